Context: an optimization exercise on an open-source flow, tuned for small area. The choices shown serve that exercise and are no tape-out recipe.
Only simulation tests tie the RTL to the original design; equivalence was not proved.
Runs are listed by start time; runs that overlapped did not see each other's results, and the first one shown may already differ from the original design.
The series may have gaps, and a smaller design here may also do less where the tests do not look.
Power and IR drop assume default switching activity. No driver is modelled on the clock port, so clocking that relies on it looks cheaper here than on a real chip.

==> design.v <==
module udp_rx_frame_ctrl #(
  parameter int unsigned DEPTH  = 64,
  parameter int unsigned FRAMES = 4
) (
  input  logic        sys_clk,
  input  logic        sys_rst,
  input  logic        rec_data_en,
  input  logic [31:0] rec_data,
  input  logic        rec_end,
  input  logic [15:0] rec_data_num,
  input  logic        err_flag,
  output logic        m_valid,
  input  logic        m_ready,
  output logic [31:0] m_data,
  output logic        m_last,
  output logic [15:0] m_len,
  output logic [15:0] drop_cnt
);
  localparam int unsigned AW = $clog2(DEPTH);
  localparam int unsigned FW = $clog2(FRAMES);
  localparam int unsigned CW = AW + 1;
  localparam int unsigned DW = CW + 16;
  typedef logic [AW:0] ptr_t;
  typedef logic [FW:0] dptr_t;
  localparam ptr_t  DepthP  = ptr_t'(DEPTH);
  localparam dptr_t FramesP = dptr_t'(FRAMES);
  localparam ptr_t  POne    = ptr_t'(1);
  localparam ptr_t  PTwo    = ptr_t'(2);
  localparam dptr_t DOne    = dptr_t'(1);
  typedef enum logic [1:0] {StIdle, StLoad, StStream} state_e;
  logic [31:0]   buf_mem  [DEPTH];
  logic [DW-1:0] desc_mem [FRAMES];
  ptr_t        wr_ptr_q, commit_ptr_q, wcnt_q;
  logic        bad_q, open_q;
  logic [15:0] drop_cnt_q;
  dptr_t       dq_wr_q;
  state_e      state_q, state_d;
  ptr_t        rd_ptr_q, rem_q;
  dptr_t       dq_rd_q, dq_rel_q;
  logic [31:0] m_data_q;
  logic        m_last_q;
  logic [15:0] m_len_q;
  logic buf_full, desc_full, err_hit, full_hit, do_write;
  logic frame_empty, frame_bad, commit, drop;
  ptr_t wr_next, wcnt_next;
  always_comb begin
    buf_full  = (wr_ptr_q - rd_ptr_q) == DepthP;
    desc_full = (dq_wr_q - dq_rel_q) == FramesP;
    err_hit   = err_flag && (open_q || rec_data_en || rec_end);
    full_hit    = rec_data_en && !bad_q && buf_full;
    do_write    = rec_data_en && !bad_q && !buf_full;
    wr_next     = wr_ptr_q + ptr_t'(do_write);
    wcnt_next   = wcnt_q + ptr_t'(do_write);
    frame_empty = (wcnt_next == '0) && !bad_q && !full_hit && !err_hit;
    frame_bad   = bad_q || full_hit || err_hit || desc_full;
    commit      = rec_end && !frame_empty && !frame_bad;
    drop        = rec_end && !frame_empty && frame_bad;
  end
  always_ff @(posedge sys_clk or posedge sys_rst) begin
    if (sys_rst) begin
      wr_ptr_q     <= '0;
      commit_ptr_q <= '0;
      wcnt_q       <= '0;
      bad_q        <= 1'b0;
      open_q       <= 1'b0;
      drop_cnt_q   <= '0;
      dq_wr_q      <= '0;
    end else begin
      if (rec_end) begin
        wr_ptr_q <= drop ? commit_ptr_q : wr_next;
        wcnt_q   <= '0;
        bad_q    <= 1'b0;
        open_q   <= 1'b0;
      end else begin
        wr_ptr_q <= wr_next;
        wcnt_q   <= wcnt_next;
        if (full_hit || err_hit) bad_q <= 1'b1;
        if (rec_data_en) open_q <= 1'b1;
      end
      if (commit) begin
        commit_ptr_q <= wr_next;
        dq_wr_q      <= dq_wr_q + DOne;
      end
      if (drop && (drop_cnt_q != 16'hFFFF)) drop_cnt_q <= drop_cnt_q + 16'd1;
    end
  end
  always_ff @(posedge sys_clk) begin
    if (do_write) buf_mem[wr_ptr_q[AW-1:0]] <= rec_data;
    if (commit) desc_mem[dq_wr_q[FW-1:0]] <= {wcnt_next, rec_data_num};
  end
  logic          pop, xfer, last_xfer, pending;
  logic [DW-1:0] desc_head;
  ptr_t          head_words, rd_next;
  assign desc_head  = desc_mem[dq_rd_q[FW-1:0]];
  assign head_words = desc_head[DW-1:16];
  assign rd_next    = rd_ptr_q + POne;
  assign pending    = dq_rd_q != dq_wr_q;
  always_comb begin
    state_d   = state_q;
    pop       = 1'b0;
    xfer      = 1'b0;
    last_xfer = 1'b0;
    unique case (state_q)
      StIdle: begin
        if (pending) state_d = StLoad;
      end
      StLoad: begin
        pop     = 1'b1;
        state_d = StStream;
      end
      StStream: begin
        if (m_ready) begin
          xfer = 1'b1;
          if (m_last_q) begin
            last_xfer = 1'b1;
            state_d   = pending ? StLoad : StIdle;
          end
        end
      end
      default: state_d = StIdle;
    endcase
  end
  always_ff @(posedge sys_clk or posedge sys_rst) begin
    if (sys_rst) begin
      state_q  <= StIdle;
      rd_ptr_q <= '0;
      rem_q    <= '0;
      dq_rd_q  <= '0;
      dq_rel_q <= '0;
      m_data_q <= '0;
      m_last_q <= 1'b0;
      m_len_q  <= '0;
    end else begin
      state_q <= state_d;
      if (pop) begin
        dq_rd_q  <= dq_rd_q + DOne;
        m_len_q  <= desc_head[15:0];
        rem_q    <= head_words;
        m_data_q <= buf_mem[rd_ptr_q[AW-1:0]];
        m_last_q <= head_words == POne;
      end
      if (xfer) begin
        rd_ptr_q <= rd_next;
        if (last_xfer) begin
          m_last_q <= 1'b0;
          dq_rel_q <= dq_rel_q + DOne;
        end else begin
          rem_q    <= rem_q - POne;
          m_data_q <= buf_mem[rd_next[AW-1:0]];
          m_last_q <= rem_q == PTwo;
        end
      end
    end
  end
  assign m_valid  = state_q == StStream;
  assign m_data   = m_data_q;
  assign m_last   = m_last_q;
  assign m_len    = m_len_q;
  assign drop_cnt = drop_cnt_q;
endmodule
==> run.sh <==
#!/bin/bash
# synth_recipe.tcl (not shown) runs the flow's synth.tcl, then flattens the netlist and writes it again
# the make line also repeats each setting of config.mk as NAME=value (left out here)
make -C /OpenROAD-flow-scripts/flow DESIGN_CONFIG=/design/flow/config.mk WORK_HOME=/design/flow/orfs CLKGATE_MAP_FILE= SYNTH_SCRIPT=/design/flow/synth_recipe.tcl finish
==> config.mk <==
export PLATFORM = sky130hd
export DESIGN_NAME = udp_rx_frame_ctrl
export DESIGN_NICKNAME = udp_rx_frame_ctrl
export VERILOG_FILES = /design/flow/design.v
export SDC_FILE = /design/flow/constraint.sdc
export NUM_CORES = 4
export LEC_CHECK = 0
export CAP_MARGIN = 20
export CORE_MARGIN = 2
export CORE_UTILIZATION = 40
export SLEW_MARGIN = 20
==> constraint.sdc <==
create_clock -name core_clock -period 8.0 [get_ports {sys_clk}]
set_input_delay 1.6000 -clock core_clock [delete_from_list [all_inputs] [get_ports {sys_clk}]]
set_output_delay 1.6000 -clock core_clock [all_outputs]
set_load 0.01 [all_outputs]
==> key figures, run 1 <==
Placement
  – DPL Wire Length: approximately 210000 um
  – Placed Area: ~110000 sq um
  – Place WS: 2320 ps
  – Placed cell count: approximately 9000
  – Port bufs: about 120
  – GPL Wtd Cong: slightly below 0.9

Drt
  – DRT Pass-1 Iters: 6
  – DR vias: 60073
  – Wire per inst: 37.1 um
  – Via-per-instance ratio: ~6.5
  – Met3 routed WL: 32000 um
  – Met2 WL: ~160000 um
  – WL met1: approximately 130000 um
  – DRT Wirelength: approximately 340000 um
  – DRT antenna net count: 0
  – Drt drc: 0
  – DR top layer: met5
  – Detailed Route Iter0 Violations: between 8000 and 9000

Floorplanning
  – Chip width: 514 um
  – Die height: 514 um
  – Core area: roughly 260000 sq um
  – I/O Pins: 120
  – Site Rows: 187
  – Die area: around 260000 sq um
  – Initial core utilization: between 40 and 50%

Logic synthesis
  – Top_reg_cell synth: edfxtp_1
  – Synthesized Nets: about 5500
  – Synthesized area: slightly above 100000 sq um
  – Top cells by count, synth: 2140 x edfxtp_1, 1048 x mux4_2, 491 x nand2_1
  – Sequential area share after synthesis: between 60 and 70%
  – Synth top area share: a little over 60%
  – Number of distinct library cells after synthesis: 67
  – Post-synth EDFFs: 2140
  – Top-count cell post-synth: edfxtp_1
  – Largest cells by area after synthesis: edfxtp_1 62%, mux4_2 23%, dfrtp_1 2.7%
  – Synth warn: 1
  – Async SR Flop Fraction: between 5 and 6%
  – Number of synthesized register bits: around 2300
  – Dominant cell type by area after synthesis: edfxtp_1
  – Mean Syn Cell Area: 19.2 sq um
  – Syn Inst Count: around 5400

Worst setup path
  – Worst path arrival time: ~6300 ps
  – FF-to-FF setup slack: ~2200 ps
  – Startpoint class of the critical path: flip-flop
  – Max Fanout on Critical Path: 24
  – R2R cell count: 15
  – End of the worst register-to-register path: desc_mem[3][7]
  – Data required, critical path: approximately 8500 ps
  – Cell mode on critical path: nand3_1
  – Crit-path cells: clkinv_2 -> ha_1 -> a2111oi_0 -> a21oi_1 -> xnor2_1 -> o211a_1 -> ha_1 -> nand3_1 -> xnor2_1 -> nor3_1 -> nand3_1 -> nand3_1 -> or4_1 -> nor2_2 -> buf_4
  – CP max stage delay: roughly 740 ps
  – Reg-to-reg startpoint: rd_ptr_q[3]
  – Slowest CP cell: or4_1
  – Worst setup path class: reg -> reg
  – Worst setup EP type: flip-flop

Timing
  – Rel. slew slack: around 21%
  – Unrepaired setup endpoints after global routing: no
  – WHS: 474 ps
  – Fmax: 0.173 GHz
  – Tmin final: roughly 5800 ps
  – Slew Viols, Final: 0
  – TNS Setup: 0 ps
  – Worst Tran Pin Value: between 1000 and 1500 ps
  – Setup violators final: 0
  – Clk_skew: a little under 70 ps
  – Final WS setup: ~2200 ps
  – Final Hold Viols: 0
  – Final period utilization: 72.3%

Global routing
  – First-pass GRT wire length: 477000 um
  – Vias in the first global route: around 60000
  – Antenna violations before repair: 12
  – Largest net degree at the start of global routing: 135
  – GR Util All Layers: 25.7%
  – GRT overflow: 0

Power
  – Tot Pwr: roughly 46 mW
  – Leak pwr: about 37 nW
  – Maximum VDD drop: between 0.4 and 0.5 mV
  – Cell Pwr Density: slightly below 400 nW/um^2

Clock network
  – Gates resized, CTS repair: 0
  – Clock transition at the registers of the reported paths: around 60 ps
  – CTS H-tree depth: 4
  – Clk latency of the worst-skew pair: between 900 and 1000 ps
  – CTS sink count: 2253
  – Clock root cell: clkbuf_16
  – Total CTS buffers: about 230
  – CTS Hold Bufs: 0
  – Bufs on Longest Clock Path: 3
  – Post-CTS Repair Setup Buffers: 0
  – CTS tree: built

Min path
  – Worst Hold Launch: m_len_q[10]
  – Hold Path Sink: m_len_q[10]
  – Hold path cells: 2
  – Tightest Hold Check Type: reg -> reg

Cells and area
  – Area growth, synth to finish: 12.7%
  – Finished Cell Area: between 100000 and 150000 sq um
  – Nets: about 5700
  – Fill count: ~22000
  – Final instance count without filler cells: between 9000 and 10000
  – Area of the multi-input gates: about 35000 sq um
  – Final core occ: roughly 45%
  – Fraction of layout cells with a size suffix above 1: 30.4%
  – Reg area: 67100 sq um

Flow run
  – Max cap viols: 0

Status
  – Outcome: timing/DRC/antenna clean
## power breakdown
group	switching (mW)	internal, mW
Combinational	11.6	9.08
Sequential	0.615	13.4
Clock	4.71	6.13
## registers in the layout, summed over array words and instances (netlist names)
register / flops
wcnt_q: 7
dq_wr_q: 3
rem_q: 7
m_data_q: 32
commit_ptr_q: 7
open_q: 1
drop_cnt_q: 16
buf_mem: 2048
dq_rel_q: 3
desc_mem: 92
dq_rd_q: 3
rd_ptr_q: 7
bad_q: 1
wr_ptr_q: 7
m_len_q: 16
state_q: 2
m_last_q: 1
## cells in the final DEF, fill, tap and decap left out, types with 9 or more instances in the layout
master              n
clkbuf_1           61
a31oi_1            46
clkbuf_16         228
mux2_2             19
mux4_2           1048
o22ai_1             9
nand3_1           141
buf_12             29
clkbuf_8           19
nand4_1            34
clkinv_1           30
nor2b_1            15
a22oi_1            39
a211oi_1           12
buf_2              17
a32o_1             10
ha_1               21
nor2_1             41
nor2_4             73
buf_4             197
o21ai_0            65
xnor2_1            34
xor2_1              9
clkinv_2           41
a21oi_1           116
a32oi_1            54
a221oi_1           90
edfxtp_1         2140
o211ai_1            9
inv_1              18
bufinv_16          21
clkdlybuf4s50_1    87
or4_1              14
mux2i_1           238
dfrtp_1           108
nor3_1             13
nand2_1           491
## logic make-up (layout without fill, tap and decap cells)
family                     Yosys count  count (layout)  synth area share (%)
AOI/OAI and AO/OA                  484             484                  3.24
xor gates and xnor gates            51              51                 0.455
adders and majority gates           22              22                 0.265
other                                0               3                     0
buffers and inverters              428             782                  2.50
DFF                               2253            2253                  64.6
muxes                             1309            1309                  25.3
and+or+nand+nor                    872             872                  3.64
## layer usage
metal | global-route usage [%] | vias up
li1 | - | 23357
met4 | 11.3 | 6
met3 | 5.29 | 649
met1 | 33.7 | 32538
met5 | 0 | -
met2 | 41.5 | 3523
## how the worst max path moves through the flow
stage	from	slack, ps	endpoint
final	rd_ptr_q[3]	2220	desc_mem[3][7]
after global routing	rd_ptr_q[3]	1940	desc_mem[1][14]
after CTS	rd_ptr_q[3]	2290	desc_mem[1][7]
after detailed placement	rd_ptr_q[3]	2320	buf_mem[53][21]
after global placement	rd_ptr_q[3]	2110	desc_mem[0][6]
after floorplan	rd_ptr_q[4]	1960	desc_mem[0][0]
## cell type report
class / count / area share (%)
multi-input cells: 2738 / 29.8
well taps: 3402 / 3.64
clock buffers: 308 / 5.29
repair buffers: 336 / 2.71
inverters: 23 / 0.0898
flip-flops and latches: 2253 / 57.3
clock inverters: 115 / 1.14
diodes: 3 / 0.00642
## critical path, delay by kind of cell, from the launching register on
| family | cells | cell delay [ps] |
|---|---|---|
| adder cells (fa/ha/maj) | 2 | 960 |
| XOR/XNOR | 2 | 620 |
| buffers and inverters | 2 | 970 |
| AND/OR/NAND/NOR | 6 | 1330 |
| flip-flops | 1 | 370 |
| AO/OA/AOI/OAI | 3 | 1130 |
==> inputs of run 2 (changes only) <==
==> design.v (replaced) <==
module udp_rx_frame_ctrl #(
  parameter int unsigned DEPTH  = 64,
  parameter int unsigned FRAMES = 4
) (
  input  logic        sys_clk,
  input  logic        sys_rst,
  input  logic        rec_data_en,
  input  logic [31:0] rec_data,
  input  logic        rec_end,
  input  logic [15:0] rec_data_num,
  input  logic        err_flag,
  output logic        m_valid,
  input  logic        m_ready,
  output logic [31:0] m_data,
  output logic        m_last,
  output logic [15:0] m_len,
  output logic [15:0] drop_cnt
);
  localparam int unsigned AW = $clog2(DEPTH);
  localparam int unsigned FW = $clog2(FRAMES);
  typedef logic [AW:0] ptr_t;
  typedef logic [FW:0] dptr_t;
  localparam ptr_t  DepthP  = ptr_t'(DEPTH);
  localparam dptr_t FramesP = dptr_t'(FRAMES);
  typedef enum logic [1:0] {StIdle, StLoad, StStream} state_e;
  logic [31:0]   buf_mem  [DEPTH];
  logic [15:0]   len_mem  [FRAMES];
  logic [AW-1:0] end_mem  [FRAMES];
  ptr_t        wr_ptr_q, commit_ptr_q;
  logic        bad_q, open_q;
  logic [15:0] drop_cnt_q;
  dptr_t       dq_wr_q;
  state_e      state_q, state_d;
  ptr_t        rd_ptr_q;
  dptr_t       dq_rel_q;
  logic buf_full, desc_full, err_hit, full_hit, do_write;
  logic frame_empty, frame_bad, commit, drop;
  ptr_t wr_next;
  always_comb begin
    buf_full    = (wr_ptr_q - rd_ptr_q) == DepthP;
    desc_full   = (dq_wr_q - dq_rel_q) == FramesP;
    err_hit     = err_flag && (open_q || rec_data_en || rec_end);
    full_hit    = rec_data_en && !bad_q && buf_full;
    do_write    = rec_data_en && !bad_q && !buf_full;
    wr_next     = wr_ptr_q + ptr_t'(do_write);
    frame_empty = (wr_ptr_q == commit_ptr_q) && !do_write && !bad_q && !full_hit && !err_hit;
    frame_bad   = bad_q || full_hit || err_hit || desc_full;
    commit      = rec_end && !frame_empty && !frame_bad;
    drop        = rec_end && !frame_empty && frame_bad;
  end
  always_ff @(posedge sys_clk or posedge sys_rst) begin
    if (sys_rst) begin
      wr_ptr_q     <= '0;
      commit_ptr_q <= '0;
      bad_q        <= 1'b0;
      open_q       <= 1'b0;
      drop_cnt_q   <= '0;
      dq_wr_q      <= '0;
    end else begin
      if (rec_end) begin
        wr_ptr_q <= drop ? commit_ptr_q : wr_next;
        bad_q    <= 1'b0;
        open_q   <= 1'b0;
      end else begin
        wr_ptr_q <= wr_next;
        if (full_hit || err_hit) bad_q <= 1'b1;
        if (rec_data_en) open_q <= 1'b1;
      end
      if (commit) begin
        commit_ptr_q <= wr_next;
        dq_wr_q      <= dq_wr_q + 1'b1;
      end
      if (drop && (drop_cnt_q != 16'hFFFF)) drop_cnt_q <= drop_cnt_q + 16'd1;
    end
  end
  always_ff @(posedge sys_clk) begin
    if (do_write) buf_mem[wr_ptr_q[AW-1:0]] <= rec_data;
    if (commit) begin
      len_mem[dq_wr_q[FW-1:0]] <= rec_data_num;
      end_mem[dq_wr_q[FW-1:0]] <= wr_next[AW-1:0];
    end
  end
  logic xfer, last_xfer, pending;
  ptr_t rd_next;
  assign rd_next = rd_ptr_q + 1'b1;
  assign m_last  = rd_next[AW-1:0] == end_mem[dq_rel_q[FW-1:0]];
  assign pending = (dq_rel_q + dptr_t'(state_q == StStream)) != dq_wr_q;
  always_comb begin
    state_d   = state_q;
    xfer      = 1'b0;
    last_xfer = 1'b0;
    unique case (state_q)
      StIdle: begin
        if (pending) state_d = StLoad;
      end
      StLoad: begin
        state_d = StStream;
      end
      StStream: begin
        if (m_ready) begin
          xfer = 1'b1;
          if (m_last) begin
            last_xfer = 1'b1;
            state_d   = pending ? StLoad : StIdle;
          end
        end
      end
      default: state_d = StIdle;
    endcase
  end
  always_ff @(posedge sys_clk or posedge sys_rst) begin
    if (sys_rst) begin
      state_q  <= StIdle;
      rd_ptr_q <= '0;
      dq_rel_q <= '0;
    end else begin
      state_q <= state_d;
      if (xfer) rd_ptr_q <= rd_next;
      if (last_xfer) dq_rel_q <= dq_rel_q + 1'b1;
    end
  end
  assign m_valid  = state_q == StStream;
  assign m_data   = buf_mem[rd_ptr_q[AW-1:0]];
  assign m_len    = len_mem[dq_rel_q[FW-1:0]];
  assign drop_cnt = drop_cnt_q;
endmodule
==> run 2 against run 1 <==
Largest power group is now registers. Total power fell by 29%. Utilization rose by 1.2 points. Synthesized area fell by 20%. Via count fell by 37%.
==> key figures, run 2 <==
Floorplanning
  – Core area: 207000 sq um (-20%)
  – Initial core utilization: 40.3% (+0.21 points)
  – I/O Pins: 120 (unchanged)
  – Die area: 213000 sq um (-19%)
  – Die height: 461 um (-10%)
  – Site Rows: 167 (-11%)
  – Chip width: 461 um (-10%)

Cells and area
  – Fraction of layout cells with a size suffix above 1: 31.7% (+1.3 points)
  – Area growth, synth to finish: 15.1%
  – Max reg flops: 2048 (unchanged)
  – Reg area: 65300 sq um (-2.6%)
  – Most frequent cells in the layout: 2136 x edfxtp_1, 662 x mux4_2, 211 x clkbuf_16
  – Finished Cell Area: 96200 sq um (-18%)
  – Commonest non-fill, non-tap cell in the layout: edfxtp_1
  – Fill count: 16900 (-22%)
  – Nets: 3795 (-33%)
  – Area of the multi-input gates: 18000 sq um (-48%)

Logic synthesis
  – Mean Syn Cell Area: 24.5 sq um (+28%)
  – Synth warn: 1 (unchanged)
  – Number of distinct library cells after synthesis: 44 (-34%)
  – Dominant cell type by area after synthesis: edfxtp_1
  – Top cells by count, synth: 2136 x edfxtp_1, 662 x mux4_2, 95 x clkbuf_1
  – Sequential area share after synthesis: 78.2% (+14 points)
  – Syn Inst Count: 3408 (-37%)
  – Synthesized area: 83600 sq um (-20%)
  – Largest cells by area after synthesis: edfxtp_1 77%, mux4_2 18%, dfrtp_1 1.4%
  – Post-synth EDFFs: 2136 (-0.19%)
  – Async SR Flop Fraction: 2.15% (-2.9 points)
  – Top_reg_cell synth: edfxtp_1
  – Synthesized Nets: 3481 (-37%)
  – Synth top area share: 76.8% (+15 points)
  – Number of synthesized register bits: 2183 (-3.1%)
  – Top-count cell post-synth: edfxtp_1

Power
  – Maximum VDD drop: 0.291 mV (-36%)
  – Cell Pwr Density: 335 nW/um^2 (-14%)
  – Leak pwr: 29.6 nW (-20%)

Timing
  – TNS Setup: 0 ps (unchanged)
  – Worst Tran Pin Value: 1100 ps (-89.3 ps)
  – Fmax: 0.150 GHz (-13%)
  – Clk_skew: 53.1 ps (-14.7 ps)
  – Slew Viols, Final: 0 (unchanged)
  – Final Hold Viols: 0 (unchanged)
  – Rel. slew slack: 26.7% (+5.9 points)
  – Setup violators final: 0 (unchanged)
  – Unrepaired setup endpoints after global routing: no
  – Final period utilization: 83.5% (+11 points)
  – Tmin final: 6680 ps (+894 ps)
  – Final WS setup: 1320 ps (-894 ps)

Global routing
  – GRT overflow: 0 (unchanged)
  – Antenna violations before repair: 12 (unchanged)
  – Grt met1 use: 27.2% (-6.5 points)
  – First-pass GRT wire length: 291000 um (-39%)
  – Largest net degree at the start of global routing: 76 (-44%)
  – Grt peak-use layer: met2
  – Met3 Usage GRT: 3.84% (-1.4 points)
  – Grt met2 use: 31.0% (-10 points)
  – Vias in the first global route: 38478 (-36%)
  – GR Util All Layers: 19.3% (-6.4 points)

Status
  – Outcome: timing/DRC/antenna clean

Min path
  – Worst Hold Launch: state_q[0]
  – Tightest Hold Check Type: reg -> reg

Placement
  – GPL Wtd Cong: 0.783 (-11%)
  – Port bufs: 119 (unchanged)
  – Placed Area: 89300 sq um (-18%)
  – Place WS: 2270 ps (-53.8 ps)
  – DPL Wire Length: 118000 um (-45%)

Worst setup path
  – Worst setup EP type: output port
  – Worst path arrival time: 5080 ps (-1230 ps)
  – Data required, critical path: 6400 ps (-2130 ps)
  – Crit path launch: rd_ptr_q[2]
  – Worst setup path class: reg -> out
  – Startpoint class of the critical path: flip-flop
  – Reg-to-reg startpoint: rd_ptr_q[0]
  – Max Fanout on Critical Path: 74 (+210%)

Clock network
  – Gates resized, CTS repair: 0 (unchanged)
  – Clock root cell: clkbuf_16
  – CTS H-tree depth: 4 (unchanged)
  – CTS tree: built
  – CTS sink count: 2183 (-3.1%)
  – Clock transition at the registers of the reported paths: 60 ps (about the same)
  – Bufs on Longest Clock Path: 3 (unchanged)
  – Clk latency of the worst-skew pair: 860 ps (-60 ps)
  – CTS Hold Bufs: 0 (unchanged)
  – Total CTS buffers: 211 (-7.5%)
  – Post-CTS Repair Setup Buffers: 0 (unchanged)

Drt
  – DRT antenna net count: 0 (unchanged)
  – DRT Pass-1 Iters: 6 (unchanged)
  – Detailed Route Iter0 Violations: 4199 (-49%)
  – Drt drc: 0 (unchanged)
  – Via-per-instance ratio: 5.69 (-13%)
  – DR vias: 38023 (-37%)
  – Wire per inst: 30.5 um (-18%)
  – DRT Wirelength: 204000 um (-40%)

Flow run
  – Max cap viols: 0 (unchanged)
## run 2: changes by cell type after synthesis, moves of 54 or more
cell,change
a221oi_1,-90
dfrtp_1,-66
nand3_1,-134
buf_4,-84
mux4_2,-386
a21oi_1,-110
o21ai_0,-61
buf_6,-66
a32oi_1,-54
buf_2,-58
nand2_1,-444
mux2i_1,-238
## run 2: path summary, 6_finish.rpt
path | end | slack, ps | cells past startpoint
min in group asynchronous | drop_cnt_q[15] | 1240 | 3
hold reg to reg | state_q[0] | 460 | 1
setup reg to reg | buf_mem[46][29] | 2520 | 9
hold / removal | state_q[0] | 460 | 1
setup / recovery | m_data[20] | 1320 | 6
max in group asynchronous | rd_ptr_q[2] | 6210 | 3
## run 2: cells by family after synthesis
family	Yosys count	synth area share [%]
flops	2183	78.2
mux	680	18.1
simple gates	192	1.09
buf+inv	188	0.924
compound gates	97	0.856
xor+xnor	49	0.563
fa+ha+maj	19	0.284
## run 2: stage by stage
stage | std cells | power (mW) | util [%] | hold slack, ps
finish | 6688 | 32.2 | 46.4 | 460
global route | 6687 | 33.3 | 46.4 | 515
CTS | 6679 | 32.5 | 46.3 | 458
detailed placement | 6291 | 22.9 | 43.1 | 443
global placement | 6282 | 22.9 | 43.0 | 437
floorplan | 3408 | 19.2 | - | 419
## run 2: worst max-delay path: stages, from the launching register on
cell and delay, ps:
dfrtp_4 970, buf_12 470, mux4_2 370, mux4_2 500
a22oi_1 820, nand2_1 370, clkdlybuf4s50_1 590
## run 2: layout make-up
| class | count | area share (%) |
|---|---|---|
| Sequential cell | 2183 | 67.9 |
| Multi-Input combinational cell | 1037 | 18.7 |
| Clock buffer | 261 | 5.70 |
| Tap cell | 2788 | 3.63 |
| Timing Repair Buffer | 274 | 2.69 |
| Clock inverter | 127 | 1.25 |
| Inverter | 15 | 0.0664 |
| Antenna cell | 3 | 0.00781 |
## run 2: where the power goes
| group | leakage, nW | internal, mW | switching [mW] |
|---|---|---|---|
| Clock | 3.24 | 5.36 | 4.26 |
| Sequential | 19.8 | 13.0 | 0.320 |
| Combinational | 6.57 | 4.40 | 4.89 |
| Total | 29.6 | 22.7 | 9.47 |
## run 2: routing by layer
| layer | vias to the layer above | wire (um) |
|---|---|---|
| li1 | 15401 | - |
| met1 | 21001 | 84500 |
| met2 | 1372 | 100000 |
| met3 | 245 | 14700 |
| met4 | 4 | 3980 |
| met5 | - | 34 |
==> inputs of run 3 (changes only) <==
--- a/design.v
+++ b/design.v
@@ -121,5 +121,10 @@
   end
   assign m_valid  = state_q == StStream;
-  assign m_data   = buf_mem[rd_ptr_q[AW-1:0]];
+  logic [DEPTH-1:0] rsel;
+  always_comb begin
+    for (int i = 0; i < DEPTH; i++) rsel[i] = rd_ptr_q[AW-1:0] == AW'(i);
+    m_data = '0;
+    for (int i = 0; i < DEPTH; i++) m_data = m_data | ({32{rsel[i]}} & buf_mem[i]);
+  end
   assign m_len    = len_mem[dq_rel_q[FW-1:0]];
   assign drop_cnt = drop_cnt_q;
==> run 3 against run 2 <==
Sequential power hardly changed. Clock skew is 22 ps higher. Sequential cell count stayed put. Clock power hardly changed. Critical path depth is 4 higher. Largest cell class unchanged. First-iteration DRC count grew to 2.5 times the previous value. Synthesized area is 4.8% lower. Still clean. Synthesized cell count is 30% higher. Count of clock-buffer cells in the layout is 3 higher. Non-clock buffer count is 49 higher.
==> key figures, run 3 <==
Placement
  – Placed cell count: 7168 (+14%)
  – GPL Wtd Cong: 0.899 (+15%)
  – Placed Area: 85700 sq um (-4.1%)
  – Port bufs: 119 (unchanged)
  – DPL Wire Length: 179000 um (+52%)

Drt
  – DRT Wirelength: 321000 um (+58%)
  – Wire per inst: 42.5 um (+39%)
  – DRT Pass-1 Iters: 8 (+2)
  – DR vias: 51070 (+34%)
  – Via-per-instance ratio: 6.75 (+19%)
  – Drt drc: 0 (unchanged)
  – Detailed Route Iter0 Violations: 10669 (+150%)
  – DRT antenna net count: 0 (unchanged)

Timing
  – Tmin final: 6920 ps (+243 ps)
  – Rel. slew slack: 15.9% (-11 points)
  – Unrepaired setup endpoints after global routing: no
  – Worst Tran Pin Value: 1260 ps (+161 ps)
  – WHS: 449 ps (-10.2 ps)
  – Fmax: 0.145 GHz (-3.5%)
  – Clk_skew: 74.8 ps (+21.6 ps)
  – Final period utilization: 86.5% (+3.0 points)
  – Final Hold Viols: 0 (unchanged)
  – TNS Setup: 0 ps (unchanged)
  – Setup violators final: 0 (unchanged)
  – Slew Viols, Final: 0 (unchanged)

Cells and area
  – Area of the multi-input gates: 14200 sq um (-21%)
  – Finished Cell Area: 92400 sq um (-3.9%)
  – Commonest non-fill, non-tap cell in the layout: edfxtp_1
  – Reg area: 65300 sq um (about the same)
  – Fraction of layout cells with a size suffix above 1: 13.8% (-18 points)
  – Most frequent cells in the layout: 2136 x edfxtp_1, 998 x a22oi_1, 342 x nand2_1
  – Nets: 4820 (+27%)
  – Fill count: 16652 (-1.5%)
  – Max reg flops: 2048 (unchanged)
  – Area growth, synth to finish: 16.1%
  – Final instance count without filler cells: 7565 (+13%)

Worst setup path
  – Max Fanout on Critical Path: 20 (-73%)
  – Worst setup EP type: output port
  – Crit-path cells: ha_1 -> nand2_1 -> nor2_4 -> buf_4 -> a22oi_1 -> and4_1 -> nand4_1 -> nor4_1 -> nand3_1 -> clkdlybuf4s50_1
  – Startpoint class of the critical path: flip-flop
  – FF-to-FF setup slack: 2840 ps (+320 ps)
  – Worst setup path class: reg -> out
  – End of the worst register-to-register path: buf_mem[55][31]
  – Worst path arrival time: 5320 ps (+240 ps)
  – R2R cell count: 10 (+1)
  – CP max stage delay: 940 ps (-30 ps)
  – Crit path max-delay family: simple AND/OR/NAND/NOR gates
  – Reg-to-reg startpoint: rd_ptr_q[4]
  – Slowest CP cell: nor4_1
  – Worst Path Buf+Inv: 2 (unchanged)
  – Data required, critical path: 6400 ps (about the same)

Floorplanning
  – Die height: 450 um (-2.4%)
  – Initial core utilization: 40.3% (about the same)
  – Site Rows: 163 (-2.4%)
  – Core area: 197000 sq um (-4.8%)
  – Chip width: 450 um (-2.4%)
  – I/O Pins: 120 (unchanged)
  – Die area: 202000 sq um (-4.8%)

Power
  – Cell Pwr Density: 303 nW/um^2 (-9.6%)
  – NetSw: 8.17 mW (-14%)
  – Switching Fraction: 29.2% (-0.23 points)
  – Tot Pwr: 28.0 mW (-13%)
  – Leak pwr: 29.4 nW (-0.78%)
  – Maximum VDD drop: 0.267 mV (-8.4%)
  – Seq pwr share: 47.4% (+6.2 points)
  – Combinational power share: 18.3% (-11 points)
  – P_int: 19.8 mW (-13%)
  – Clock share of power: 34.3% (+4.4 points)

Logic synthesis
  – Top-count cell post-synth: edfxtp_1
  – Number of distinct library cells after synthesis: 57 (+30%)
  – Dominant cell type by area after synthesis: edfxtp_1
  – Synth warn: 1 (unchanged)
  – Largest cells by area after synthesis: edfxtp_1 81%, a22oi_1 9.4%, nand2_1 1.6%
  – Synthesized area: 79600 sq um (-4.8%)
  – Synthesized Nets: 4515 (+30%)
  – Mean Syn Cell Area: 17.9 sq um (-27%)
  – Synth top area share: 80.6% (+3.9 points)
  – Async SR Flop Fraction: 2.15% (unchanged)
  – Syn Inst Count: 4439 (+30%)
  – Sequential area share after synthesis: 82.1% (+3.9 points)
  – Top_reg_cell synth: edfxtp_1
  – Number of synthesized register bits: 2183 (unchanged)
  – Top cells by count, synth: 2136 x edfxtp_1, 998 x a22oi_1, 342 x nand2_1
  – Post-synth EDFFs: 2136 (unchanged)

Global routing
  – GR Util All Layers: 31.1% (+12 points)
  – First-pass GRT wire length: 424000 um (+46%)
  – Vias in the first global route: 47156 (+23%)
  – Largest net degree at the start of global routing: 65 (-14%)
  – Antenna violations before repair: 12 (unchanged)
  – GRT overflow: 0 (unchanged)

Status
  – Outcome: timing/DRC/antenna clean

Clock network
  – CTS H-tree depth: 4 (unchanged)
  – Clk latency of the worst-skew pair: 900 ps (+40 ps)
  – Clock transition at the registers of the reported paths: 70 ps (about the same)
  – Post-CTS Repair Setup Buffers: 0 (unchanged)
  – Bufs on Longest Clock Path: 3 (unchanged)
  – CTS tree: built
  – CTS sink count: 2183 (unchanged)
  – Total CTS buffers: 208 (-1.4%)
  – Clock root cell: clkbuf_16
  – CTS Hold Bufs: 0 (unchanged)
  – Gates resized, CTS repair: 0 (unchanged)

Min path
  – Hold path cells: 1 (unchanged)
  – Tightest Hold Check Type: reg -> reg
  – Worst Hold Launch: state_q[0]
  – Hold Path Sink: state_q[0]

Flow run
  – Max cap viols: 0 (unchanged)
-- run 3: changes by cell type in the layout (fill, tap and decap cells not counted), moves of 13 or more --
cell,delta
nor2_4,+56
buf_4,+59
nand4_1,+110
a221oi_1,+13
nand2_1,+295
nor2_1,+43
nor4_1,+49
a22oi_1,+934
mux4_2,-642
a22o_1,+13
nor3_1,+58
nand3_1,+30
-- run 3: per-layer routing --
metal  global-route usage, %  wire length [um]  up-vias
met1                    40.8            109000    25979
met4                    18.4             23000       12
li1                        -                 -    18831
met5                       0               142        -
met2                    46.2            140000     5115
met3                    8.83             49400     1133
-- run 3: per-stage QoR --
step,util (%),setup WS [ps]
final,46.8,1080
after floorplan,-,3140
after global routing,46.8,1090
after CTS,46.7,1220
after global placement,43.3,2170
after detailed placement,43.4,2150
-- run 3: cells by family (layout without fill, tap and decap cells) --
logic type / after synthesis / after routing / share of synthesized area [%]
adder cells (fa/ha/maj): 22 / 22 / 0.346
XOR/XNOR: 50 / 50 / 0.560
AO/OA/AOI/OAI: 1054 / 1054 / 10.0
other: 0 / 10 / 0
flip-flops: 2183 / 2183 / 82.1
multiplexers: 31 / 31 / 0.758
AND/OR/NAND/NOR: 859 / 859 / 5.04
buffers and inverters: 240 / 716 / 1.20
-- run 3: final cells by class --
class | instances | share of cell area [%]
multi-input cells | 2016 | 15.4
diodes | 10 | 0.0271
clock buffers | 264 | 5.99
flip-flops and latches | 2183 | 70.7
well taps | 2640 | 3.57
clock inverters | 117 | 1.07
inverters | 12 | 0.0515
repair buffers | 323 | 3.18
-- run 3: power by group through the flow --
stage	logic (mW)	registers, mW	clock network (mW)
floorplan	2.15	13.4	0
finish	5.13	13.2	9.60
CTS	5.00	13.2	9.58
global route	5.20	13.3	10.0
global placement	4.96	13.5	0
detailed placement	4.99	13.5	0
-- run 3: how the worst max path moves through the flow --
stage | startpoint | end | slack (ps) | cells past startpoint
floorplan | rd_ptr_q[4] | buf_mem[30][0] | 3140 | 10
global placement | rd_ptr_q[4] | m_data[0] | 2170 | 9
detailed placement | rd_ptr_q[1] | m_data[0] | 2150 | 11
CTS | rd_ptr_q[0] | m_data[0] | 1220 | 10
global route | rd_ptr_q[0] | m_data[0] | 1090 | 10
finish | rd_ptr_q[0] | m_data[0] | 1080 | 10
==> inputs of run 4 (changes only) <==
--- a/config.mk
+++ b/config.mk
@@ -8,4 +8,5 @@
 export CAP_MARGIN = 20
 export CORE_MARGIN = 2
-export CORE_UTILIZATION = 40
+export CORE_UTILIZATION = 65
+export CTS_BUF_LIST = sky130_fd_sc_hd__clkbuf_4 sky130_fd_sc_hd__clkbuf_8
 export SLEW_MARGIN = 20
==> run 4 against run 3 <==
Combinational power fell by 3%. Die area fell by 38%. Critical path depth decreased by 2. Final cell count fell by 11%. Sequential power about the same. Highest routed layer unchanged. Worst hold slack gained 1.2 ps.
==> key figures, run 4 <==
Worst setup path
  – Data required, critical path: 6400 ps (about the same)
  – Crit path max-delay family: simple AND/OR/NAND/NOR gates
  – Max Fanout on Critical Path: 15 (-25%)
  – Worst setup path class: reg -> out
  – Slowest CP cell: nor2_4
  – Startpoint class of the critical path: flip-flop
  – Reg-to-reg startpoint: rd_ptr_q[4]
  – Worst path arrival time: 5460 ps (+140 ps)
  – CP max stage delay: 1280 ps (+340 ps)
  – R2R cell count: 10 (unchanged)
  – FF-to-FF setup slack: 2780 ps (-60 ps)
  – Worst setup EP type: output port
  – End of the worst register-to-register path: buf_mem[23][27]
  – Worst Path Buf+Inv: 2 (unchanged)
  – Crit-path cells: nand3_1 -> nor2_4 -> buf_4 -> a22oi_1 -> nand2_1 -> nor3_1 -> nand4_1 -> clkdlybuf4s50_1

Logic synthesis
  – Top-count cell post-synth: edfxtp_1
  – Async SR Flop Fraction: 2.15% (unchanged)
  – Complex-gate fraction of the synthesized area: 10.0% (unchanged)
  – Synthesized Nets: 4515 (unchanged)
  – Sequential area share after synthesis: 82.1% (unchanged)
  – Syn Inst Count: 4439 (unchanged)
  – Top cells by count, synth: 2136 x edfxtp_1, 998 x a22oi_1, 342 x nand2_1
  – Synth top area share: 80.6% (unchanged)
  – Mean Syn Cell Area: 17.9 sq um (unchanged)
  – Mux cell area share after synthesis: 0.758% (unchanged)
  – XOR/XNOR share of the synthesized area: 0.560% (unchanged)
  – Number of synthesized register bits: 2183 (unchanged)
  – Dominant cell type by area after synthesis: edfxtp_1
  – Number of distinct library cells after synthesis: 57 (unchanged)
  – Post-synthesis simple-gate area fraction: 5.04% (unchanged)
  – Adder-cell share of the synthesized area: 0.346% (unchanged)
  – Synthesized area: 79600 sq um (unchanged)
  – Largest cells by area after synthesis: edfxtp_1 81%, a22oi_1 9.4%, nand2_1 1.6%
  – Synth warn: 1 (unchanged)
  – Post-synth EDFFs: 2136 (unchanged)
  – Top_reg_cell synth: edfxtp_1
  – Main combinational cell family by area after synthesis: compound AO/OA/AOI/OAI gates

Floorplanning
  – Chip width: 354 um (-21%)
  – Site Rows: 128 (-21%)
  – Die area: 125000 sq um (-38%)
  – Initial core utilization: 65.5% (+25 points)
  – Core area: 122000 sq um (-38%)
  – Die height: 354 um (-21%)
  – I/O Pins: 120 (unchanged)

Power
  – Maximum VDD drop: 0.263 mV (-1.5%)
  – Cell Pwr Density: 302 nW/um^2 (-0.28%)
  – NetSw: 7.96 mW (-2.5%)
  – P_int: 19.4 mW (-1.9%)
  – Combinational power share: 18.3% (about the same)
  – Leak pwr: 29.5 nW (+0.31%)
  – Tot Pwr: 27.4 mW (-2.1%)
  – Switching Fraction: 29.1% (-0.12 points)
  – Seq pwr share: 48.4% (+1.0 points)
  – Clock share of power: 33.4% (-0.9 points)

Clock network
  – Post-CTS Repair Setup Buffers: 0 (unchanged)
  – Gates resized, CTS repair: 0 (unchanged)
  – Total CTS buffers: 350 (+68%)
  – Clock transition at the registers of the reported paths: 60 ps (about the same)
  – CTS H-tree depth: 5 (+1)
  – CTS tree: built
  – Bufs on Longest Clock Path: 4 (+1)
  – CTS sink count: 2183 (unchanged)
  – CTS Hold Bufs: 0 (unchanged)
  – Clk latency of the worst-skew pair: 1090 ps (+190 ps)
  – Clock root cell: clkbuf_8

Cells and area
  – Fill count: 7138 (-57%)
  – Fraction of layout cells with a size suffix above 1: 17.4% (+3.5 points)
  – Max reg flops: 2048 (unchanged)
  – Commonest non-fill, non-tap cell in the layout: edfxtp_1
  – Finished Cell Area: 90700 sq um (-1.8%)
  – Nets: 4942 (+2.5%)
  – Most frequent cells in the layout: 2136 x edfxtp_1, 998 x a22oi_1, 360 x clkbuf_8
  – Area growth, synth to finish: 14.1%

Placement
  – DPL Wire Length: 168000 um (-6.2%)
  – Port bufs: 119 (unchanged)
  – GPL Wtd Cong: 0.923 (+2.7%)
  – Place WS: 2300 ps (+151 ps)
  – Placed Area: 84100 sq um (-1.8%)

Drt
  – Via-per-instance ratio: 7.72 (+14%)
  – Drt drc: 0 (unchanged)
  – DRT Pass-1 Iters: 9 (+1)
  – DR vias: 52083 (+2.0%)
  – DRT antenna net count: 0 (unchanged)
  – Detailed Route Iter0 Violations: 11167 (+4.7%)
  – DRT Wirelength: 308000 um (-4.2%)
  – Wire per inst: 45.6 um (+7.4%)

Timing
  – Worst Tran Pin Value: 1300 ps (+43.1 ps)
  – Slew Viols, Final: 0 (unchanged)
  – Final WS setup: 937 ps (-142 ps)
  – Setup violators final: 0 (unchanged)
  – Clk_skew: 60.2 ps (-14.5 ps)
  – Fmax: 0.142 GHz (-2.0%)
  – Rel. slew slack: 13.0% (-2.9 points)
  – Tmin final: 7060 ps (+142 ps)
  – TNS Setup: 0 ps (unchanged)
  – Final Hold Viols: 0 (unchanged)
  – Final period utilization: 88.3% (+1.8 points)
  – Unrepaired setup endpoints after global routing: no

Min path
  – Hold path cells: 1 (unchanged)
  – Worst Hold Launch: state_q[0]
  – Tightest Hold Check Type: reg -> reg
  – Hold Path Sink: state_q[0]

Global routing
  – Vias in the first global route: 48895 (+3.7%)
  – Largest net degree at the start of global routing: 65 (unchanged)
  – GR Util All Layers: 49.4% (+18 points)
  – GRT overflow: 0 (unchanged)
  – Antenna violations before repair: 10 (-2)
  – First-pass GRT wire length: 409000 um (-3.6%)

Flow run
  – Max cap viols: 0 (unchanged)

Status
  – Outcome: timing/DRC/antenna clean
==> run 4: power groups by stage <==
stage          Clock (mW)  Sequential, mW  Combinational (mW)
4_1_cts              9.05            13.3                4.79
6_report             9.14            13.3                5.00
3_3_place_gp            0            13.5                4.72
2_1_floorplan           0            13.4                2.15
5_1_grt              9.52            13.3                5.04
3_5_place_dp            0            13.5                4.77
==> run 4: worst max path at each step <==
| stage | from | endpoint | slack, ps | cells past startpoint |
|---|---|---|---|---|
| 2_1_floorplan | rd_ptr_q[4] | buf_mem[30][0] | 3140 | 10 |
| 3_3_place_gp | rd_ptr_q[0] | m_data[0] | 2360 | 11 |
| 3_5_place_dp | rd_ptr_q[4] | m_data[4] | 2300 | 8 |
| 4_1_cts | rd_ptr_q[4] | m_data[4] | 1190 | 8 |
| 5_1_grt | rd_ptr_q[0] | m_data[4] | 1040 | 10 |
| 6_report | rd_ptr_q[4] | m_data[4] | 940 | 8 |
==> run 4: cells by family after synthesis <==
logic type / after synthesis
multiplexers: 31
flip-flops: 2183
AO/OA/AOI/OAI: 1054
buffers and inverters: 240
XOR/XNOR: 50
AND/OR/NAND/NOR: 859
adder cells (fa/ha/maj): 22
==> run 4: per-stage QoR <==
step	hold WS [ps]	cells	util, %
final	451	6747	74.7
after global placement	436	6132	69.1
after CTS	453	6731	74.5
after floorplan	427	4439	-
after detailed placement	451	6135	69.2
after global routing	482	6737	74.6
==> run 4: layout make-up <==
type | count | area [sq um] | share of cell area, %
Multi-Input combinational cell | 2016 | 14200 | 15.7
Antenna cell | 12 | 30.0 | 0.0331
Clock inverter | 132 | 727 | 0.801
Tap cell | 1625 | 2030 | 2.24
Sequential cell | 2183 | 65300 | 72.0
Inverter | 12 | 46.3 | 0.0510
Clock buffer | 464 | 5740 | 6.32
Timing Repair Buffer | 303 | 2610 | 2.88
==> run 4: metal layers <==
metal	share of wire (%)	up-vias	routed length (um)	GRT usage (%)
li1	-	19128	-	-
met1	31	25549	96800	65.8
met2	42	5978	128000	68.6
met3	19	1414	58300	19.8
met4	7.9	14	24500	30.6
met5	0.044	-	137	0
==> inputs of run 5 (changes only) <==
==> flow/run.sh (new file) <==
#!/bin/bash
# The standard layout, with three changes:
#  * clock tree synthesis without dummy loads, with larger sink clusters on clkbuf_16;
#  * ports buffered with buf_1.
set -euo pipefail
bash standard.sh \
  "CTS_ARGS=-sink_clustering_enable -repair_clock_nets -dont_use_dummy_load -buf_list sky130_fd_sc_hd__clkbuf_16 -sink_clustering_size 30 -sink_clustering_max_diameter 150" \
  "BUFFER_PORTS_ARGS=-buffer_cell sky130_fd_sc_hd__buf_1" \
  finish > standard_make.log 2>&1
==> standard.sh (new file) <==
#!/bin/bash
# synth_recipe.tcl (not shown) runs the flow's synth.tcl, then flattens the netlist and writes it again
# the make line also repeats each setting of config.mk as NAME=value (left out here)
make -C /OpenROAD-flow-scripts/flow DESIGN_CONFIG=/design/flow/config.mk WORK_HOME=/design/flow/orfs CLKGATE_MAP_FILE= SYNTH_SCRIPT=/design/flow/synth_recipe.tcl "${@:-finish}"
--- a/config.mk
+++ b/config.mk
@@ -9,4 +9,3 @@
 export CORE_MARGIN = 2
 export CORE_UTILIZATION = 65
-export CTS_BUF_LIST = sky130_fd_sc_hd__clkbuf_4 sky130_fd_sc_hd__clkbuf_8
 export SLEW_MARGIN = 20
removed: run.sh
==> run 5 against run 4 <==
First-iteration DRC count is 5.5% higher. Utilization decreased by 4.1 points. Final area fell by 5.5%. Via count decreased by 4.1%. Final cell count is 7.6% lower. Sequential cell count did not move. Combinational power fell by 8.2%. Non-clock buffer count increased by 3. Sequential power about the same. Worst setup slack improved by 560 ps. Synthesized area unchanged. Critical path type unchanged. Largest cell class unchanged.
==> key figures, run 5 <==
Cells and area
  – Area growth, synth to finish: 7.80%
  – Finished Cell Area: 85800 sq um (-5.5%)
  – Max reg flops: 2048 (unchanged)
  – Commonest non-fill, non-tap cell in the layout: edfxtp_1
  – Fraction of layout cells with a size suffix above 1: 10.2% (-7.2 points)
  – Most frequent cells in the layout: 2136 x edfxtp_1, 998 x a22oi_1, 342 x nand2_1
  – Final instance count without filler cells: 6231 (-7.6%)
  – Final core occ: 70.6% (-4.1 points)
  – Nets: 4677 (-5.4%)

Logic synthesis
  – Synthesized area: 79600 sq um (unchanged)
  – Synth warn: 1 (unchanged)
  – Syn Inst Count: 4439 (unchanged)
  – Top cells by count, synth: 2136 x edfxtp_1, 998 x a22oi_1, 342 x nand2_1
  – Sequential area share after synthesis: 82.1% (unchanged)
  – Synthesized Nets: 4515 (unchanged)
  – Top-count cell post-synth: edfxtp_1
  – Top_reg_cell synth: edfxtp_1
  – Dominant cell type by area after synthesis: edfxtp_1
  – Synth top area share: 80.6% (unchanged)
  – Largest cells by area after synthesis: edfxtp_1 81%, a22oi_1 9.4%, nand2_1 1.6%
  – Async SR Flop Fraction: 2.15% (unchanged)
  – Mean Syn Cell Area: 17.9 sq um (unchanged)
  – Number of distinct library cells after synthesis: 57 (unchanged)
  – Number of synthesized register bits: 2183 (unchanged)
  – Post-synth EDFFs: 2136 (unchanged)

Clock network
  – Clock root cell: clkbuf_16
  – Clk latency of the worst-skew pair: 760 ps (-330 ps)
  – Total CTS buffers: 82 (-77%)
  – Clock transition at the registers of the reported paths: 110 ps (+50 ps)
  – CTS H-tree depth: 3 (-2)
  – CTS tree: built
  – CTS sink count: 2183 (unchanged)
  – CTS Hold Bufs: 0 (unchanged)
  – Bufs on Longest Clock Path: 3 (-1)
  – Post-CTS Repair Setup Buffers: 0 (unchanged)
  – Gates resized, CTS repair: 0 (unchanged)

Placement
  – GPL Wtd Cong: 0.890 (-3.6%)
  – Port bufs: 119 (unchanged)
  – Placed cell count: 6138 (+0.049%)
  – Placed Area: 83600 sq um (-0.64%)
  – DPL Wire Length: 161000 um (-4.3%)

Global routing
  – GR Util All Layers: 47.8% (-1.6 points)
  – GRT overflow: 0 (unchanged)
  – Antenna violations before repair: 11 (+1)
  – First-pass GRT wire length: 396000 um (-3.1%)
  – Largest net degree at the start of global routing: 65 (unchanged)
  – Vias in the first global route: 45739 (-6.5%)

Floorplanning
  – Die height: 354 um (unchanged)
  – Core area: 122000 sq um (unchanged)
  – Chip width: 354 um (unchanged)
  – I/O Pins: 120 (unchanged)
  – Site Rows: 128 (unchanged)
  – Initial core utilization: 65.5% (unchanged)
  – Die area: 125000 sq um (unchanged)

Timing
  – Rel. slew slack: 12.7% (-0.38 points)
  – Unrepaired setup endpoints after global routing: no
  – Slew Viols, Final: 0 (unchanged)
  – Tmin final: 6500 ps (-565 ps)
  – Worst Tran Pin Value: 1310 ps (+5.65 ps)
  – Setup violators final: 0 (unchanged)
  – TNS Setup: 0 ps (unchanged)
  – Final period utilization: 81.2% (-7.1 points)
  – Final Hold Viols: 0 (unchanged)
  – Clk_skew: 68.7 ps (+8.45 ps)
  – Fmax: 0.154 GHz (+8.7%)

Worst setup path
  – Startpoint class of the critical path: flip-flop
  – FF-to-FF setup slack: 2660 ps (-120 ps)
  – Max Fanout on Critical Path: 22 (+7)
  – Worst setup path class: reg -> out
  – Worst path arrival time: 4900 ps (-560 ps)
  – R2R cell count: 10 (unchanged)
  – End of the worst register-to-register path: buf_mem[23][2]
  – Worst setup EP type: output port
  – Reg-to-reg startpoint: rd_ptr_q[4]
  – Data required, critical path: 6400 ps (about the same)

Power
  – Cell Pwr Density: 268 nW/um^2 (-11%)
  – Tot Pwr: 22.9 mW (-16%)
  – Leak pwr: 26.9 nW (-8.9%)
  – Maximum VDD drop: 0.210 mV (-20%)

Drt
  – DRT Pass-1 Iters: 6 (-3)
  – Wire per inst: 47.9 um (+5.1%)
  – Via-per-instance ratio: 8.01 (+3.8%)
  – DR vias: 49933 (-4.1%)
  – Detailed Route Iter0 Violations: 11776 (+5.5%)
  – DRT Wirelength: 299000 um (-3.0%)
  – Drt drc: 0 (unchanged)
  – DRT antenna net count: 0 (unchanged)

Status
  – Outcome: timing/DRC/antenna clean

Min path
  – Hold Path Sink: state_q[0]
  – Worst Hold Launch: state_q[0]
  – Tightest Hold Check Type: reg -> reg
  – Hold path cells: 1 (unchanged)

Flow run
  – Max cap viols: 0 (unchanged)
-- run 5: cell counts after synthesis --
Identical to the previous run, type by type.
-- run 5: how the worst max path moves through the flow --
stage                            from             end  slack [ps]  cells after the start
after global routing      rd_ptr_q[0]       m_data[0]        1560                     10
final                     rd_ptr_q[0]       m_data[0]        1500                     10
after global placement    rd_ptr_q[0]       m_data[0]        2610                     10
after CTS                 rd_ptr_q[0]       m_data[0]        1760                     10
after detailed placement  rd_ptr_q[0]       m_data[0]        2540                     10
after floorplan           rd_ptr_q[4]  buf_mem[30][0]        3140                     10
-- run 5: worst max-delay path, cell delays in order (launching register included) --
cell and delay (ps):
dfrtp_1 480, ha_1 290, nand2_1 710, nor2_4 330
buf_4 480, a22o_1 280, a221oi_1 250, nand4_1 180
nor4_1 460, nand3_1 420, buf_1 230
-- run 5: logic make-up after synthesis --
logic type / after synthesis / synth area share [%]
AND/OR/NAND/NOR: 859 / 5.04
multiplexers: 31 / 0.758
XOR/XNOR: 50 / 0.560
flip-flops: 2183 / 82.1
buffers and inverters: 240 / 1.20
adder cells (fa/ha/maj): 22 / 0.346
AO/OA/AOI/OAI: 1054 / 10.0
-- run 5: routing by layer --
layer / part of all wire, % / vias up / wire length [um] / track usage [%]
li1: - / 18363 / - / -
met1: 32 / 24654 / 94800 / 67.1
met2: 42 / 5735 / 126000 / 67.5
met3: 19 / 1177 / 56100 / 15.2
met4: 7.3 / 4 / 21800 / 26.3
met5: 0.0077 / - / 23 / 0.113
-- run 5: per-stage QoR --
stage | hold slack [ps] | worst slack [ps]
after CTS | 471 | 1760
after global routing | 475 | 1560
after floorplan | 427 | 3140
after detailed placement | 455 | 2540
after global placement | 441 | 2610
final | 468 | 1500
-- run 5: where the power goes --
group	leakage, nW	internal (mW)	switching, mW
clock	1.01	1.86	3.27
sequential	19.8	13.0	0.233
combinational	6.07	1.18	3.41
total	26.9	16.0	6.91
-- run 5: cell type report --
cell class | instances | area [sq um]
timing repair buffer | 306 | 2060
multi-input combinational | 2016 | 14200
fill | 7614 | 35800
antenna | 7 | 17.5
inverter | 12 | 46.3
tap | 1625 | 2030
clock buffer | 82 | 2050
sequential | 2183 | 65300
==> inputs of run 6 (changes only) <==
--- a/config.mk
+++ b/config.mk
@@ -6,6 +6,6 @@
 export NUM_CORES = 4
 export LEC_CHECK = 0
-export CAP_MARGIN = 20
+export CAP_MARGIN = 10
 export CORE_MARGIN = 2
 export CORE_UTILIZATION = 65
-export SLEW_MARGIN = 20
+export SLEW_MARGIN = 10
==> run 6 against run 5 <==
First-iteration DRC count grew 4.6%. Wire length rose by 0.13%. Worst hold slack gained 2.8 ps. Worst setup slack improved by 22 ps. Sequential power barely moved. Global-route usage about the same. Register-to-register slack better by 50 ps. Sequential cell count did not move. Critical endpoint unchanged. Die area unchanged. Final area decreased by 0.15%.
==> key figures, run 6 <==
Worst setup path
  – FF-to-FF setup slack: 2710 ps (+50 ps)
  – Data required, critical path: 6400 ps (about the same)
  – R2R cell count: 10 (unchanged)
  – Worst path arrival time: 4880 ps (-20 ps)
  – Reg-to-reg startpoint: rd_ptr_q[4]
  – Max Fanout on Critical Path: 22 (unchanged)
  – Worst setup EP type: output port
  – Startpoint class of the critical path: flip-flop
  – Worst setup path class: reg -> out
  – End of the worst register-to-register path: buf_mem[23][2]

Power
  – Combinational power share: 19.9% (about the same)
  – Clock share of power: 22.4% (about the same)
  – Cell Pwr Density: 268 nW/um^2 (about the same)
  – Switching Fraction: 30.1% (-0.032 points)
  – Seq pwr share: 57.7% (about the same)
  – Leak pwr: 26.8 nW (-0.21%)
  – NetSw: 6.90 mW (-0.19%)
  – Maximum VDD drop: 0.224 mV (+6.6%)
  – P_int: 16.0 mW (about the same)

Drt
  – Wire per inst: 48.0 um (+0.16%)
  – Drt drc: 0 (unchanged)
  – DRT Wirelength: 299000 um (+0.13%)
  – DR vias: 49807 (-0.25%)
  – Detailed Route Iter0 Violations: 12313 (+4.6%)
  – DRT antenna net count: 0 (unchanged)
  – DRT Pass-1 Iters: 6 (unchanged)
  – Via-per-instance ratio: 8.00 (-0.22%)

Min path
  – Tightest Hold Check Type: reg -> reg
  – Hold Path Sink: state_q[0]
  – Hold path cells: 1 (unchanged)
  – Worst Hold Launch: state_q[0]

Clock network
  – Clock transition at the registers of the reported paths: 110 ps (about the same)
  – Clk latency of the worst-skew pair: 760 ps (about the same)
  – Post-CTS Repair Setup Buffers: 0 (unchanged)
  – Total CTS buffers: 82 (unchanged)
  – CTS sink count: 2183 (unchanged)
  – CTS tree: built
  – Gates resized, CTS repair: 0 (unchanged)
  – Clock root cell: clkbuf_16
  – CTS Hold Bufs: 0 (unchanged)
  – Bufs on Longest Clock Path: 3 (unchanged)
  – CTS H-tree depth: 3 (unchanged)

Global routing
  – Vias in the first global route: 45472 (-0.58%)
  – GRT overflow: 0 (unchanged)
  – Largest net degree at the start of global routing: 65 (unchanged)
  – First-pass GRT wire length: 395000 um (-0.14%)
  – Antenna violations before repair: 12 (+1)
  – GR Util All Layers: 47.8% (about the same)

Logic synthesis
  – Synth top area share: 80.6% (unchanged)
  – Top-count cell post-synth: edfxtp_1
  – Async SR Flop Fraction: 2.15% (unchanged)
  – Syn Inst Count: 4439 (unchanged)
  – Number of distinct library cells after synthesis: 57 (unchanged)
  – Mean Syn Cell Area: 17.9 sq um (unchanged)
  – Post-synth EDFFs: 2136 (unchanged)
  – Top cells by count, synth: 2136 x edfxtp_1, 998 x a22oi_1, 342 x nand2_1
  – Sequential area share after synthesis: 82.1% (unchanged)
  – Synthesized area: 79600 sq um (unchanged)
  – Top_reg_cell synth: edfxtp_1
  – Synth warn: 1 (unchanged)
  – Largest cells by area after synthesis: edfxtp_1 81%, a22oi_1 9.4%, nand2_1 1.6%
  – Number of synthesized register bits: 2183 (unchanged)
  – Dominant cell type by area after synthesis: edfxtp_1
  – Synthesized Nets: 4515 (unchanged)

Cells and area
  – Most frequent cells in the layout: 2136 x edfxtp_1, 998 x a22oi_1, 342 x nand2_1
  – Final instance count without filler cells: 6229 (-0.032%)
  – Final core occ: 70.4% (-0.11 points)
  – Nets: 4672 (-0.11%)
  – Commonest non-fill, non-tap cell in the layout: edfxtp_1
  – Max reg flops: 2048 (unchanged)
  – Area growth, synth to finish: 7.63%
  – Fraction of layout cells with a size suffix above 1: 10.1% (-0.098 points)

Floorplanning
  – I/O Pins: 120 (unchanged)
  – Site Rows: 128 (unchanged)
  – Die height: 354 um (unchanged)
  – Chip width: 354 um (unchanged)
  – Die area: 125000 sq um (unchanged)
  – Core area: 122000 sq um (unchanged)
  – Initial core utilization: 65.5% (unchanged)

Placement
  – GPL Wtd Cong: 0.890 (unchanged)
  – Placed cell count: 6136 (-0.033%)
  – DPL Wire Length: 160000 um (-0.17%)
  – Place WS: 2520 ps (-16.5 ps)
  – Port bufs: 119 (unchanged)

Timing
  – Setup violators final: 0 (unchanged)
  – Unrepaired setup endpoints after global routing: no
  – Fmax: 0.154 GHz (+0.34%)
  – Rel. slew slack: 9.57% (-3.1 points)
  – Final period utilization: 81.0% (-0.27 points)
  – Slew Viols, Final: 0 (unchanged)
  – Tmin final: 6480 ps (-21.8 ps)
  – TNS Setup: 0 ps (unchanged)
  – Final Hold Viols: 0 (unchanged)
  – Worst Tran Pin Value: 1350 ps (+46.2 ps)
  – Final WS setup: 1520 ps (+21.8 ps)
  – Clk_skew: 41.5 ps (-27.1 ps)

Flow run
  – Max cap viols: 0 (unchanged)

Status
  – Outcome: timing/DRC/antenna clean
[run 6: worst max-delay path by stage]
| stage | cells after the start | start | slack (ps) | to |
|---|---|---|---|---|
| floorplan | 10 | rd_ptr_q[4] | 3140 | buf_mem[30][0] |
| global placement | 10 | rd_ptr_q[0] | 2610 | m_data[0] |
| detailed placement | 10 | rd_ptr_q[0] | 2520 | m_data[0] |
| CTS | 10 | rd_ptr_q[0] | 1750 | m_data[0] |
| global route | 10 | rd_ptr_q[0] | 1550 | m_data[0] |
| finish | 10 | rd_ptr_q[0] | 1520 | m_data[0] |
[run 6: metrics by stage]
| stage | hold slack (ps) | power (mW) | instance area (sq um) |
|---|---|---|---|
| final | 471 | 22.9 | 85600 |
| after CTS | 473 | 22.6 | 85600 |
| after detailed placement | 457 | 17.9 | 83500 |
| after global placement | 441 | 17.8 | 83500 |
| after global routing | 489 | 23.3 | 85600 |
| after floorplan | 427 | 15.5 | 79600 |
[run 6: routing by layer]
metal  share of wire (%)  vias up  global-route usage [%]
met1                  32    24710                    67.0
met4                 7.3       10                    25.2
met5               0.023        -                       0
li1                    -    18338                       -
met2                  42     5560                    68.1
met3                  18     1189                    15.3
[run 6: critical path, stage by stage, from the launching register on]
cell	delay (ps)
dfrtp_1	480
ha_1	280
nand2_1	680
nor2_4	320
buf_4	460
a22o_1	270
a221oi_1	270
nand4_1	200
nor4_1	470
nand3_1	420
buf_1	240
[run 6: final cells by class]
type,instances,area (sq um)
antenna,10,25.0
clock buffer,82,2050
multi-input combinational,2016,14200
inverter,12,45.0
sequential,2183,65300
fill,7623,35900
tap,1625,2030
timing repair buffer,301,1920
[run 6: power groups by stage]
| stage | sequential, mW | clock, mW | combinational (mW) |
|---|---|---|---|
| after floorplan | 13.4 | 0 | 2.15 |
| after global placement | 13.5 | 0 | 4.34 |
| after detailed placement | 13.5 | 0 | 4.37 |
| after CTS | 13.2 | 5.05 | 4.38 |
| after global routing | 13.3 | 5.39 | 4.63 |
| final | 13.2 | 5.13 | 4.57 |
[run 6: cell families (layout without fill, tap and decap cells)]
family | Yosys count | count (layout) | share of synthesized area [%]
DFF | 2183 | 2183 | 82.1
AOI/OAI and AO/OA | 1054 | 1054 | 10.0
and+or+nand+nor | 859 | 859 | 5.04
buffers and inverters | 240 | 395 | 1.20
xor gates and xnor gates | 50 | 50 | 0.560
muxes | 31 | 31 | 0.758
adders and majority gates | 22 | 22 | 0.346
other | 0 | 10 | 0
==> inputs of run 7 (changes only) <==
--- a/design.v
+++ b/design.v
@@ -121,11 +121,29 @@
   end
   assign m_valid  = state_q == StStream;
+  localparam int unsigned NG = DEPTH / 3;   
   logic [DEPTH-1:0] rsel;
   always_comb begin
     for (int i = 0; i < DEPTH; i++) rsel[i] = rd_ptr_q[AW-1:0] == AW'(i);
-    m_data = '0;
-    for (int i = 0; i < DEPTH; i++) m_data = m_data | ({32{rsel[i]}} & buf_mem[i]);
+  end
+  for (genvar b = 0; b < 32; b++) begin : g_rd_bit
+    logic [NG:0] term_n;
+    for (genvar g = 0; g < NG; g++) begin : g_grp
+      udp_rx_frame_ctrl_aoi222 u_aoi (
+        .s({rsel[3*g+2], rsel[3*g+1], rsel[3*g]}),
+        .d({buf_mem[3*g+2][b], buf_mem[3*g+1][b], buf_mem[3*g][b]}),
+        .y(term_n[g])
+      );
+    end
+    assign term_n[NG] = ~(rsel[DEPTH-1] & buf_mem[DEPTH-1][b]);
+    assign m_data[b]  = ~&term_n;
   end
   assign m_len    = len_mem[dq_rel_q[FW-1:0]];
   assign drop_cnt = drop_cnt_q;
 endmodule
+module udp_rx_frame_ctrl_aoi222 (
+  input  logic [2:0] s,
+  input  logic [2:0] d,
+  output logic       y
+);
+  assign y = ~|(s & d);
+endmodule
--- a/config.mk
+++ b/config.mk
@@ -6,6 +6,7 @@
 export NUM_CORES = 4
 export LEC_CHECK = 0
-export CAP_MARGIN = 10
+export CAP_MARGIN = 20
 export CORE_MARGIN = 2
-export CORE_UTILIZATION = 65
-export SLEW_MARGIN = 10
+export CORE_UTILIZATION = 60
+export SLEW_MARGIN = 20
+export SYNTH_HIERARCHICAL = 1
==> run 7 against run 6 <==
Final cell count down 9.6%. Clock skew up 3.0 ps. Critical path depth down 1. Combinational power up 5.5%. Wire length down 27%. Synthesized area down 3.5%. Synthesized cell count down 19%. Total power up 0.41%. Sequential share of layout area up 2.0 points. Global-route usage down 15 points. Sequential cell count unchanged. Worst setup slack worse by 120 ps. Critical endpoint is now m_data[10]. Largest cell class unchanged. Highest routed layer unchanged.
==> key figures, run 7 <==
Cells and area
  – Most frequent cells in the layout: 2136 x edfxtp_1, 672 x a222oi_1, 179 x buf_4
  – Area growth, synth to finish: 8.73%
  – Fraction of layout cells with a size suffix above 1: 12.1% (+2.0 points)
  – Final core occ: 65.6% (-4.8 points)
  – Finished Cell Area: 83400 sq um (-2.6%)
  – Max reg flops: 2048 (unchanged)
  – Commonest non-fill, non-tap cell in the layout: edfxtp_1
  – Nets: 4048 (-13%)

Logic synthesis
  – Largest cells by area after synthesis: edfxtp_1 84%, a222oi_1 8.8%, dfrtp_1 1.5%
  – Top-count cell post-synth: edfxtp_1
  – Synth warn: 7 (+6)
  – Top cells by count, synth: 2136 x edfxtp_1, 672 x a222oi_1, 136 x nand4_1
  – Async SR Flop Fraction: 2.15% (unchanged)
  – Syn Inst Count: 3616 (-19%)
  – Mean Syn Cell Area: 21.2 sq um (+18%)
  – Sequential area share after synthesis: 85.1% (+3.0 points)
  – Synth top area share: 83.6% (+3.0 points)
  – Dominant cell type by area after synthesis: edfxtp_1
  – Number of distinct library cells after synthesis: 46 (-19%)
  – Top_reg_cell synth: edfxtp_1
  – Post-synth EDFFs: 2136 (unchanged)
  – Synthesized area: 76700 sq um (-3.5%)
  – Number of synthesized register bits: 2183 (unchanged)
  – Synthesized Nets: 3692 (-18%)

Global routing
  – GRT overflow: 0 (unchanged)
  – Vias in the first global route: 40638 (-11%)
  – First-pass GRT wire length: 303000 um (-23%)
  – Antenna violations before repair: 12 (unchanged)
  – GR Util All Layers: 33.2% (-15 points)
  – Largest net degree at the start of global routing: 65 (unchanged)

Floorplanning
  – Initial core utilization: 60.3% (-5.1 points)
  – Die area: 131000 sq um (+4.4%)
  – Core area: 127000 sq um (+4.6%)
  – Chip width: 362 um (+2.2%)
  – Site Rows: 131 (+2.3%)
  – Die height: 362 um (+2.2%)
  – I/O Pins: 120 (unchanged)

Placement
  – DPL Wire Length: 123000 um (-24%)
  – Placed Area: 81300 sq um (-2.6%)
  – GPL Wtd Cong: 0.981 (+10%)
  – Place WS: 2190 ps (-333 ps)
  – Port bufs: 119 (unchanged)

Timing
  – Final WS setup: 1400 ps (-121 ps)
  – TNS Setup: 0 ps (unchanged)
  – Setup violators final: 0 (unchanged)
  – Slew Viols, Final: 0 (unchanged)
  – Fmax: 0.152 GHz (-1.8%)
  – Final Hold Viols: 0 (unchanged)
  – WHS: 502 ps (+31.1 ps)
  – Final period utilization: 82.5% (+1.5 points)
  – Unrepaired setup endpoints after global routing: no
  – Clk_skew: 44.5 ps (+2.98 ps)
  – Worst Tran Pin Value: 1180 ps (-173 ps)
  – Rel. slew slack: 20.6% (+11 points)
  – Tmin final: 6600 ps (+121 ps)

Drt
  – DRT Pass-1 Iters: 8 (+2)
  – Drt drc: 0 (unchanged)
  – Detailed Route Iter0 Violations: 9087 (-26%)
  – Via-per-instance ratio: 7.49 (-6.3%)
  – DRT antenna net count: 0 (unchanged)
  – DR vias: 42215 (-15%)
  – Wire per inst: 38.6 um (-20%)
  – DRT Wirelength: 217000 um (-27%)

Status
  – Outcome: timing/DRC/antenna clean

Power
  – Seq pwr share: 57.4% (-0.3 points)
  – Cell Pwr Density: 276 nW/um^2 (+3.0%)
  – Combinational power share: 20.9% (+1.0 points)
  – Clock share of power: 21.7% (-0.7 points)
  – Switching Fraction: 29.9% (-0.15 points)
  – NetSw: 6.89 mW (-0.11%)
  – P_int: 16.1 mW (+0.63%)
  – Maximum VDD drop: 0.224 mV (about the same)
  – Leak pwr: 25.3 nW (-5.6%)

Worst setup path
  – Crit-path cells: ha_1 -> nand3_1 -> nor2_4 -> buf_4 -> a222oi_1 -> nand4_1 -> nor4_2 -> nand3_1 -> buf_1
  – Data required, critical path: 6400 ps (about the same)
  – Worst setup path class: reg -> out
  – Max Fanout on Critical Path: 18 (-18%)
  – Worst setup EP type: output port
  – Worst path arrival time: 5000 ps (+120 ps)
  – Slowest CP cell: nor4_2
  – CP max stage delay: 1080 ps (+400 ps)
  – Startpoint class of the critical path: flip-flop
  – Cell mode on critical path: nand3_1

Clock network
  – Gates resized, CTS repair: 0 (unchanged)
  – Post-CTS Repair Setup Buffers: 0 (unchanged)
  – Clk latency of the worst-skew pair: 760 ps (about the same)
  – Clock transition at the registers of the reported paths: 120 ps (about the same)
  – Total CTS buffers: 82 (unchanged)
  – CTS Hold Bufs: 0 (unchanged)
  – Clock root cell: clkbuf_16
  – CTS tree: built
  – CTS sink count: 2183 (unchanged)
  – Bufs on Longest Clock Path: 3 (unchanged)
  – CTS H-tree depth: 3 (unchanged)

Flow run
  – Max cap viols: 0 (unchanged)

Min path
  – Tightest Hold Check Type: reg -> reg
-- run 7: per-module statistics from Yosys (local to each module, per instance) --
module / area (sq um) / cells
udp_rx_frame_ctrl_aoi222: 10.0 / 1
udp_rx_frame_ctrl: 70000 / 2944
-- run 7: routing by layer --
metal	share of wire, %	global-route usage [%]	vias up
met5	0.016	0	-
met4	3.4	10.3	6
met3	13	6.36	314
met2	46	50.8	3075
met1	38	49.3	21767
li1	-	-	17053
-- run 7: logic make-up (layout without fill, tap and decap cells) --
logic type      after synthesis  count (layout)  share of synthesized area [%]
flops                      2183            2183                           85.1
compound gates              701             701                           9.04
simple gates                571             571                           3.74
buf+inv                      52             406                          0.272
xor+xnor                     48              48                          0.584
mux                          39              39                          0.893
fa+ha+maj                    22              22                          0.359
other cells                   0               2                              0
-- run 7: power groups by stage --
stage / sequential [mW] / combinational, mW / clock (mW)
after CTS: 13.2 / 4.77 / 5.04
after global routing: 13.2 / 4.95 / 5.40
after floorplan: 13.4 / 2.00 / 0
after global placement: 13.4 / 4.70 / 0
final: 13.2 / 4.82 / 5.00
after detailed placement: 13.5 / 4.76 / 0
-- run 7: final timing paths --
kind / cells past startpoint / slack (ps) / startpoint / end
max in group asynchronous: 2 / 6400 / sys_rst / dq_rel_q[1]
worst min register to register: 1 / 500 / state_q[0] / state_q[0]
min in group asynchronous: 2 / 1000 / sys_rst / drop_cnt_q[8]
worst min-delay path: 1 / 500 / state_q[0] / state_q[0]
worst max-delay path: 9 / 1400 / rd_ptr_q[0] / m_data[10]
worst max register to register: 10 / 3410 / wr_ptr_q[4] / buf_mem[36][0]
-- run 7: area by class of cell --
type                       count  area (sq um)
multi-input combinational   1381         11900
clock buffer                  82          2050
timing repair buffer         305          1980
tap                         1662          2080
fill                        8356         43800
inverter                      19          72.6
sequential                  2183         65300
antenna                        2          5.00
-- run 7: per-stage QoR --
step,power (mW),std cells
floorplan,15.4,3616
global placement,18.1,5543
detailed placement,18.2,5547
CTS,23.0,5629
global route,23.6,5632
finish,23.0,5634
-- run 7: critical path, delay by kind of cell, from the launching register on --
kind | cells | cell delay (ps)
AO/OA/AOI/OAI | 1 | 400
buffers and inverters | 2 | 550
flip-flops | 1 | 480
adder cells (fa/ha/maj) | 1 | 330
AND/OR/NAND/NOR | 5 | 2500
==> inputs of run 8 (changes only) <==
--- a/config.mk
+++ b/config.mk
@@ -6,7 +6,7 @@
 export NUM_CORES = 4
 export LEC_CHECK = 0
-export CAP_MARGIN = 20
+export CAP_MARGIN = 10
 export CORE_MARGIN = 2
-export CORE_UTILIZATION = 60
-export SLEW_MARGIN = 20
+export CORE_UTILIZATION = 65
+export SLEW_MARGIN = 10
 export SYNTH_HIERARCHICAL = 1
==> run 8 against run 7 <==
First-iteration DRC count is 6.1% lower. Wire length is 2.4% lower. Worst hold slack better by 11 ps. Critical path depth is 1 lower. Combinational power is 4% lower. Fmax is 0.43% higher. Largest cell class unchanged. Sequential cell count stayed put. Total power is 1.0% lower. Final cell count is 2.6% lower. Via count is 0.55% lower. Still clean on timing, DRC and antenna. Die area is 7.6% lower. Highest routed layer unchanged.
==> key figures, run 8 <==
Power
  – Maximum VDD drop: 0.205 mV (-8.4%)
  – Cell Pwr Density: 274 nW/um^2 (-0.60%)
  – Leak pwr: 25.2 nW (-0.49%)

Cells and area
  – Area of the multi-input gates: 11900 sq um (+0.11%)
  – Commonest non-fill, non-tap cell in the layout: edfxtp_1
  – Area growth, synth to finish: 8.25%
  – Nets: 4023 (-0.62%)
  – Fraction of layout cells with a size suffix above 1: 11.6% (-0.46 points)
  – Reg area: 65300 sq um (about the same)
  – Fill count: 7109 (-15%)
  – Final instance count without filler cells: 5486 (-2.6%)
  – Max reg flops: 2048 (unchanged)
  – Most frequent cells in the layout: 2136 x edfxtp_1, 672 x a222oi_1, 156 x buf_4

Logic synthesis
  – Synthesized Nets: 3692 (unchanged)
  – Syn Inst Count: 3616 (unchanged)
  – Dominant cell type by area after synthesis: edfxtp_1
  – Sequential area share after synthesis: 85.1% (unchanged)
  – Synthesized area: 76700 sq um (unchanged)
  – Mean Syn Cell Area: 21.2 sq um (unchanged)
  – Largest cells by area after synthesis: edfxtp_1 84%, a222oi_1 8.8%, dfrtp_1 1.5%
  – Async SR Flop Fraction: 2.15% (unchanged)
  – Post-synth EDFFs: 2136 (unchanged)
  – Top-count cell post-synth: edfxtp_1
  – Synth top area share: 83.6% (unchanged)
  – Top cells by count, synth: 2136 x edfxtp_1, 672 x a222oi_1, 136 x nand4_1
  – Synth warn: 7 (unchanged)
  – Number of distinct library cells after synthesis: 46 (unchanged)
  – Number of synthesized register bits: 2183 (unchanged)
  – Top_reg_cell synth: edfxtp_1

Clock network
  – Clock transition at the registers of the reported paths: 120 ps (about the same)
  – CTS H-tree depth: 3 (unchanged)
  – Total CTS buffers: 82 (unchanged)
  – CTS sink count: 2183 (unchanged)
  – CTS Hold Bufs: 0 (unchanged)
  – Clock root cell: clkbuf_16
  – Gates resized, CTS repair: 0 (unchanged)
  – Bufs on Longest Clock Path: 3 (unchanged)
  – CTS tree: built
  – Clk latency of the worst-skew pair: 720 ps (-40 ps)
  – Post-CTS Repair Setup Buffers: 0 (unchanged)

Timing
  – Tmin final: 6570 ps (-28.5 ps)
  – TNS Setup: 0 ps (unchanged)
  – Worst Tran Pin Value: 1390 ps (+214 ps)
  – Unrepaired setup endpoints after global routing: no
  – Rel. slew slack: 7.07% (-14 points)
  – Fmax: 0.152 GHz (+0.43%)
  – Final Hold Viols: 0 (unchanged)
  – WHS: 513 ps (+11.2 ps)
  – Clk_skew: 28.8 ps (-15.7 ps)
  – Final period utilization: 82.1% (-0.36 points)
  – Setup violators final: 0 (unchanged)
  – Final WS setup: 1430 ps (+28.5 ps)
  – Slew Viols, Final: 0 (unchanged)

Global routing
  – Vias in the first global route: 41377 (+1.8%)
  – GRT overflow: 0 (unchanged)
  – Antenna violations before repair: 10 (-2)
  – GR Util All Layers: 35.1% (+1.9 points)
  – Largest net degree at the start of global routing: 65 (unchanged)
  – First-pass GRT wire length: 297000 um (-2.1%)

Worst setup path
  – Worst path arrival time: 4970 ps (-30 ps)
  – Reg-to-reg startpoint: wr_ptr_q[4]
  – Worst setup EP type: output port
  – End of the worst register-to-register path: buf_mem[33][7]
  – FF-to-FF setup slack: 3310 ps (-100 ps)
  – R2R cell count: 9 (-1)
  – Max Fanout on Critical Path: 32 (+14)
  – Startpoint class of the critical path: flip-flop
  – Data required, critical path: 6400 ps (about the same)
  – Worst setup path class: reg -> out

Min path
  – Hold Path Sink: dq_rel_q[2]
  – Hold path cells: 1 (unchanged)
  – Worst Hold Launch: dq_rel_q[2]
  – Tightest Hold Check Type: reg -> reg

Placement
  – Place WS: 2240 ps (+50.7 ps)
  – Placed cell count: 5395 (-2.7%)
  – GPL Wtd Cong: 0.955 (-2.6%)
  – DPL Wire Length: 116000 um (-5.0%)
  – Port bufs: 119 (unchanged)

Floorplanning
  – Site Rows: 126 (-3.8%)
  – Die height: 348 um (-3.9%)
  – Die area: 121000 sq um (-7.6%)
  – Initial core utilization: 65.3% (+4.9 points)
  – Chip width: 348 um (-3.9%)
  – I/O Pins: 120 (unchanged)
  – Core area: 118000 sq um (-7.5%)

Drt
  – Drt drc: 0 (unchanged)
  – DRT Wirelength: 212000 um (-2.4%)
  – Via-per-instance ratio: 7.65 (+2.1%)
  – Detailed Route Iter0 Violations: 8536 (-6.1%)
  – DR vias: 41981 (-0.55%)
  – Wire per inst: 38.7 um (+0.26%)
  – DRT antenna net count: 0 (unchanged)
  – DRT Pass-1 Iters: 9 (+1)

Flow run
  – Max cap viols: 0 (unchanged)

Status
  – Outcome: timing/DRC/antenna clean
[run 8: cell counts after synthesis]
No cell type changed its count.
[run 8: report_power, final]
part | total [mW] | switching, mW | internal, mW
Combinational | 4.62 | 3.37 | 1.25
Sequential | 13.2 | 0.223 | 13.0
Clock | 4.96 | 3.11 | 1.86
Total | 22.8 | 6.69 | 16.1
[run 8: worst max path at each step]
stage,from,endpoint,slack (ps),cells after the start
finish,rd_ptr_q[4],m_data[29],1430,8
global route,rd_ptr_q[4],m_data[26],1340,9
CTS,rd_ptr_q[4],m_data[29],1440,8
detailed placement,rd_ptr_q[4],m_data[29],2240,8
global placement,rd_ptr_q[4],m_data[18],1410,8
floorplan,rec_data_en,buf_mem[39][0],2140,4
[run 8: per-module statistics from Yosys, one instance, submodules excluded]
module | flops+latches | copies in the design | cells inside
udp_rx_frame_ctrl | 2183 | 1 | 2944
udp_rx_frame_ctrl_aoi222 | 0 | 672 | 1
[run 8: per-stage QoR]
step | instance area, sq um | utilization, % | total power [mW]
floorplan | 76700 | - | 15.4
global placement | 80800 | 68.7 | 17.8
detailed placement | 80900 | 68.8 | 18.0
CTS | 83000 | 70.5 | 22.7
global route | 83100 | 70.6 | 23.3
finish | 83100 | 70.6 | 22.8
[run 8: cell families (layout without fill, tap and decap cells)]
| kind of cell | Yosys count | after routing | share of synthesized area (%) |
|---|---|---|---|
| buffers and inverters | 52 | 381 | 0.272 |
| AND/OR/NAND/NOR | 571 | 571 | 3.74 |
| adder cells (fa/ha/maj) | 22 | 22 | 0.359 |
| multiplexers | 39 | 39 | 0.893 |
| XOR/XNOR | 48 | 48 | 0.584 |
| AO/OA/AOI/OAI | 701 | 701 | 9.04 |
| flip-flops | 2183 | 2183 | 85.1 |
| other | 0 | 5 | 0 |
[run 8: worst max-delay path, cell delays in order, from the launching register on]
cell and delay, ps:
dfrtp_1 460, inv_1 130, nand2_1 920, nor2_4 500, a222oi_1 570, nand4_1 310
nor4_2 850, nand3_1 280, buf_1 210
[run 8: final cells by class]
type	count	share of cell area (%)
diodes	5	0.0151
clock buffers	82	2.47
inverters	19	0.0858
multi-input cells	1381	14.4
flip-flops and latches	2183	78.6
well taps	1536	2.31
repair buffers	280	2.12
[run 8: per-layer routing]
layer  vias up  GRT usage (%)  routed length (um)
li1      17013              -                   -
met1     21445           48.1               73700
met2      3152           54.2               98700
met3       359           8.81               29300
met4        12           15.7               10400
met5         -           1.20                 262
==> inputs of run 9 (changes only) <==
--- a/config.mk
+++ b/config.mk
@@ -8,5 +8,5 @@
 export CAP_MARGIN = 10
 export CORE_MARGIN = 2
-export CORE_UTILIZATION = 65
+export CORE_UTILIZATION = 72
 export SLEW_MARGIN = 10
 export SYNTH_HIERARCHICAL = 1
==> run 9 against run 8 <==
Still clean. Die area decreased by 9.6%. Non-clock buffer count grew 4. Final cell count is 2.6% lower. Clock skew rose by 19 ps. Sequential power hardly changed. Largest cell class unchanged. Largest power group unchanged. Highest routed layer unchanged.
==> key figures, run 9 <==
Placement
  – Placed Area: 80700 sq um (-0.29%)
  – Port bufs: 119 (unchanged)
  – DPL Wire Length: 111000 um (-4.6%)
  – Place WS: 1970 ps (-275 ps)
  – GPL Wtd Cong: 0.887 (-7.1%)

Timing
  – Final period utilization: 87.4% (+5.3 points)
  – Fmax: 0.143 GHz (-6.0%)
  – Unrepaired setup endpoints after global routing: no
  – Rel. slew slack: 9.30% (+2.2 points)
  – Slew Viols, Final: 0 (unchanged)
  – TNS Setup: 0 ps (unchanged)
  – Clk_skew: 48.2 ps (+19.4 ps)
  – WHS: 488 ps (-25.0 ps)
  – Final WS setup: 1010 ps (-423 ps)
  – Setup violators final: 0 (unchanged)
  – Final Hold Viols: 0 (unchanged)
  – Worst Tran Pin Value: 1350 ps (-46.0 ps)
  – Tmin final: 6990 ps (+423 ps)

Logic synthesis
  – Post-synth EDFFs: 2136 (unchanged)
  – Synthesized area: 76700 sq um (unchanged)
  – Async SR Flop Fraction: 2.15% (unchanged)
  – Number of distinct library cells after synthesis: 46 (unchanged)
  – Top-count cell post-synth: edfxtp_1
  – Sequential area share after synthesis: 85.1% (unchanged)
  – Synthesized Nets: 3692 (unchanged)
  – Synth top area share: 83.6% (unchanged)
  – Largest cells by area after synthesis: edfxtp_1 84%, a222oi_1 8.8%, dfrtp_1 1.5%
  – Syn Inst Count: 3616 (unchanged)
  – Top cells by count, synth: 2136 x edfxtp_1, 672 x a222oi_1, 136 x nand4_1
  – Number of synthesized register bits: 2183 (unchanged)
  – Dominant cell type by area after synthesis: edfxtp_1
  – Synth warn: 7 (unchanged)
  – Top_reg_cell synth: edfxtp_1
  – Mean Syn Cell Area: 21.2 sq um (unchanged)

Worst setup path
  – Worst path arrival time: 5390 ps (+420 ps)
  – Slowest CP cell: nor4_2
  – CP max stage delay: 1130 ps (+210 ps)
  – Data required, critical path: 6400 ps (about the same)
  – Startpoint class of the critical path: flip-flop
  – Crit-path cells: inv_1 -> nand2_1 -> nor2_4 -> a222oi_1 -> nand4_1 -> nor4_2 -> nand3_1 -> buf_1
  – Max Fanout on Critical Path: 32 (unchanged)
  – Worst setup EP type: output port
  – Worst setup path class: reg -> out

Global routing
  – Antenna violations before repair: 7 (-3)
  – Largest net degree at the start of global routing: 65 (unchanged)
  – GR Util All Layers: 37.6% (+2.5 points)
  – Vias in the first global route: 41153 (-0.54%)
  – GRT overflow: 0 (unchanged)
  – First-pass GRT wire length: 287000 um (-3.3%)

Drt
  – Drt drc: 0 (unchanged)
  – DRT Wirelength: 204000 um (-4.1%)
  – DRT antenna net count: 0 (unchanged)
  – DRT Pass-1 Iters: 10 (+1)
  – Via-per-instance ratio: 7.92 (+3.5%)
  – DR vias: 42291 (+0.74%)
  – Wire per inst: 38.1 um (-1.5%)
  – Detailed Route Iter0 Violations: 9480 (+11%)

Cells and area
  – Fill count: 5397 (-24%)
  – Area growth, synth to finish: 7.83%
  – Most frequent cells in the layout: 2136 x edfxtp_1, 672 x a222oi_1, 163 x buf_4
  – Max reg flops: 2048 (unchanged)
  – Nets: 4027 (+0.099%)
  – Finished Cell Area: 82800 sq um (-0.39%)
  – Fraction of layout cells with a size suffix above 1: 11.6% (-0.037 points)
  – Final core occ: 78.4% (+7.8 points)
  – Reg area: 65300 sq um (unchanged)
  – Area of the multi-input gates: 11800 sq um (-0.82%)
  – Commonest non-fill, non-tap cell in the layout: edfxtp_1

Status
  – Outcome: timing/DRC/antenna clean

Clock network
  – Post-CTS Repair Setup Buffers: 0 (unchanged)
  – CTS sink count: 2183 (unchanged)
  – CTS tree: built
  – Bufs on Longest Clock Path: 3 (unchanged)
  – Total CTS buffers: 82 (unchanged)
  – Gates resized, CTS repair: 0 (unchanged)
  – Clk latency of the worst-skew pair: 720 ps (about the same)
  – CTS H-tree depth: 3 (unchanged)
  – Clock transition at the registers of the reported paths: 120 ps (about the same)
  – Clock root cell: clkbuf_16
  – CTS Hold Bufs: 0 (unchanged)

Floorplanning
  – Core area: 106000 sq um (-10%)
  – Die height: 330 um (-4.9%)
  – I/O Pins: 120 (unchanged)
  – Die area: 109000 sq um (-9.6%)
  – Site Rows: 119 (-5.6%)
  – Initial core utilization: 72.7% (+7.4 points)
  – Chip width: 330 um (-4.9%)

Flow run
  – Max cap viols: 0 (unchanged)

Power
  – Cell Pwr Density: 273 nW/um^2 (-0.39%)
  – Maximum VDD drop: 0.258 mV (+26%)
  – Leak pwr: 25.2 nW (about the same)

Min path
  – Tightest Hold Check Type: reg -> reg
run 9: metal layers:
metal  vias to the layer above  GRT usage (%)  routed length, um
met5                         -              0                 43
met4                         6           16.1              10300
met3                       464           9.05              31200
met2                      3681           58.0              95000
met1                     21130           52.8              67100
li1                      17010              -                  -
run 9: per-module statistics from Yosys, one instance, submodules excluded:
module                    flip-flops and latches  times used  cells inside
udp_rx_frame_ctrl                           2183           1          2944
udp_rx_frame_ctrl_aoi222                       0         672             1
run 9: path summary, 6_finish.rpt:
check | slack [ps] | endpoint | cells after the start | from
setup / recovery | 1010 | m_data[4] | 8 | rd_ptr_q[4]
min in group asynchronous | 1130 | rd_ptr_q[1] | 2 | sys_rst
hold reg to reg | 490 | state_q[0] | 1 | state_q[0]
setup reg to reg | 3330 | buf_mem[61][13] | 10 | rd_ptr_q[3]
hold / removal | 490 | state_q[0] | 1 | state_q[0]
max in group asynchronous | 6210 | commit_ptr_q[5] | 2 | sys_rst
run 9: cells by family (layout without fill, tap and decap cells):
kind of cell | after synthesis | in the layout | share of synthesized area, %
AOI/OAI and AO/OA | 701 | 701 | 9.04
xor gates and xnor gates | 48 | 48 | 0.584
adders and majority gates | 22 | 22 | 0.359
buffers and inverters | 52 | 385 | 0.272
DFF | 2183 | 2183 | 85.1
muxes | 39 | 39 | 0.893
other | 0 | 2 | 0
and+or+nand+nor | 571 | 571 | 3.74
run 9: through the flow:
step / cells / total power [mW]
3_5_place_dp: 5258 / 17.8
3_3_place_gp: 5255 / 17.7
6_report: 5342 / 22.6
2_1_floorplan: 3616 / 15.4
4_1_cts: 5340 / 22.5
5_1_grt: 5340 / 23.1
run 9: final cells by class:
type | instances | share of cell area (%)
Sequential cell | 2183 | 78.9
Multi-Input combinational cell | 1381 | 14.3
Clock buffer | 82 | 2.48
Tap cell | 1391 | 2.10
Timing Repair Buffer | 284 | 2.08
Inverter | 19 | 0.0862
Antenna cell | 2 | 0.00605
run 9: worst max-delay path, delay by kind of cell (launching register included):
family	cells	cell delay (ps)
buf+inv	2	380
simple gates	5	3340
flops	1	450
compound gates	1	470
run 9: power by group:
group | total (mW) | internal [mW] | switching (mW)
Clock | 4.91 | 1.86 | 3.06
Combinational | 4.49 | 1.20 | 3.29
Sequential | 13.2 | 13.0 | 0.217
==> inputs of run 10 (changes only) <==
--- a/design.v
+++ b/design.v
@@ -29,4 +29,5 @@
   ptr_t        wr_ptr_q, commit_ptr_q;
   logic        bad_q, open_q;
+  logic        has_words_q;   
   logic [15:0] drop_cnt_q;
   dptr_t       dq_wr_q;
@@ -38,11 +39,11 @@
   ptr_t wr_next;
   always_comb begin
-    buf_full    = (wr_ptr_q - rd_ptr_q) == DepthP;
-    desc_full   = (dq_wr_q - dq_rel_q) == FramesP;
+    buf_full    = (wr_ptr_q[AW-1:0] == rd_ptr_q[AW-1:0]) && (wr_ptr_q[AW] != rd_ptr_q[AW]);
+    desc_full   = (dq_wr_q[FW-1:0] == dq_rel_q[FW-1:0]) && (dq_wr_q[FW] != dq_rel_q[FW]);
     err_hit     = err_flag && (open_q || rec_data_en || rec_end);
     full_hit    = rec_data_en && !bad_q && buf_full;
     do_write    = rec_data_en && !bad_q && !buf_full;
     wr_next     = wr_ptr_q + ptr_t'(do_write);
-    frame_empty = (wr_ptr_q == commit_ptr_q) && !do_write && !bad_q && !full_hit && !err_hit;
+    frame_empty = !has_words_q && !do_write && !bad_q && !full_hit && !err_hit;
     frame_bad   = bad_q || full_hit || err_hit || desc_full;
     commit      = rec_end && !frame_empty && !frame_bad;
@@ -55,4 +56,5 @@
       bad_q        <= 1'b0;
       open_q       <= 1'b0;
+      has_words_q  <= 1'b0;
       drop_cnt_q   <= '0;
       dq_wr_q      <= '0;
@@ -62,5 +64,7 @@
         bad_q    <= 1'b0;
         open_q   <= 1'b0;
+        has_words_q <= 1'b0;
       end else begin
+        if (do_write) has_words_q <= 1'b1;
         wr_ptr_q <= wr_next;
         if (full_hit || err_hit) bad_q <= 1'b1;
@@ -74,6 +78,15 @@
     end
   end
+  logic [7:0] whi, wlo;
+  logic [DEPTH-1:0] wsel;
+  always_comb begin
+    for (int i = 0; i < 8; i++) begin
+      whi[i] = do_write && (wr_ptr_q[5:3] == 3'(i));
+      wlo[i] = wr_ptr_q[2:0] == 3'(i);
+    end
+    for (int i = 0; i < DEPTH; i++) wsel[i] = whi[i/8] && wlo[i%8];
+  end
   always_ff @(posedge sys_clk) begin
-    if (do_write) buf_mem[wr_ptr_q[AW-1:0]] <= rec_data;
+    for (int i = 0; i < DEPTH; i++) if (wsel[i]) buf_mem[i] <= rec_data;
     if (commit) begin
       len_mem[dq_wr_q[FW-1:0]] <= rec_data_num;
@@ -122,7 +135,12 @@
   assign m_valid  = state_q == StStream;
   localparam int unsigned NG = DEPTH / 3;   
+  logic [7:0] rhi, rlo;
   logic [DEPTH-1:0] rsel;
   always_comb begin
-    for (int i = 0; i < DEPTH; i++) rsel[i] = rd_ptr_q[AW-1:0] == AW'(i);
+    for (int i = 0; i < 8; i++) begin
+      rhi[i] = rd_ptr_q[5:3] == 3'(i);
+      rlo[i] = rd_ptr_q[2:0] == 3'(i);
+    end
+    for (int i = 0; i < DEPTH; i++) rsel[i] = rhi[i/8] && rlo[i%8];
   end
   for (genvar b = 0; b < 32; b++) begin : g_rd_bit
--- a/config.mk
+++ b/config.mk
@@ -8,5 +8,5 @@
 export CAP_MARGIN = 10
 export CORE_MARGIN = 2
-export CORE_UTILIZATION = 72
+export CORE_UTILIZATION = 65
 export SLEW_MARGIN = 10
 export SYNTH_HIERARCHICAL = 1
==> run 10 against run 9 <==
Still clean on timing, DRC and antenna. Clock power is 1% higher. Non-clock buffer count is 11 lower. Sequential power hardly changed. Register-to-register slack better by 400 ps. Via count is 0.20% lower. Final cell count is 1.6% higher. Worst setup slack worse by 180 ps. Fmax is 2.5% lower. Largest cell class unchanged. Largest power group unchanged.
==> key figures, run 10 <==
Clock network
  – Post-CTS Repair Setup Buffers: 0 (unchanged)
  – CTS tree: built
  – Clk latency of the worst-skew pair: 700 ps (-20 ps)
  – Clock transition at the registers of the reported paths: 110 ps (about the same)
  – Bufs on Longest Clock Path: 3 (unchanged)
  – CTS Hold Bufs: 0 (unchanged)
  – CTS sink count: 2184 (+0.046%)
  – Total CTS buffers: 82 (unchanged)
  – Gates resized, CTS repair: 0 (unchanged)
  – Clock root cell: clkbuf_16
  – CTS H-tree depth: 3 (unchanged)

Placement
  – Placed cell count: 5340 (+1.6%)
  – Port bufs: 119 (unchanged)
  – Place WS: 1890 ps (-78.3 ps)
  – Placed Area: 80600 sq um (-0.14%)
  – DPL Wire Length: 123000 um (+10%)
  – GPL Wtd Cong: 0.939 (+5.8%)

Logic synthesis
  – Synthesized Nets: 3648 (-1.2%)
  – Number of distinct library cells after synthesis: 43 (-6.5%)
  – Sequential area share after synthesis: 85.4% (+0.33 points)
  – Synthesized area: 76500 sq um (-0.35%)
  – Syn Inst Count: 3578 (-1.1%)
  – Dominant cell type by area after synthesis: edfxtp_1
  – Mean Syn Cell Area: 21.4 sq um (+0.71%)
  – Top-count cell post-synth: edfxtp_1
  – Synth top area share: 83.9% (+0.29 points)
  – Top_reg_cell synth: edfxtp_1
  – Post-synth EDFFs: 2136 (unchanged)
  – Number of synthesized register bits: 2184 (+0.046%)
  – Top cells by count, synth: 2136 x edfxtp_1, 672 x a222oi_1, 180 x nor2_1
  – Largest cells by area after synthesis: edfxtp_1 84%, a222oi_1 8.8%, dfrtp_1 1.6%
  – Async SR Flop Fraction: 2.20% (+0.045 points)
  – Synth warn: 8 (+1)

Status
  – Outcome: timing/DRC/antenna clean

Timing
  – Unrepaired setup endpoints after global routing: no
  – Final WS setup: 832 ps (-177 ps)
  – WHS: 468 ps (-19.7 ps)
  – Clk_skew: 31.7 ps (-16.5 ps)
  – Slew Viols, Final: 0 (unchanged)
  – Worst Tran Pin Value: 1390 ps (+46.4 ps)
  – Fmax: 0.140 GHz (-2.5%)
  – Setup violators final: 0 (unchanged)
  – Rel. slew slack: 6.18% (-3.1 points)
  – TNS Setup: 0 ps (unchanged)
  – Tmin final: 7170 ps (+177 ps)
  – Final period utilization: 89.6% (+2.2 points)
  – Final Hold Viols: 0 (unchanged)

Worst setup path
  – End of the worst register-to-register path: buf_mem[48][15]
  – Data required, critical path: 6400 ps (about the same)
  – Crit path launch: rd_ptr_q[0]
  – Worst Path Buf+Inv: 3 (+1)
  – Crit-path cells: inv_1 -> ha_1 -> nand2_1 -> nor2_2 -> buf_4 -> a222oi_1 -> nand4_1 -> nor4_1 -> nand3_1 -> buf_1
  – Worst setup EP type: output port
  – Slowest CP cell: nor4_1
  – Startpoint class of the critical path: flip-flop
  – CP max stage delay: 1190 ps (+60 ps)
  – Max Fanout on Critical Path: 32 (unchanged)
  – R2R cell count: 8 (-2)
  – Reg-to-reg startpoint: wr_ptr_q[4]
  – FF-to-FF setup slack: 3730 ps (+400 ps)
  – Worst path arrival time: 5570 ps (+180 ps)
  – Worst setup path class: reg -> out
  – Crit path max-delay family: simple AND/OR/NAND/NOR gates

Cells and area
  – Final core occ: 71.0% (-7.4 points)
  – Commonest non-fill, non-tap cell in the layout: edfxtp_1
  – Nets: 3974 (-1.3%)
  – Reg area: 65300 sq um (about the same)
  – Finished Cell Area: 82700 sq um (about the same)
  – Fill count: 7068 (+31%)
  – Max reg flops: 2048 (unchanged)
  – Area of the multi-input gates: 11700 sq um (-1.5%)
  – Area growth, synth to finish: 8.17%
  – Fraction of layout cells with a size suffix above 1: 11.6% (about the same)
  – Final instance count without filler cells: 5427 (+1.6%)
  – Most frequent cells in the layout: 2136 x edfxtp_1, 672 x a222oi_1, 150 x buf_4

Floorplanning
  – Die area: 120000 sq um (+10%)
  – Die height: 347 um (+5.0%)
  – Initial core utilization: 65.6% (-7.1 points)
  – Core area: 117000 sq um (+10%)
  – I/O Pins: 120 (unchanged)
  – Site Rows: 125 (+5.0%)
  – Chip width: 347 um (+5.0%)

Power
  – Cell Pwr Density: 266 nW/um^2 (-2.6%)
  – Maximum VDD drop: 0.224 mV (-13%)
  – Tot Pwr: 22.0 mW (-2.6%)
  – Leak pwr: 25.0 nW (-0.63%)

Global routing
  – Largest net degree at the start of global routing: 65 (unchanged)
  – Met3 Usage GRT: 9.65% (+0.60 points)
  – GRT overflow: 0 (unchanged)
  – GR Util All Layers: 35.6% (-2.0 points)
  – First-pass GRT wire length: 299000 um (+4.3%)
  – Antenna violations before repair: 16 (+9)
  – Vias in the first global route: 39812 (-3.3%)
  – Grt met1 use: 52.4% (-0.36 points)
  – Grt met2 use: 53.0% (-5.0 points)
  – Grt peak-use layer: met2

Drt
  – DRT Wirelength: 215000 um (+5.6%)
  – Via-per-instance ratio: 7.78 (-1.8%)
  – Drt drc: 0 (unchanged)
  – Wire per inst: 39.6 um (+3.9%)
  – Detailed Route Iter0 Violations: 9774 (+3.1%)
  – DRT antenna net count: 0 (unchanged)
  – DRT Pass-1 Iters: 10 (unchanged)
  – DR vias: 42205 (-0.20%)

Min path
  – Tightest Hold Check Type: reg -> reg
  – Worst Hold Launch: state_q[0]
  – Hold Path Sink: state_q[0]
  – Hold path cells: 1 (unchanged)

Flow run
  – Max cap viols: 0 (unchanged)
run 10: metal layers:
layer	vias up	wire length [um]
li1	16831	-
met1	21588	76900
met2	3425	96900
met3	353	33500
met4	8	7860
met5	-	59
run 10: cell type report:
class	instances	share of cell area, %
antenna	1	0.00303
tap	1524	2.31
timing repair buffer	273	2.06
multi-input combinational	1349	14.1
inverter	14	0.0635
clock buffer	82	2.48
sequential	2184	79.0
run 10: how the worst max path moves through the flow:
stage	end	slack, ps	cells after the start
global placement	m_data[4]	1930	10
global route	m_data[11]	1060	10
floorplan	m_data[0]	3690	8
finish	m_data[4]	830	10
CTS	m_data[11]	1110	10
detailed placement	m_data[11]	1890	10
run 10: worst register-to-register path, delay by kind of cell, from the launching register on:
kind            cells  cell delay (ps)
flops               1              630
xor+xnor            1              290
buf+inv             2              660
simple gates        4             2140
compound gates      1              220
run 10: Yosys stat by module, one instance, submodules excluded:
module | cells | copies in the design | flops+latches
udp_rx_frame_ctrl | 2906 | 1 | 2184
udp_rx_frame_ctrl_aoi222 | 1 | 672 | 0
run 10: power by group:
part / switching [mW] / leakage, nW / internal (mW)
combinational: 3.04 / 4.16 / 0.952
clock: 3.11 / 1.01 / 1.86
sequential: 0.173 / 19.8 / 12.9
run 10: cell families (layout without fill, tap and decap cells):
kind of cell | after synthesis | after routing | share of synthesized area [%]
multiplexers | 40 | 40 | 0.933
buffers and inverters | 45 | 369 | 0.250
AO/OA/AOI/OAI | 682 | 682 | 8.88
other | 0 | 1 | 0
flip-flops | 2184 | 2184 | 85.4
adder cells (fa/ha/maj) | 16 | 16 | 0.262
AND/OR/NAND/NOR | 563 | 563 | 3.64
XOR/XNOR | 48 | 48 | 0.596
==> inputs of run 11 (changes only) <==
--- a/config.mk
+++ b/config.mk
@@ -8,5 +8,5 @@
 export CAP_MARGIN = 10
 export CORE_MARGIN = 2
-export CORE_UTILIZATION = 65
+export CORE_UTILIZATION = 72
 export SLEW_MARGIN = 10
 export SYNTH_HIERARCHICAL = 1
==> run 11 against run 10 <==
Sequential share of layout area is 0.21 points higher. Count of clock-buffer cells in the layout stayed put. Sequential power hardly changed. Final cell count is 2.4% lower.
==> key figures, run 11 <==
Logic synthesis
  – XOR/XNOR share of the synthesized area: 0.596% (unchanged)
  – Adder-cell share of the synthesized area: 0.262% (unchanged)
  – Synth top area share: 83.9% (unchanged)
  – Number of distinct library cells after synthesis: 43 (unchanged)
  – Synth warn: 8 (unchanged)
  – Top_reg_cell synth: edfxtp_1
  – Dominant cell type by area after synthesis: edfxtp_1
  – Top cells by count, synth: 2136 x edfxtp_1, 672 x a222oi_1, 180 x nor2_1
  – Post-synth EDFFs: 2136 (unchanged)
  – Number of synthesized register bits: 2184 (unchanged)
  – Async SR Flop Fraction: 2.20% (unchanged)
  – Main combinational cell family by area after synthesis: compound AO/OA/AOI/OAI gates
  – Synthesized area: 76500 sq um (unchanged)
  – Mux cell area share after synthesis: 0.933% (unchanged)
  – Complex-gate fraction of the synthesized area: 8.88% (unchanged)
  – Synthesized Nets: 3648 (unchanged)
  – Top-count cell post-synth: edfxtp_1
  – Syn Inst Count: 3578 (unchanged)
  – Post-synthesis simple-gate area fraction: 3.64% (unchanged)
  – Mean Syn Cell Area: 21.4 sq um (unchanged)
  – Largest cells by area after synthesis: edfxtp_1 84%, a222oi_1 8.8%, dfrtp_1 1.6%
  – Sequential area share after synthesis: 85.4% (unchanged)

Floorplanning
  – Initial core utilization: 72.6% (+7.0 points)
  – Core area: 105000 sq um (-9.7%)
  – Die height: 330 um (-4.9%)
  – I/O Pins: 120 (unchanged)
  – Chip width: 330 um (-4.9%)
  – Site Rows: 119 (-4.8%)
  – Die area: 109000 sq um (-9.6%)

Timing
  – TNS Setup: 0 ps (unchanged)
  – Worst Tran Pin Value: 1360 ps (-29.8 ps)
  – Final period utilization: 84.9% (-4.7 points)
  – Rel. slew slack: 8.81% (+2.6 points)
  – Unrepaired setup endpoints after global routing: no
  – Final Hold Viols: 0 (unchanged)
  – WHS: 466 ps (-2.56 ps)
  – Clk_skew: 54.0 ps (+22.3 ps)
  – Slew Viols, Final: 0 (unchanged)
  – Fmax: 0.147 GHz (+5.5%)
  – Tmin final: 6800 ps (-373 ps)
  – Setup violators final: 0 (unchanged)

Cells and area
  – Fraction of layout cells with a size suffix above 1: 11.6% (-0.029 points)
  – Nets: 3975 (+0.025%)
  – Final instance count without filler cells: 5299 (-2.4%)
  – Commonest non-fill, non-tap cell in the layout: edfxtp_1
  – Area growth, synth to finish: 7.87%
  – Most frequent cells in the layout: 2136 x edfxtp_1, 672 x a222oi_1, 153 x buf_4
  – Max reg flops: 2048 (unchanged)
  – Finished Cell Area: 82500 sq um (-0.27%)

Clock network
  – CTS sink count: 2184 (unchanged)
  – Clock transition at the registers of the reported paths: 110 ps (about the same)
  – Post-CTS Repair Setup Buffers: 0 (unchanged)
  – Bufs on Longest Clock Path: 3 (unchanged)
  – CTS tree: built
  – Total CTS buffers: 82 (unchanged)
  – Clock root cell: clkbuf_16
  – CTS Hold Bufs: 0 (unchanged)
  – Gates resized, CTS repair: 0 (unchanged)
  – Clk latency of the worst-skew pair: 730 ps (+30 ps)
  – CTS H-tree depth: 3 (unchanged)

Worst setup path
  – Max Fanout on Critical Path: 32 (unchanged)
  – CP max stage delay: 1120 ps (-70 ps)
  – Worst setup path class: reg -> out
  – Reg-to-reg startpoint: wr_ptr_q[2]
  – R2R cell count: 8 (unchanged)
  – Worst path arrival time: 5200 ps (-370 ps)
  – FF-to-FF setup slack: 3750 ps (+20 ps)
  – Data required, critical path: 6400 ps (about the same)
  – Crit-path cells: inv_1 -> ha_1 -> nand2_1 -> nor2_2 -> buf_4 -> a222oi_1 -> nand4_1 -> nor4_1 -> nand3_1 -> buf_1
  – Slowest CP cell: nor4_1
  – Worst setup EP type: output port
  – Startpoint class of the critical path: flip-flop
  – End of the worst register-to-register path: buf_mem[51][17]

Placement
  – Port bufs: 119 (unchanged)
  – GPL Wtd Cong: 1.02 (+8.3%)
  – Placed cell count: 5210 (-2.4%)
  – Placed Area: 80400 sq um (-0.22%)
  – DPL Wire Length: 113000 um (-7.8%)

Power
  – Switching Fraction: 27.5% (-1.2 points)
  – Leak pwr: 25.0 nW (about the same)
  – Seq pwr share: 60.1% (+0.8 points)
  – Maximum VDD drop: 0.287 mV (+28%)
  – Cell Pwr Density: 264 nW/um^2 (-0.96%)
  – Clock share of power: 22.7% (about the same)
  – NetSw: 5.99 mW (-5.2%)
  – Combinational power share: 17.1% (-1.0 points)
  – P_int: 15.8 mW (+0.39%)

Drt
  – Drt drc: 0 (unchanged)
  – DRT Wirelength: 209000 um (-2.7%)
  – DR vias: 42558 (+0.84%)
  – DRT antenna net count: 0 (unchanged)
  – Wire per inst: 39.5 um (-0.34%)
  – Detailed Route Iter0 Violations: 9660 (-1.2%)
  – Via-per-instance ratio: 8.03 (+3.3%)
  – DRT Pass-1 Iters: 10 (unchanged)

Global routing
  – First-pass GRT wire length: 293000 um (-1.9%)
  – Vias in the first global route: 40946 (+2.8%)
  – Largest net degree at the start of global routing: 65 (unchanged)
  – GR Util All Layers: 38.9% (+3.3 points)
  – Antenna violations before repair: 15 (-1)
  – GRT overflow: 0 (unchanged)

Min path
  – Hold path cells: 1 (unchanged)
  – Worst Hold Launch: state_q[0]
  – Hold Path Sink: state_q[0]
  – Tightest Hold Check Type: reg -> reg

Flow run
  – Max cap viols: 0 (unchanged)

Status
  – Outcome: timing/DRC/antenna clean
run 11: cell counts after synthesis:
No cell type changed its count.
run 11: layout make-up:
type / instances / area (sq um)
fill: 5362 / 22800
tap: 1391 / 1740
timing repair buffer: 274 / 1680
antenna: 5 / 12.5
sequential: 2184 / 65300
inverter: 14 / 52.6
multi-input combinational: 1349 / 11600
clock buffer: 82 / 2050
run 11: routing by layer:
metal | share of wire (%) | global-route usage (%) | up-vias | routed length [um]
met5 | 0.026 | 0.0870 | - | 55
met4 | 5.3 | 17.4 | 8 | 11100
met3 | 18 | 13.1 | 542 | 37000
met2 | 44 | 56.9 | 3939 | 92700
met1 | 33 | 54.4 | 21246 | 68400
li1 | - | - | 16823 | -
run 11: metrics by stage:
stage / total power [mW] / setup slack [ps] / utilization (%)
after floorplan: 14.9 / 3690 / -
after global placement: 16.7 / 1840 / 76.3
after detailed placement: 16.9 / 2330 / 76.4
after CTS: 21.6 / 1570 / 78.3
after global routing: 22.2 / 1250 / 78.4
final: 21.7 / 1200 / 78.4
run 11: power by group through the flow:
stage	sequential [mW]	clock (mW)	combinational (mW)
floorplan	13.2	0	1.67
global placement	13.3	0	3.45
detailed placement	13.3	0	3.56
CTS	13.1	4.93	3.57
global route	13.1	5.28	3.82
finish	13.1	4.94	3.73
run 11: modules after synthesis (local to each module, per instance):
module	cells	flops+latches
udp_rx_frame_ctrl	2906	2184
udp_rx_frame_ctrl_aoi222	1	0
run 11: cell families (layout without fill, tap and decap cells):
| kind of cell | after synthesis | after routing |
|---|---|---|
| DFF | 2184 | 2184 |
| AOI/OAI and AO/OA | 682 | 682 |
| and+or+nand+nor | 563 | 563 |
| xor gates and xnor gates | 48 | 48 |
| buffers and inverters | 45 | 370 |
| muxes | 40 | 40 |
| adders and majority gates | 16 | 16 |
| other | 0 | 5 |
run 11: how the worst max path moves through the flow:
| stage | start | endpoint | slack [ps] | depth (start not counted) |
|---|---|---|---|---|
| global placement | rd_ptr_q[0] | m_data[4] | 1840 | 10 |
| global route | rd_ptr_q[0] | m_data[2] | 1250 | 10 |
| finish | rd_ptr_q[0] | m_data[2] | 1200 | 10 |
| floorplan | rd_ptr_q[3] | m_data[0] | 3690 | 8 |
| detailed placement | rd_ptr_q[0] | m_data[2] | 2330 | 10 |
| CTS | rd_ptr_q[0] | m_data[3] | 1570 | 10 |
run 11: critical path: cells and delay by family (launching register included):
family / cells / cell delay, ps
flip-flops: 1 / 490
adder cells (fa/ha/maj): 1 / 250
AND/OR/NAND/NOR: 5 / 2550
AO/OA/AOI/OAI: 1 / 470
buffers and inverters: 3 / 710
==> inputs of run 12 (changes only) <==
--- a/config.mk
+++ b/config.mk
@@ -8,5 +8,5 @@
 export CAP_MARGIN = 10
 export CORE_MARGIN = 2
-export CORE_UTILIZATION = 72
+export CORE_UTILIZATION = 75
 export SLEW_MARGIN = 10
 export SYNTH_HIERARCHICAL = 1
==> run 12 against run 11 <==
Sequential cell count stayed put. Total power is 0.61% higher. Register-to-register slack worse by 640 ps. Sequential share of layout area hardly changed. Largest power group unchanged. Worst setup slack better by 110 ps. First-iteration DRC count is 9.1% higher. Critical path type unchanged. Synthesized cell count stayed put. Clock skew is 18 ps lower. Wire length is 2.4% lower. Final cell count is 0.72% lower.
==> key figures, run 12 <==
Timing
  – Final period utilization: 83.6% (-1.3 points)
  – Fmax: 0.149 GHz (+1.6%)
  – Worst Tran Pin Value: 1410 ps (+45.8 ps)
  – Setup violators final: 0 (unchanged)
  – TNS Setup: 0 ps (unchanged)
  – Tmin final: 6690 ps (-105 ps)
  – Slew Viols, Final: 0 (unchanged)
  – Clk_skew: 36.2 ps (-17.8 ps)
  – Rel. slew slack: 5.75% (-3.1 points)
  – Unrepaired setup endpoints after global routing: no
  – Final Hold Viols: 0 (unchanged)

Cells and area
  – Most frequent cells in the layout: 2136 x edfxtp_1, 672 x a222oi_1, 138 x nand4_1
  – Max reg flops: 2048 (unchanged)
  – Commonest non-fill, non-tap cell in the layout: edfxtp_1
  – Fraction of layout cells with a size suffix above 1: 11.2% (-0.32 points)
  – Nets: 3960 (-0.38%)
  – Fill count: 4881 (-9.0%)
  – Area growth, synth to finish: 7.85% (about the same)

Worst setup path
  – Max Fanout on Critical Path: 32 (unchanged)
  – Worst setup EP type: output port
  – Worst path arrival time: 5090 ps (-110 ps)
  – R2R cell count: 5 (-3)
  – End of the worst register-to-register path: buf_mem[8][18]
  – Reg-to-reg startpoint: wr_ptr_q[3]
  – Data required, critical path: 6400 ps (about the same)
  – FF-to-FF setup slack: 3110 ps (-640 ps)
  – Crit path launch: rd_ptr_q[0]
  – Startpoint class of the critical path: flip-flop
  – Worst setup path class: reg -> out

Clock network
  – Bufs on Longest Clock Path: 3 (unchanged)
  – Clock root cell: clkbuf_16
  – CTS tree: built
  – Gates resized, CTS repair: 0 (unchanged)
  – CTS H-tree depth: 3 (unchanged)
  – CTS Hold Bufs: 0 (unchanged)
  – Total CTS buffers: 82 (unchanged)
  – Post-CTS Repair Setup Buffers: 0 (unchanged)
  – Clk latency of the worst-skew pair: 710 ps (-20 ps)
  – Clock transition at the registers of the reported paths: 110 ps (about the same)
  – CTS sink count: 2184 (unchanged)

Power
  – Maximum VDD drop: 0.288 mV (+0.43%)
  – Leak pwr: 24.9 nW (-0.21%)
  – Cell Pwr Density: 265 nW/um^2 (+0.64%)
  – Tot Pwr: 21.9 mW (+0.61%)

Logic synthesis
  – Post-synthesis simple-gate area fraction: 3.64% (unchanged)
  – Sequential area share after synthesis: 85.4% (unchanged)
  – XOR/XNOR share of the synthesized area: 0.596% (unchanged)
  – Async SR Flop Fraction: 2.20% (unchanged)
  – Complex-gate fraction of the synthesized area: 8.88% (unchanged)
  – Top cells by count, synth: 2136 x edfxtp_1, 672 x a222oi_1, 180 x nor2_1
  – Post-synth EDFFs: 2136 (unchanged)
  – Synthesized area: 76500 sq um (unchanged)
  – Number of synthesized register bits: 2184 (unchanged)
  – Mux cell area share after synthesis: 0.933% (unchanged)
  – Adder-cell share of the synthesized area: 0.262% (unchanged)
  – Synth top area share: 83.9% (unchanged)
  – Mean Syn Cell Area: 21.4 sq um (unchanged)
  – Top-count cell post-synth: edfxtp_1
  – Number of distinct library cells after synthesis: 43 (unchanged)
  – Synthesized Nets: 3648 (unchanged)
  – Main combinational cell family by area after synthesis: compound AO/OA/AOI/OAI gates
  – Syn Inst Count: 3578 (unchanged)
  – Synth warn: 8 (unchanged)
  – Largest cells by area after synthesis: edfxtp_1 84%, a222oi_1 8.8%, dfrtp_1 1.6%
  – Dominant cell type by area after synthesis: edfxtp_1
  – Top_reg_cell synth: edfxtp_1

Drt
  – DRT Wirelength: 204000 um (-2.4%)
  – Via-per-instance ratio: 8.08 (+0.58%)
  – Detailed Route Iter0 Violations: 10543 (+9.1%)
  – DR vias: 42497 (-0.14%)
  – Wire per inst: 38.8 um (-1.7%)
  – DRT antenna net count: 0 (unchanged)
  – Drt drc: 0 (unchanged)
  – DRT Pass-1 Iters: 12 (+2)

Min path
  – Hold path cells: 1 (unchanged)
  – Tightest Hold Check Type: reg -> reg
  – Worst Hold Launch: state_q[0]
  – Hold Path Sink: state_q[0]

Placement
  – Port bufs: 119 (unchanged)
  – GPL Wtd Cong: 0.918 (-9.7%)
  – DPL Wire Length: 113000 um (+0.16%)

Global routing
  – Vias in the first global route: 39928 (-2.5%)
  – GR Util All Layers: 39.4% (+0.51 points)
  – First-pass GRT wire length: 286000 um (-2.6%)
  – Largest net degree at the start of global routing: 65 (unchanged)
  – GRT overflow: 0 (unchanged)
  – Antenna violations before repair: 12 (-3)

Floorplanning
  – Site Rows: 117 (-1.7%)
  – Initial core utilization: 75.4% (+2.7 points)
  – Chip width: 323 um (-2.0%)
  – Core area: 101000 sq um (-3.6%)
  – Die area: 105000 sq um (-4.0%)
  – I/O Pins: 120 (unchanged)
  – Die height: 323 um (-2.0%)

Status
  – Outcome: timing/DRC/antenna clean

Flow run
  – Max cap viols: 0 (unchanged)
==> run 12: cell counts after synthesis <==
No cell type changed its count.
==> run 12: Yosys stat by module (local to each module, per instance) <==
module	copies in the design	cells	flip-flops and latches
udp_rx_frame_ctrl_aoi222	672	1	0
udp_rx_frame_ctrl	1	2906	2184
==> run 12: cell type report <==
cell class,count,area [sq um],area share (%)
Antenna cell,5,12.5,0.0152
Sequential cell,2184,65300,79.2
Clock buffer,82,2050,2.49
Timing Repair Buffer,259,1660,2.01
Inverter,14,52.6,0.0637
Tap cell,1368,1710,2.08
Multi-Input combinational cell,1349,11600,14.1
==> run 12: worst max-delay path by stage <==
stage,endpoint,slack (ps),depth (start not counted)
6_report,m_data[12],1310,11
5_1_grt,m_data[24],1320,10
4_1_cts,m_data[12],1530,11
3_5_place_dp,m_data[24],2260,10
3_3_place_gp,m_data[20],1310,10
2_1_floorplan,m_data[0],3690,8
==> run 12: metal layers <==
metal / share of wire (%) / global-route usage [%] / vias up
li1: - / - / 16793
met5: 0.056 / 0 / -
met3: 18 / 12.6 / 478
met1: 33 / 56.8 / 21083
met2: 45 / 57.4 / 4127
met4: 4.5 / 15.5 / 16
==> run 12: power by group <==
group	internal (mW)	switching [mW]	total [mW]	leakage, nW
clock	1.86	3.07	4.92	1.01
combinational	0.994	2.88	3.87	4.10
sequential	12.9	0.190	13.1	19.8
total	15.7	6.14	21.9	24.9
==> run 12: cell families (layout without fill, tap and decap cells) <==
kind of cell | count (synthesis) | after routing
fa+ha+maj | 16 | 16
xor+xnor | 48 | 48
mux | 40 | 40
simple gates | 563 | 563
other cells | 0 | 5
compound gates | 682 | 682
buf+inv | 45 | 355
flops | 2184 | 2184
==> run 12: stage by stage <==
| stage | setup slack [ps] | utilization (%) | hold slack, ps | cells | cell area (sq um) |
|---|---|---|---|---|---|
| 6_report | 1310 | 81.3 | 485 | 5261 | 82500 |
| 5_1_grt | 1320 | 81.3 | 520 | 5256 | 82500 |
| 4_1_cts | 1530 | 81.1 | 489 | 5248 | 82300 |
| 3_5_place_dp | 2260 | 79.1 | 473 | 5166 | 80200 |
| 3_3_place_gp | 1310 | 79.0 | 436 | 5162 | 80200 |
| 2_1_floorplan | 3690 | - | 419 | 3578 | 76500 |
==> run 12: critical path: stages (launching register included) <==
cell	delay, ps
dfrtp_1	490
inv_1	170
ha_1	260
nand2_1	490
nor2_2	80
buf_4	330
a222oi_1	560
nand4_1	420
nor4_1	1130
buf_4	260
nand3_1	70
buf_1	130
==> inputs of run 13 (changes only) <==
--- a/config.mk
+++ b/config.mk
@@ -6,7 +6,7 @@
 export NUM_CORES = 4
 export LEC_CHECK = 0
-export CAP_MARGIN = 10
+export CAP_MARGIN = 15
 export CORE_MARGIN = 2
-export CORE_UTILIZATION = 75
-export SLEW_MARGIN = 10
+export CORE_UTILIZATION = 78
+export SLEW_MARGIN = 15
 export SYNTH_HIERARCHICAL = 1
==> run 13 against run 12 <==
Highest routed layer unchanged. Critical path type unchanged. Clock skew decreased by 4.0 ps. Total power decreased by 0.49%. Synthesized cell count unchanged. First-iteration DRC count increased by 7.7%. Still clean. Combinational power decreased by 2%. Sequential cell count unchanged. Via count increased by 0.60%. Critical path depth decreased by 1. Fmax decreased by 0.78%. Count of clock-buffer cells in the layout unchanged. Wire length increased by 0.35%. Utilization increased by 3.7 points.
==> key figures, run 13 <==
Status
  – Outcome: timing/DRC/antenna clean

Cells and area
  – Finished Cell Area: 82500 sq um (about the same)
  – Max reg flops: 2048 (unchanged)
  – Fraction of layout cells with a size suffix above 1: 11.2% (-0.051 points)
  – Final instance count without filler cells: 5165 (-1.8%)
  – Nets: 3960 (unchanged)
  – Commonest non-fill, non-tap cell in the layout: edfxtp_1
  – Area growth, synth to finish: 7.85% (about the same)
  – Most frequent cells in the layout: 2136 x edfxtp_1, 672 x a222oi_1, 138 x nand4_1

Clock network
  – Clock root cell: clkbuf_16
  – CTS tree: built
  – Bufs on Longest Clock Path: 3 (unchanged)
  – CTS Hold Bufs: 0 (unchanged)
  – Clock transition at the registers of the reported paths: 110 ps (about the same)
  – CTS sink count: 2184 (unchanged)
  – Gates resized, CTS repair: 0 (unchanged)
  – Clk latency of the worst-skew pair: 700 ps (about the same)
  – CTS H-tree depth: 3 (unchanged)
  – Total CTS buffers: 82 (unchanged)
  – Post-CTS Repair Setup Buffers: 0 (unchanged)

Timing
  – Unrepaired setup endpoints after global routing: no
  – TNS Setup: 0 ps (unchanged)
  – Clk_skew: 32.2 ps (-4.03 ps)
  – Setup violators final: 0 (unchanged)
  – Rel. slew slack: 11.6% (+5.8 points)
  – Fmax: 0.148 GHz (-0.78%)
  – Tmin final: 6740 ps (+52.6 ps)
  – Final Hold Viols: 0 (unchanged)
  – Slew Viols, Final: 0 (unchanged)
  – WHS: 459 ps (-26.8 ps)
  – Worst Tran Pin Value: 1310 ps (-96.1 ps)
  – Final period utilization: 84.3% (+0.66 points)

Placement
  – Port bufs: 119 (unchanged)
  – Placed cell count: 5066 (-1.9%)
  – GPL Wtd Cong: 0.947 (+3.1%)
  – Placed Area: 80000 sq um (-0.23%)
  – DPL Wire Length: 113000 um (-0.64%)

Floorplanning
  – Chip width: 317 um (-1.9%)
  – Site Rows: 114 (-2.6%)
  – Core area: 97000 sq um (-4.4%)
  – I/O Pins: 120 (unchanged)
  – Die height: 317 um (-1.9%)
  – Die area: 101000 sq um (-3.8%)
  – Initial core utilization: 78.8% (+3.5 points)

Logic synthesis
  – Top-count cell post-synth: edfxtp_1
  – Number of distinct library cells after synthesis: 43 (unchanged)
  – Syn Inst Count: 3578 (unchanged)
  – Sequential area share after synthesis: 85.4% (unchanged)
  – Synth top area share: 83.9% (unchanged)
  – Post-synth EDFFs: 2136 (unchanged)
  – Mean Syn Cell Area: 21.4 sq um (unchanged)
  – Async SR Flop Fraction: 2.20% (unchanged)
  – Largest cells by area after synthesis: edfxtp_1 84%, a222oi_1 8.8%, dfrtp_1 1.6%
  – Top_reg_cell synth: edfxtp_1
  – Synth warn: 8 (unchanged)
  – Synthesized area: 76500 sq um (unchanged)
  – Top cells by count, synth: 2136 x edfxtp_1, 672 x a222oi_1, 180 x nor2_1
  – Synthesized Nets: 3648 (unchanged)
  – Dominant cell type by area after synthesis: edfxtp_1
  – Number of synthesized register bits: 2184 (unchanged)

Power
  – Leak pwr: 25.0 nW (+0.19%)
  – Maximum VDD drop: 0.316 mV (+10%)
  – Cell Pwr Density: 264 nW/um^2 (-0.49%)

Worst setup path
  – FF-to-FF setup slack: 3110 ps (about the same)
  – Crit-path cells: inv_1 -> ha_1 -> nand2_1 -> nor2_2 -> buf_4 -> a222oi_1 -> nand4_1 -> nor4_1 -> nand3_1 -> buf_1
  – End of the worst register-to-register path: buf_mem[8][11]
  – Worst setup EP type: output port
  – Worst setup path class: reg -> out
  – CP max stage delay: 1090 ps (-40 ps)
  – Worst path arrival time: 5140 ps (+50 ps)
  – Slowest CP cell: nor4_1
  – Startpoint class of the critical path: flip-flop
  – R2R cell count: 6 (+1)
  – WP depth: 10 (-1)
  – Max Fanout on Critical Path: 32 (unchanged)
  – Crit path max-delay family: simple AND/OR/NAND/NOR gates
  – Data required, critical path: 6400 ps (about the same)
  – Reg-to-reg startpoint: wr_ptr_q[5]
  – Worst Path Buf+Inv: 3 (-1)

Drt
  – DRT antenna net count: 0 (unchanged)
  – DRT Pass-1 Iters: 9 (-3)
  – Wire per inst: 39.7 um (+2.2%)
  – Via-per-instance ratio: 8.28 (+2.5%)
  – Detailed Route Iter0 Violations: 11354 (+7.7%)
  – Drt drc: 0 (unchanged)
  – DR vias: 42750 (+0.60%)
  – DRT Wirelength: 205000 um (+0.35%)

Global routing
  – Vias in the first global route: 40747 (+2.1%)
  – Largest net degree at the start of global routing: 65 (unchanged)
  – GR Util All Layers: 41.1% (+1.7 points)
  – GRT overflow: 0 (unchanged)
  – First-pass GRT wire length: 287000 um (+0.48%)
  – Antenna violations before repair: 17 (+5)

Flow run
  – Max cap viols: 0 (unchanged)

Min path
  – Worst Hold Launch: state_q[0]
  – Tightest Hold Check Type: reg -> reg
  – Hold Path Sink: state_q[0]
  – Hold path cells: 1 (unchanged)
[run 13: cell counts after synthesis]
Identical to the previous run, type by type.
[run 13: logic make-up (layout without fill, tap and decap cells)]
family / after synthesis / count (layout) / share of synthesized area (%)
flip-flops: 2184 / 2184 / 85.4
AO/OA/AOI/OAI: 682 / 682 / 8.88
AND/OR/NAND/NOR: 563 / 563 / 3.64
XOR/XNOR: 48 / 48 / 0.596
buffers and inverters: 45 / 355 / 0.250
multiplexers: 40 / 40 / 0.933
adder cells (fa/ha/maj): 16 / 16 / 0.262
other: 0 / 1 / 0
[run 13: metrics by stage]
step	power (mW)	setup WS, ps	utilization (%)
3_5_place_dp	16.9	2240	82.5
5_1_grt	22.1	1420	85.0
3_3_place_gp	16.7	2160	82.5
6_report	21.8	1260	85.0
2_1_floorplan	14.9	3690	-
4_1_cts	21.5	1500	84.6
[run 13: layout make-up]
type                            count  area, sq um
Clock buffer                       82         2050
Timing Repair Buffer              259         1800
Tap cell                         1276         1600
Antenna cell                        1         2.50
Inverter                           14         53.8
Fill cell                        4148        14500
Sequential cell                  2184        65300
Multi-Input combinational cell   1349        11600
[run 13: modules after synthesis (local to each module, per instance)]
| module | times used | cells inside | cell area (sq um) |
|---|---|---|---|
| udp_rx_frame_ctrl | 1 | 2906 | 69700 |
| udp_rx_frame_ctrl_aoi222 | 672 | 1 | 10.0 |
[run 13: routing by layer]
| metal | global-route usage [%] | vias up | routed length, um |
|---|---|---|---|
| met5 | 0 | - | 171 |
| met4 | 15.1 | 22 | 9320 |
| met3 | 14.1 | 538 | 37200 |
| met2 | 61.8 | 4388 | 94100 |
| met1 | 57.4 | 21012 | 64200 |
| li1 | - | 16790 | - |
[run 13: worst max path at each step]
| stage | startpoint | to | slack [ps] |
|---|---|---|---|
| 4_1_cts | rd_ptr_q[0] | m_data[6] | 1500 |
| 2_1_floorplan | rd_ptr_q[3] | m_data[0] | 3690 |
| 6_report | rd_ptr_q[0] | m_data[6] | 1260 |
| 5_1_grt | rd_ptr_q[0] | m_data[6] | 1420 |
| 3_5_place_dp | rd_ptr_q[0] | m_data[23] | 2240 |
| 3_3_place_gp | rd_ptr_q[0] | m_data[17] | 2160 |
[run 13: where the power goes]
group | internal [mW] | total (mW) | switching, mW | leakage [nW]
sequential | 12.9 | 13.1 | 0.198 | 19.8
clock | 1.86 | 4.91 | 3.05 | 1.01
combinational | 0.974 | 3.78 | 2.81 | 4.14

## separate check: timing with driven ports
The results above use ideal ports. As a check the final layouts listed here were re-extracted and re-timed, cells and wires unchanged.
Step 1 (the two cells are an assumption about what drives the block):
set clk [get_ports {sys_clk}]
set_driving_cell -lib_cell sky130_fd_sc_hd__clkbuf_16 $clk
set_driving_cell -lib_cell sky130_fd_sc_hd__buf_2 [delete_from_list [all_inputs] $clk]
Step 2 adds t to the input delays and takes it off the output delays; t is the mean of the earliest and latest rising clock arrival at the registers after step 1. Input paths then give back, and output paths get back, about the clock's delay inside the block.
Slacks: no drivers / after step 1 / after step 2; pairs: no drivers / after step 1.
| run | shift t [ns] | setup slack, ns | clock arrival spread, ns |
|---|---|---|---|
| run 1 | 0.977 | 2.216 / 2.216 / 2.216 | 0.069 / 0.068 |
| run 2 | 0.931 | 1.323 / 1.224 / 2.156 | 0.058 / 0.059 |
| run 3 | 0.947 | 1.080 / 0.988 / 1.935 | 0.092 / 0.092 |
| run 4 | 1.135 | 0.937 / 0.856 / 1.992 | 0.063 / 0.063 |
| run 5 | 0.791 | 1.502 / 1.421 / 2.212 | 0.090 / 0.089 |
| run 6 | 0.814 | 1.524 / 1.435 / 2.249 | 0.063 / 0.062 |
| run 7 | 0.815 | 1.403 / 1.317 / 2.131 | 0.059 / 0.059 |
| run 8 | 0.785 | 1.431 / 1.348 / 2.133 | 0.033 / 0.034 |
| run 9 | 0.776 | 1.009 / 0.928 / 1.704 | 0.050 / 0.050 |
| run 10 | 0.774 | 0.832 / 0.749 / 1.523 | 0.041 / 0.041 |
| run 11 | 0.776 | 1.205 / 1.129 / 1.905 | 0.055 / 0.054 |
| run 12 | 0.772 | 1.310 / 1.231 / 2.003 | 0.038 / 0.039 |
| run 13 | 0.757 | 1.258 / 1.188 / 1.945 | 0.032 / 0.032 |
After both steps every run listed still meets setup and hold.
